Source: an optimization exercise on an open RTL-to-GDS flow (aim: small area). Production flows keep margins and buffers that such runs may drop. Function was checked by simulation only, so behaviour that the tests miss may differ from the original. Order is by start time. A run may have started before the one above it ended, and the first run may already hold edits. The series may have gaps, and a smaller design here may also do less where the tests do not look. Power is estimated from default activity; no workload was simulated. The flow treats the clock pin as an ideal source, which a real chip does not have.

==> design.v <==
`default_nettype none
module adc_capture #(
    parameter int DATA_W = 8,
    parameter int ADDR_W = 8
) (
    input  logic              sys_clk,
    input  logic              sys_rst,
    input  logic [DATA_W-1:0] adc_data,
    input  logic              arm,
    input  logic [DATA_W-1:0] trig_level,
    input  logic              force_trig,
    input  logic              rd_req,
    output logic [DATA_W-1:0] rd_data,
    output logic              rd_valid,
    output logic              busy,
    output logic              done
);
    localparam int DEPTH = 2 ** ADDR_W;
    localparam logic [ADDR_W-1:0] c_LAST_ADDR = '1;
    localparam logic [ADDR_W-1:0] c_ADDR_ONE  = ADDR_W'(1);
    typedef enum logic [1:0] {
        ST_IDLE    = 2'd0,
        ST_ARMED   = 2'd1,
        ST_CAPTURE = 2'd2,
        ST_DONE    = 2'd3
    } state_t;
    state_t              state_q;
    logic [DATA_W-1:0]   s1_q;
    logic [DATA_W-1:0]   s2_q;
    logic [DATA_W-1:0]   lvl_q;
    logic [ADDR_W-1:0]   wr_ptr_q;
    logic [ADDR_W-1:0]   rd_ptr_q;
    logic [DATA_W-1:0]   rd_data_q;
    logic                rd_valid_q;
    logic                busy_q;
    logic                done_q;
    logic [DATA_W-1:0]   mem [DEPTH];
    logic                w_trig;
    logic                w_wr_en;
    logic [ADDR_W-1:0]   w_wr_addr;
    logic                w_rd_en;
    assign w_trig = ((s2_q < lvl_q) && (s1_q >= lvl_q)) || force_trig;
    assign w_wr_en   = ((state_q == ST_ARMED) && w_trig) || (state_q == ST_CAPTURE);
    assign w_wr_addr = (state_q == ST_ARMED) ? '0 : wr_ptr_q;
    assign w_rd_en   = (state_q == ST_DONE) && rd_req;
    always_ff @(posedge sys_clk or posedge sys_rst) begin
        if (sys_rst) begin
            s1_q <= '0;
            s2_q <= '0;
        end else begin
            s1_q <= adc_data;
            s2_q <= s1_q;
        end
    end
    always_ff @(posedge sys_clk) begin
        if (w_wr_en) begin
            mem[w_wr_addr] <= s1_q;
        end
    end
    always_ff @(posedge sys_clk or posedge sys_rst) begin
        if (sys_rst) begin
            rd_data_q <= '0;
        end else if (w_rd_en) begin
            rd_data_q <= mem[rd_ptr_q];
        end
    end
    always_ff @(posedge sys_clk or posedge sys_rst) begin
        if (sys_rst) begin
            state_q    <= ST_IDLE;
            lvl_q      <= '0;
            wr_ptr_q   <= '0;
            rd_ptr_q   <= '0;
            rd_valid_q <= 1'b0;
            busy_q     <= 1'b0;
            done_q     <= 1'b0;
        end else begin
            rd_valid_q <= 1'b0;
            case (state_q)
                ST_IDLE: begin
                    if (arm) begin
                        lvl_q   <= trig_level;
                        busy_q  <= 1'b1;
                        state_q <= ST_ARMED;
                    end
                end
                ST_ARMED: begin
                    if (w_trig) begin
                        wr_ptr_q <= c_ADDR_ONE;
                        state_q  <= ST_CAPTURE;
                    end
                end
                ST_CAPTURE: begin
                    wr_ptr_q <= wr_ptr_q + c_ADDR_ONE;
                    if (wr_ptr_q == c_LAST_ADDR) begin
                        rd_ptr_q <= '0;
                        busy_q   <= 1'b0;
                        done_q   <= 1'b1;
                        state_q  <= ST_DONE;
                    end
                end
                ST_DONE: begin
                    if (rd_req) begin
                        rd_valid_q <= 1'b1;
                        rd_ptr_q   <= rd_ptr_q + c_ADDR_ONE;
                        if (rd_ptr_q == c_LAST_ADDR) begin
                            done_q  <= 1'b0;
                            state_q <= ST_IDLE;
                        end
                    end
                end
                default: begin
                    state_q <= ST_IDLE;
                    busy_q  <= 1'b0;
                    done_q  <= 1'b0;
                end
            endcase
        end
    end
    assign rd_data  = rd_data_q;
    assign rd_valid = rd_valid_q;
    assign busy     = busy_q;
    assign done     = done_q;
endmodule
`default_nettype wire
==> run.sh <==
#!/bin/bash
# synth_recipe.tcl (not shown) runs the flow's synth.tcl, then flattens the netlist and writes it again
# the make line also repeats each setting of config.mk as NAME=value (left out here)
make -C /OpenROAD-flow-scripts/flow DESIGN_CONFIG=/design/flow/config.mk WORK_HOME=/design/flow/orfs CLKGATE_MAP_FILE= SYNTH_SCRIPT=/design/flow/synth_recipe.tcl finish
==> config.mk <==
export PLATFORM = sky130hd
export DESIGN_NAME = adc_capture
export DESIGN_NICKNAME = adc_capture
export VERILOG_FILES = /design/flow/design.v
export SDC_FILE = /design/flow/constraint.sdc
export NUM_CORES = 4
export LEC_CHECK = 0
export CAP_MARGIN = 20
export CORE_MARGIN = 2
export CORE_UTILIZATION = 40
export SLEW_MARGIN = 20
==> constraint.sdc <==
create_clock -name core_clock -period 5.0 [get_ports {sys_clk}]
set_input_delay 1.0000 -clock core_clock [delete_from_list [all_inputs] [get_ports {sys_clk}]]
set_output_delay 1.0000 -clock core_clock [all_outputs]
set_load 0.01 [all_outputs]
==> impl_metrics.csv, run 1 <==
group,metric,value,unit
final_layout,area_growth,13.9,%
floorplan,die_width,457,µm
worst_setup_path,crit_arrival,5.06,ns
placement,gp_congestion,0.884,
cts,clockBufferDepth,3,
yosys,synth_warnings,1,
cts,numClockSinks,2101,
yosys,synth_simple_gate_area_share,3.06,%
yosys,synthMuxAreaShare,14.6,%
sta,finalCritPeriodShare,86.7,%
yosys,synth-xor-area-share,0.0640,%
hold_path,whs_path_depth,1,
floorplan,fp-row-count,166,
global_routing,antenna_found_initial,12,
detailed_routing,met1_length,93500,µm
detailed_routing,drtIter0Drc,5186,
detailed_routing,wl_met3,19800,µm
floorplan,core,0.204,mm²
detailed_routing,post-route-drc-count,0,
detailed_routing,dr_wl_met2,106000,µm
sta,clock_skew,0.0417,ns
final_layout,final_cell_mix,"2048 x edfxtp_1, 446 x mux4_2, 319 x nor2_1",
yosys,synth_area_leaders,"edfxtp_1 75%, mux4_2 12%, mux2i_1 2.1%, dfrtp_1 1.6%, nor2_1 1.5%",
yosys,yosysUniqueCellTypes,73,
worst_setup_path,required,5.73,ns
placement,port_buffers,31,
cts,clk_latency,0.87,ns
yosys,synth_comb_area_leader,"multiplexers",
final_layout,layout_commonest_cell,"edfxtp_1",
yosys,avgSynthCellArea,20.3,µm²
detailed_routing,routedWlPerCell,31.8,µm
yosys,synth_edf_count,2048,
detailed_routing,vias,42300,
pwr,ir_worst_vdd,0.000381,V
placement,dp_hpwl,140000,µm
global_routing,grt_pass1_wl,324000,µm
yosys,synthesis.area,0.0821,mm²
worst_setup_path,critical_path_class,"flop to flop",
worst_setup_path,r2r_start,"rd_ptr_q[1]",
sta,rsz0062_at_grt,"no",
yosys,synth_top_flop_cell,"edfxtp_1",
global_routing,first_global_vias,42400,
sta,worst_pin_slew,1.19,ns
sta,tns,0,ns
sta,drv_slew,0,
sta,max_freq,231,MHz
hold_path,min_from,"lvl_q[2]",
floorplan,start_util,40.2,%
yosys,syn-num-nets,4081,
detailed_routing,viasPerCell,5.91,
placement,place_ws,0.648,ns
final_layout,nets,4343,
final_layout,drive_gt1_share,23.6,%
floorplan,io_pins,32,
cts,tritoncts,"built",
yosys,synth_compound_area_share,3.61,%
run,cap_violations,0,
yosys,ys_seq_elements,2101,
cts,htree_num_levels,4,
floorplan,die_h,457,µm
yosys,ys_seq_area_share,76.5,%
pwr,p_leak,0.0287,µW
worst_setup_path,startpoint_type,"flop",
hold_path,hold_path_end,"lvl_q[2]",
cts,cts_made_buffers,209,
cts,ctsHoldBuffers,0,
global_routing,grt_usage,21.7,%
worst_setup_path,r2r_slack,0.66,ns
cts,cts_root_buffer,"clkbuf_16",
sta,relSlewSlack,20.7,%
outcome,outcome,"finished clean",
global_routing,gr-total-overflow,0,
cts,clk_pin_slew,0.06,ns
sta,setup_viol,0,
yosys,yosysTopAreaCell,"edfxtp_1",
worst_setup_path,critPathMaxFanout,46,
detailed_routing,ant_nets,0,
sta,worst_slack,0.663,ns
hold_path,min_path_type,"flop to flop",
cts,cts_setup_buffers,0,
yosys,synthArstFlopShare,2.52,%
detailed_routing,dr.pass1.iters,6,
worst_setup_path,r2r_end,"rd_data_q[0]",
yosys,synthCells,4039,
worst_setup_path,r2r_cells,10,
floorplan,die-area,0.209,mm²
pwr,powerDensity,493,mW/mm²
yosys,synth_fa_ha_area_share,0.320,%
sta,hold_viol_final,0,
global_routing,grt_max_degree,183,
cts,cts_resized,0,
yosys,synth_top_area_share,74.9,%
detailed_routing,totalWireLength,228000,µm
worst_setup_path,cp-end-kind,"flop",
pwr,power.total,46100,µW
detailed_routing,topRoutingLayerUsed,"met5",
sta,fin_crit,4.34,ns
-- power breakdown --
part / internal [µW] / total (µW) / switching (µW)
Clock: 8820 / 15600 / 6800
Sequential: 19600 / 20000 / 444
Combinational: 3820 / 10500 / 6670
-- cell families after synthesis --
kind of cell             Yosys count
flip-flops                      2101
multiplexers                     638
AND/OR/NAND/NOR                  592
AO/OA/AOI/OAI                    424
buffers and inverters            257
adder cells (fa/ha/maj)           21
XOR/XNOR                           6
-- how the worst max path moves through the flow --
stage,slack [ns],start,cells after the start,to
2_1_floorplan,0.33,s1_q[0],11,mem[128][0]
3_3_place_gp,-0.03,rd_ptr_q[1],9,rd_data_q[0]
3_5_place_dp,0.65,rd_ptr_q[1],10,rd_data_q[0]
4_1_cts,0.61,rd_ptr_q[1],10,rd_data_q[0]
5_1_grt,0.57,rd_ptr_q[1],10,rd_data_q[0]
6_report,0.66,rd_ptr_q[1],10,rd_data_q[0]
-- critical path, cell delays in order, from the launching register on --
cell,delay [ns]
dfrtp_4,1.04
buf_12,0.37
nor2b_1,0.08
a2111oi_0,0.91
a2111oi_0,0.21
o21ai_0,0.18
o311ai_2,0.14
buf_4,0.22
a311oi_1,0.51
o41ai_1,0.18
o32a_1,0.31
-- registers in the layout, summed over array words and instances, names as in the netlist --
signal      cells
state_q         2
s1_q            8
rd_data_q       8
busy_q          1
s2_q            8
wr_ptr_q        8
rd_valid_q      1
done_q          1
mem          2048
lvl_q           8
rd_ptr_q        8
-- cells in the mapped netlist, types with 21 or more instances --
cell      instances
o22ai_1          24
nor2_1          323
nor3_1           28
dfrtp_1          53
buf_6            35
a21oi_1          83
ha_1             21
buf_2            59
a221oi_1         36
clkbuf_1         95
a22oi_1          74
o221ai_1         21
nand3_1          30
a211oi_1         23
o21ai_0          53
nand2_1         129
mux2i_1         173
edfxtp_1       2048
mux4_2          446
nor2b_1          27
-- area by class of cell --
class                   instances  area [µm²]
inverters                      21        82.6
clock buffers                 251        5440
diodes                          2        5.00
clock inverters               136        1390
flip-flops and latches       2101       62900
repair buffers                287        2530
fillers                     17100      111000
multi-input cells            1681       17900
well taps                    2688        3360
-- through the flow --
stage                     hold slack [ns]  cells  utilization (%)  instance area (µm²)
after floorplan                     0.479   4039                -                82100
after global placement              0.498   6774             42.4                86700
after detailed placement            0.498   6776             42.4                86700
after CTS                           0.509   7163             45.8                93500
after global routing                0.535   7166             45.8                93600
final                               0.508   7167             45.8                93600
-- routing by layer --
metal | vias to the layer above | global-route usage, %
li1 | 17300 | -
met1 | 22700 | 30.6
met2 | 1986 | 33.4
met3 | 390 | 4.51
met4 | 6 | 7.75
met5 | - | 0
==> run 2: changes to the inputs <==
==> design.v (replaced) <==
`default_nettype none
module adc_capture #(
    parameter int DATA_W = 8,
    parameter int ADDR_W = 8
) (
    input  logic              sys_clk,
    input  logic              sys_rst,
    input  logic [DATA_W-1:0] adc_data,
    input  logic              arm,
    input  logic [DATA_W-1:0] trig_level,
    input  logic              force_trig,
    input  logic              rd_req,
    output logic [DATA_W-1:0] rd_data,
    output logic              rd_valid,
    output logic              busy,
    output logic              done
);
    localparam int DEPTH = 2 ** ADDR_W;
    localparam int LO_W  = ADDR_W / 2;
    localparam int HI_W  = ADDR_W - LO_W;
    localparam int N_LO  = 2 ** LO_W;
    localparam int N_HI  = 2 ** HI_W;
    localparam logic [ADDR_W-1:0] c_LAST_ADDR = '1;
    localparam logic [ADDR_W-1:0] c_CAP_LAST  = c_LAST_ADDR - ADDR_W'(1);
    logic [DATA_W-1:0] s1_q;
    logic [DATA_W-1:0] s2_q;
    logic [DATA_W-1:0] lvl_q;
    logic              busy_q;      
    logic              cap_q;       
    logic              done_q;      
    logic [ADDR_W-1:0] pos_q;       
    logic [ADDR_W-1:0] rd_cnt_q;    
    logic [DATA_W-1:0] rd_data_q;
    logic              rd_valid_q;
    logic [DATA_W-1:0] ring [DEPTH];
    logic              w_trig;
    logic              w_wr;
    logic              w_rd;
    logic [DATA_W-1:0] w_rd_word;
    assign w_trig = ((s2_q < lvl_q) && (s1_q >= lvl_q)) || force_trig;
    assign w_wr   = (busy_q && !cap_q && w_trig) || cap_q;
    assign w_rd   = done_q && rd_req;
    always_ff @(posedge sys_clk or posedge sys_rst) begin
        if (sys_rst) begin
            s1_q <= '0;
            s2_q <= '0;
        end else begin
            s1_q <= adc_data;
            s2_q <= s1_q;
        end
    end
    always_ff @(posedge sys_clk) begin
        ring[0] <= w_wr ? s1_q : ring[DEPTH-1];
        for (int i = 1; i < DEPTH; i++) begin
            ring[i] <= ring[i-1];
        end
    end
    logic [N_LO-1:0] w_sel_lo;
    logic [N_HI-1:0] w_sel_hi;
    logic [DATA_W-1:0] w_grp [N_HI];
    always_comb begin
        for (int l = 0; l < N_LO; l++) w_sel_lo[l] = (pos_q[LO_W-1:0] == LO_W'(l));
        for (int h = 0; h < N_HI; h++) w_sel_hi[h] = (pos_q[ADDR_W-1:LO_W] == HI_W'(h));
        for (int h = 0; h < N_HI; h++) begin
            w_grp[h] = '0;
            for (int l = 0; l < N_LO; l++) begin
                w_grp[h] = w_grp[h] | ({DATA_W{w_sel_lo[l]}} & ring[h*N_LO + l]);
            end
        end
        w_rd_word = '0;
        for (int h = 0; h < N_HI; h++) begin
            w_rd_word = w_rd_word | ({DATA_W{w_sel_hi[h]}} & w_grp[h]);
        end
    end
    always_ff @(posedge sys_clk) begin
        if (cap_q || done_q) begin
            pos_q <= pos_q + ADDR_W'(cap_q || !rd_req);
        end else begin
            pos_q <= '0;
        end
    end
    always_ff @(posedge sys_clk or posedge sys_rst) begin
        if (sys_rst) begin
            rd_data_q <= '0;
        end else if (w_rd) begin
            rd_data_q <= w_rd_word;
        end
    end
    always_ff @(posedge sys_clk) begin
        if (!busy_q && !done_q && arm) begin
            lvl_q <= trig_level;
        end
    end
    always_ff @(posedge sys_clk or posedge sys_rst) begin
        if (sys_rst) begin
            busy_q     <= 1'b0;
            cap_q      <= 1'b0;
            done_q     <= 1'b0;
            rd_cnt_q   <= '0;
            rd_valid_q <= 1'b0;
        end else begin
            rd_valid_q <= w_rd;
            if (!busy_q && !done_q) begin
                if (arm) busy_q <= 1'b1;
            end else if (busy_q && !cap_q) begin
                if (w_trig) cap_q <= 1'b1;
            end else if (cap_q) begin
                if (pos_q == c_CAP_LAST) begin
                    cap_q  <= 1'b0;
                    busy_q <= 1'b0;
                    done_q <= 1'b1;
                end
            end else if (rd_req) begin
                rd_cnt_q <= rd_cnt_q + ADDR_W'(1);
                if (rd_cnt_q == c_LAST_ADDR) done_q <= 1'b0;
            end
        end
    end
    assign rd_data  = rd_data_q;
    assign rd_valid = rd_valid_q;
    assign busy     = busy_q;
    assign done     = done_q;
endmodule
`default_nettype wire
==> impl_metrics.csv, run 2 <==
group,metric,value,unit
outcome,outcome,"finished clean",
worst_setup_path,startpoint_type,"flop",
cts,numClockSinks,2100,
detailed_routing,drtIter0Drc,5193,
cts,cts_root_buffer,"clkbuf_16",
yosys,synthArstFlopShare,1.71,%
sta,relSlewSlack,16.5,%
worst_setup_path,cp-end-kind,"flop",
yosys,synthCells,4202,
pwr,p_leak,0.0253,µW
yosys,yosysMostFrequentCell,"dfxtp_1",
yosys,synthesis.area,0.0572,mm²
detailed_routing,ant_nets,0,
global_routing,first_global_vias,37400,
placement,gp_congestion,0.893,
pwr,ir_worst_vdd,0.000524,V
final_layout,nets,4367,
detailed_routing,totalWireLength,199000,µm
final_layout,layout_commonest_cell,"dfxtp_1",
final_layout,final_area,0.0670,mm²
yosys,yosysUniqueCellTypes,78,
worst_setup_path,worstPathCellList,"buf_12, buf_12, buf_4, mux2i_1, nor2_1, a21oi_1, nand4_1, o21ai_0, nand4_1, or3_1, o32a_1",
detailed_routing,dr.pass1.iters,7,
global_routing,gr-total-overflow,0,
yosys,avgSynthCellArea,13.6,µm²
sta,setup_viol,0,
cts,clk_pin_slew,0.06,ns
final_layout,final_cell_mix,"2052 x dfxtp_1, 478 x a22oi_1, 201 x clkbuf_16",
floorplan,die-area,0.146,mm²
cts,cts_resized,0,
sta,fin_crit,4.42,ns
worst_setup_path,cp_slowest_cell,"dfxtp_4",
worst_setup_path,critical_path_class,"flop to flop",
yosys,ys_seq_area_share,73.9,%
worst_setup_path,crit_arrival,5.13,ns
yosys,synth_top_area_share,71.9,%
worst_setup_path,r2r_cells,11,
floorplan,die_width,382,µm
cts,tritoncts,"built",
global_routing,antenna_found_initial,13,
worst_setup_path,required,5.71,ns
global_routing,grt_max_degree,86,
final_layout,fin_util,47.3,%
yosys,synth_warnings,3,
sta,clock_skew,0.0270,ns
sta,hold_viol_final,0,
cts,cts_made_buffers,192,
detailed_routing,post-route-drc-count,0,
pwr,powerDensity,588,mW/mm²
hold_path,min_path_type,"flop to flop",
yosys,ys_seq_elements,2100,
final_layout,fill_cells,12300,
floorplan,die_h,382,µm
yosys,synth_common_cells,"2056 x dfxtp_1, 478 x a22oi_1, 180 x a22o_1, 142 x o21ai_0, 124 x a221oi_1",
sta,tns,0,ns
yosys,synth_top_flop_cell,"dfxtp_1",
cts,ctsHoldBuffers,0,
floorplan,io_pins,32,
global_routing,grt_pass1_wl,279000,µm
sta,worst_slack,0.582,ns
yosys,syn-num-nets,4241,
cts,htree_num_levels,4,
cts,clockBufferDepth,3,
final_layout,drive_gt1_share,13.9,%
worst_setup_path,critPathMaxStageDelay,0.76,ns
sta,max_freq,226,MHz
sta,worst_pin_slew,1.25,ns
yosys,yosysTopAreaCell,"dfxtp_1",
hold_path,whs_path_depth,0,
sta,drv_slew,0,
final_layout,largest_register_ffs,2048,
floorplan,fp-row-count,138,
placement,dp_hpwl,122000,µm
pwr,power.total,39400,µW
placement,place_ws,0.863,ns
run,cap_violations,0,
sta,finalCritPeriodShare,88.4,%
floorplan,start_util,40.4,%
cts,cts_setup_buffers,0,
final_layout,area_growth,17.1,%
placement,port_buffers,31,
sta,rsz0062_at_grt,"no",
floorplan,core,0.142,mm²
detailed_routing,routedWlPerCell,31.1,µm
placement,dpl_cell_area,0.0604,mm²
yosys,synth_area_leaders,"dfxtp_1 72%, a22oi_1 6.3%, a22o_1 2.8%, a221oi_1 1.9%, dfrtp_1 1.6%",
detailed_routing,viasPerCell,5.97,
final_layout,regMostFlops,"ring",
detailed_routing,vias,38100,
worst_setup_path,critPathMaxFanout,29,
cts,clk_latency,0.82,ns
global_routing,grt_usage,26.5,%
yosys,synth_edf_count,8,
==> run 2: cell types whose count changed after synthesis, sizes merged, moves of 62 or more <==
| cell | delta |
|---|---|
| dfxtp | +2056 |
| nor2 | -236 |
| a221oi | +92 |
| a22o | +173 |
| mux2i | -130 |
| a222oi | +86 |
| nand2 | -62 |
| a22oi | +405 |
| edfxtp | -2040 |
| mux4 | -441 |
| nand3 | +75 |
| o21ai | +96 |
==> run 2: power by group <==
group	internal (µW)	leakage, µW	switching [µW]
clock network	8760	0.00325	6390
registers	17100	0.0172	536
logic	1540	0.00481	5110
==> run 2: metal layers <==
metal	part of all wire, %	global-route usage [%]
met1	42	36.6
met2	43	39.3
met3	11	6.30
met4	4.8	11.7
met5	0.027	0
==> run 2: cell type report <==
type	instances	area, µm²	share of cell area [%]
Antenna cell	5	12.5	0.0187
Clock buffer	288	5760	8.59
Clock inverter	68	830	1.24
Inverter	13	48.8	0.0728
Multi-Input combinational cell	1825	13900	20.7
Sequential cell	2100	42300	63.1
Tap cell	1890	2360	3.53
Timing Repair Buffer	196	1810	2.70
==> run 2: worst paths after layout <==
check / startpoint / to / slack [ns]
setup / recovery: pos_q[2] / rd_data_q[2] / 0.58
hold / removal: ring[138][1] / ring[139][1] / 0.34
setup reg to reg: pos_q[2] / rd_data_q[2] / 0.58
hold reg to reg: ring[138][1] / ring[139][1] / 0.34
max in group asynchronous: sys_rst / rd_valid_q / 3.77
min in group asynchronous: sys_rst / rd_cnt_q[0] / 0.71
==> run 2: cells by family (layout without fill, tap and decap cells) <==
| kind of cell | after synthesis | after routing | share of synthesized area (%) |
|---|---|---|---|
| XOR/XNOR | 13 | 13 | 0.199 |
| AND/OR/NAND/NOR | 431 | 431 | 3.93 |
| other | 0 | 5 | 0 |
| buffers and inverters | 277 | 565 | 2.37 |
| flip-flops | 2100 | 2100 | 73.9 |
| AO/OA/AOI/OAI | 1240 | 1240 | 16.8 |
| adder cells (fa/ha/maj) | 18 | 18 | 0.394 |
| multiplexers | 123 | 123 | 2.42 |
==> run 2: critical path: cells and delay by family, from the launching register on <==
family	cells	cell delay, ns
AOI/OAI and AO/OA	3	0.74
DFF	1	0.76
muxes	1	0.69
buffers and inverters	3	0.84
and+or+nand+nor	4	1.22
==> run 2: per-stage QoR <==
stage / hold WS, ns / std cells
CTS: 0.329 / 6380
detailed placement: 0.331 / 6024
global route: 0.339 / 6380
floorplan: 0.324 / 4202
global placement: 0.329 / 6024
finish: 0.336 / 6385
==> run 3: changes to the inputs <==
--- a/design.v
+++ b/design.v
@@ -34,3 +34,3 @@
     logic              rd_valid_q;
-    logic [DATA_W-1:0] ring [DEPTH];
+    logic [DEPTH-1:0][DATA_W-1:0] ring;
     logic              w_trig;
@@ -57,5 +57,8 @@
     end
-    logic [N_LO-1:0] w_sel_lo;
-    logic [N_HI-1:0] w_sel_hi;
-    logic [DATA_W-1:0] w_grp [N_HI];
+    localparam int N_GRP = DEPTH / 3;                 
+    localparam int N_AOI = N_GRP + 1;                 
+    logic [N_LO-1:0]   w_sel_lo;
+    logic [N_HI-1:0]   w_sel_hi;
+    logic [DEPTH-1:0]  w_sel;
+    logic [DATA_W-1:0] w_aoi [N_AOI];                 
     always_comb begin
@@ -63,12 +66,19 @@
         for (int h = 0; h < N_HI; h++) w_sel_hi[h] = (pos_q[ADDR_W-1:LO_W] == HI_W'(h));
-        for (int h = 0; h < N_HI; h++) begin
-            w_grp[h] = '0;
-            for (int l = 0; l < N_LO; l++) begin
-                w_grp[h] = w_grp[h] | ({DATA_W{w_sel_lo[l]}} & ring[h*N_LO + l]);
-            end
+        for (int p = 0; p < DEPTH; p++) w_sel[p] = w_sel_hi[p/N_LO] & w_sel_lo[p%N_LO];
+    end
+    for (genvar g = 0; g < N_GRP; g++) begin : g_aoi
+        for (genvar b = 0; b < DATA_W; b++) begin : g_bit
+            adc_capture_aoi3 u_aoi (
+                .s ({w_sel[3*g+2], w_sel[3*g+1], w_sel[3*g]}),
+                .d ({ring[3*g+2][b], ring[3*g+1][b], ring[3*g][b]}),
+                .y (w_aoi[g][b])
+            );
         end
+    end
+    for (genvar b = 0; b < DATA_W; b++) begin : g_last
+        assign w_aoi[N_GRP][b] = ~(w_sel[DEPTH-1] & ring[DEPTH-1][b]);
+    end
+    always_comb begin
         w_rd_word = '0;
-        for (int h = 0; h < N_HI; h++) begin
-            w_rd_word = w_rd_word | ({DATA_W{w_sel_hi[h]}} & w_grp[h]);
-        end
+        for (int g = 0; g < N_AOI; g++) w_rd_word = w_rd_word | ~w_aoi[g];
     end
@@ -123,2 +133,9 @@
 endmodule
+module adc_capture_aoi3 (
+    input  logic [2:0] s,
+    input  logic [2:0] d,
+    output logic       y
+);
+    assign y = ~|(s & d);
+endmodule
 `default_nettype wire
--- a/config.mk
+++ b/config.mk
@@ -9,3 +9,5 @@
 export CORE_MARGIN = 2
-export CORE_UTILIZATION = 40
+export CORE_UTILIZATION = 70
+export CTS_BUF_LIST = sky130_fd_sc_hd__clkbuf_4 sky130_fd_sc_hd__clkbuf_8
 export SLEW_MARGIN = 20
+export SYNTH_HIERARCHICAL = 1
==> impl_metrics.csv, run 3 <==
group,metric,value,unit
yosys,synthCells,3490,
sta,rsz0062_at_grt,"no",
worst_setup_path,critPathMaxFanout,12,
cts,htree_num_levels,5,
yosys,synthArstFlopShare,1.71,%
global_routing,grt_use_met2,58.7,%
detailed_routing,totalWireLength,153000,µm
final_layout,layout_commonest_cell,"dfxtp_1",
yosys,yosysUniqueCellTypes,36,
placement,gp_congestion,0.952,
floorplan,die_h,279,µm
cts,cts_setup_buffers,0,
cts,clk_pin_slew,0.06,ns
yosys,yosysTopAreaCell,"dfxtp_1",
yosys,synth_common_cells,"2056 x dfxtp_1, 680 x a222oi_1, 277 x nor2_1, 167 x nand4_1, 39 x nand2_1",
sta,clock_skew,0.0842,ns
worst_setup_path,required,5.75,ns
yosys,yosysMostFrequentCell,"dfxtp_1",
worst_setup_path,cp-end-kind,"flop",
floorplan,start_util,70.8,%
sta,worst_pin_slew,1.21,ns
sta,finalCritPeriodShare,94.4,%
floorplan,fp-row-count,100,
global_routing,grt_use_met3,9.15,%
global_routing,grt_most_used_layer,"met2",
cts,clk_latency,0.96,ns
final_layout,regMostFlops,"ring",
floorplan,die_width,279,µm
yosys,synth_warnings,9,
global_routing,gr-total-overflow,0,
yosys,avgSynthCellArea,15.1,µm²
yosys,ys_seq_area_share,80.1,%
cts,cts_root_buffer,"clkbuf_8",
pwr,ir_worst_vdd,0.000387,V
yosys,ys_seq_elements,2100,
worst_setup_path,startpoint_type,"flop",
cts,cts_made_buffers,309,
cts,ctsHoldBuffers,0,
detailed_routing,ant_nets,0,
outcome,outcome,"finished clean",
detailed_routing,drtIter0Drc,7809,
yosys,synth_top_flop_cell,"dfxtp_1",
sta,max_freq,212,MHz
sta,drv_slew,0,
yosys,synth_edf_count,8,
global_routing,first_global_vias,34900,
final_layout,largest_register_ffs,2048,
yosys,synth_area_leaders,"dfxtp_1 78%, a222oi_1 13%, nand4_1 2.0%, nor2_1 2.0%, dfrtp_1 1.7%",
worst_setup_path,critical_path_class,"flop to flop",
worst_setup_path,crit_arrival,5.47,ns
yosys,syn-num-nets,3529,
final_layout,multiInputGateArea,0.0103,mm²
yosys,synthesis.area,0.0528,mm²
detailed_routing,viasPerCell,6.95,
final_layout,nets,3867,
sta,fin_crit,4.72,ns
final_layout,area_growth,15.0,%
global_routing,grt_max_degree,37,
final_layout,drive_gt1_share,14.2,%
placement,port_buffers,31,
global_routing,met1_usage,52.6,%
run,cap_violations,0,
cts,clockBufferDepth,4,
placement,dp_hpwl,104000,µm
pwr,power.total,32600,µW
hold_path,min_path_type,"flop to flop",
final_layout,final_cell_mix,"2056 x dfxtp_1, 680 x a222oi_1, 375 x clkbuf_8",
sta,hold_viol_final,0,
detailed_routing,vias,34800,
sta,relSlewSlack,18.7,%
global_routing,antenna_found_initial,6,
final_layout,fill_cells,3970,
cts,cts_resized,0,
floorplan,core,0.0746,mm²
pwr,powerDensity,537,mW/mm²
pwr,p_leak,0.0231,µW
detailed_routing,routedWlPerCell,30.5,µm
detailed_routing,dr.pass1.iters,13,
floorplan,io_pins,32,
global_routing,grt_usage,38.8,%
final_layout,seq_area,0.0423,mm²
detailed_routing,post-route-drc-count,0,
sta,tns,0,ns
yosys,synth_top_area_share,77.9,%
global_routing,grt_pass1_wl,223000,µm
cts,numClockSinks,2100,
floorplan,die-area,0.0777,mm²
sta,setup_viol,0,
cts,tritoncts,"built",
final_layout,fin_util,81.5,%
run 3: cell types whose count changed in the layout (fill, tap and decap cells not counted), moves of 112 or more:
| cell | change |
|---|---|
| a221oi_1 | -124 |
| a222oi_1 | +594 |
| a22o_1 | -180 |
| a22oi_1 | -477 |
| clkbuf_16 | -201 |
| clkbuf_4 | +112 |
| clkbuf_8 | +335 |
| nor2_1 | +209 |
| o21ai_0 | -138 |
run 3: logic make-up (layout without fill, tap and decap cells):
group	count (synthesis)	after routing	synth area share, %
AO/OA/AOI/OAI	714	714	13.3
XOR/XNOR	13	13	0.216
adder cells (fa/ha/maj)	18	18	0.426
buffers and inverters	52	599	0.377
flip-flops	2100	2100	80.1
multiplexers	9	9	0.192
other	0	3	0
AND/OR/NAND/NOR	584	584	5.40
run 3: area by class of cell:
class                   instances  share of cell area (%)
inverters                      12                  0.0742
diodes                          3                  0.0124
clock inverters                33                   0.402
clock buffers                 487                    9.88
well taps                     969                    2.00
repair buffers                 67                   0.997
multi-input cells            1338                    17.0
flip-flops and latches       2100                    69.6
run 3: routing by layer:
metal,wire [µm],vias to the layer above
met4,8120,0
met5,0,-
met3,18100,480
met1,58300,17000
li1,-,14700
met2,68100,2657
run 3: stage by stage:
stage | worst slack [ns] | hold WS [ns] | instances | cell area (µm²)
after CTS | 0.539 | 0.286 | 5006 | 60700
final | 0.278 | 0.302 | 5009 | 60700
after global routing | 0.419 | 0.298 | 5007 | 60700
after global placement | 0.367 | 0.332 | 4486 | 54500
after detailed placement | 0.671 | 0.335 | 4486 | 54500
after floorplan | 2.25 | 0.330 | 3490 | 52800
run 3: worst max-delay path, cell delays in order, from the launching register on:
cell and delay (ns):
dfxtp_1 0.51, nor2_1 0.17, nand2_1 0.79, nor2_1 0.39
a222oi_1 1.04, nand4_1 0.23, nor4_1 0.60, nand2_1 0.35
nor4_1 0.33, a31oi_1 0.14
run 3: where the power goes:
part	total, µW	switching [µW]	internal, µW
Clock	13800	6110	7650
Combinational	1700	1300	403
Sequential	17200	193	17000
Total	32600	7600	25000
run 3: per-module statistics from Yosys (local to each module, per instance):
module | times used | cell area [µm²]
adc_capture | 1 | 46000
adc_capture_aoi3 | 680 | 10.0
run 3: final timing paths:
path	startpoint	to	slack [ns]	cells past startpoint
max	pos_q[1]	rd_data_q[3]	0.28	9
min reg2reg	ring[2009]	ring[2017]	0.30	0
min	ring[2009]	ring[2017]	0.30	0
max reg2reg	pos_q[1]	rd_data_q[3]	0.28	9
max in group asynchronous	sys_rst	rd_valid_q	4.06	3
min in group asynchronous	sys_rst	rd_cnt_q[2]	0.52	3
==> run 4: changes to the inputs <==
--- a/config.mk
+++ b/config.mk
@@ -9,4 +9,6 @@
 export CORE_MARGIN = 2
-export CORE_UTILIZATION = 70
-export CTS_BUF_LIST = sky130_fd_sc_hd__clkbuf_4 sky130_fd_sc_hd__clkbuf_8
+export CORE_UTILIZATION = 80
+export CTS_BUF_LIST = sky130_fd_sc_hd__clkbuf_8
+export CTS_CLUSTER_DIAMETER = 40
+export CTS_CLUSTER_SIZE = 16
 export SLEW_MARGIN = 20
==> impl_metrics.csv, run 4 <==
group,metric,value,unit
yosys,synth_top_flop_cell,"dfxtp_1",
final_layout,regMostFlops,"ring",
final_layout,final_area,0.0574,mm²
worst_setup_path,critPathMaxFanout,11,
yosys,yosysUniqueCellTypes,36,
placement,dpl_cell_area,0.0543,mm²
run,cap_violations,0,
hold_path,min_path_type,"flop to flop",
detailed_routing,drtIter0Drc,9723,
cts,htree_num_levels,4,
cts,cts_setup_buffers,0,
worst_setup_path,startpoint_type,"flop",
pwr,powerDensity,486,mW/mm²
cts,numClockSinks,2100,
yosys,synthesis.area,0.0528,mm²
floorplan,die-area,0.0681,mm²
placement,port_buffers,31,
detailed_routing,post-route-drc-count,0,
yosys,syn-num-nets,3529,
cts,clk_latency,0.87,ns
floorplan,die_width,261,µm
global_routing,grt_usage,44.9,%
pwr,ir_worst_vdd,0.000411,V
cts,clockBufferDepth,3,
yosys,synth_warnings,9,
global_routing,first_global_vias,34600,
sta,setup_viol,0,
yosys,synth_area_leaders,"dfxtp_1 78%, a222oi_1 13%, nand4_1 2.0%, nor2_1 2.0%, dfrtp_1 1.7%",
final_layout,area_growth,8.65,%
sta,finalCritPeriodShare,95.4,%
worst_setup_path,crit_arrival,5.50,ns
floorplan,start_util,80.6,%
worst_setup_path,required,5.73,ns
sta,max_freq,210,MHz
yosys,yosysTopAreaCell,"dfxtp_1",
floorplan,io_pins,32,
floorplan,die_h,261,µm
cts,cts_made_buffers,162,
global_routing,antenna_found_initial,8,
cts,ctsHoldBuffers,0,
final_layout,largest_register_ffs,2048,
cts,cts_root_buffer,"clkbuf_8",
floorplan,fp-row-count,94,
yosys,synth_top_area_share,77.9,%
outcome,outcome,"finished clean",
sta,clock_skew,0.0325,ns
sta,drv_slew,0,
worst_setup_path,critical_path_class,"flop to flop",
sta,worst_pin_slew,1.14,ns
final_layout,layout_commonest_cell,"dfxtp_1",
global_routing,grt_pass1_wl,224000,µm
cts,tritoncts,"built",
final_layout,final_cell_mix,"2056 x dfxtp_1, 680 x a222oi_1, 277 x nor2_1",
yosys,synth_common_cells,"2056 x dfxtp_1, 680 x a222oi_1, 277 x nor2_1, 167 x nand4_1, 39 x nand2_1",
yosys,synth_edf_count,8,
sta,relSlewSlack,23.3,%
detailed_routing,viasPerCell,7.63,
yosys,avgSynthCellArea,15.1,µm²
placement,dp_hpwl,105000,µm
detailed_routing,vias,35300,
yosys,synthCells,3490,
yosys,synthArstFlopShare,1.71,%
detailed_routing,ant_nets,0,
detailed_routing,routedWlPerCell,33.5,µm
final_layout,drive_gt1_share,7.31,%
yosys,ys_seq_area_share,80.1,%
yosys,yosysMostFrequentCell,"dfxtp_1",
cts,cts_resized,0,
global_routing,grt_max_degree,37,
placement,gp_congestion,1.04,
yosys,ys_seq_elements,2100,
sta,fin_crit,4.77,ns
pwr,power.total,27900,µW
cts,clk_pin_slew,0.10,ns
detailed_routing,totalWireLength,155000,µm
worst_setup_path,cp-end-kind,"flop",
final_layout,nets,3721,
detailed_routing,dr.pass1.iters,13,
global_routing,gr-total-overflow,0,
pwr,p_leak,0.0214,µW
sta,tns,0,ns
floorplan,core,0.0655,mm²
sta,hold_viol_final,0,
sta,rsz0062_at_grt,"no",
-- run 4: cell counts after synthesis --
Identical to the previous run, type by type.
-- run 4: final cells by class --
class	count	area, µm²
Clock buffer	173	2380
Multi-Input combinational cell	1338	10300
Tap cell	864	1080
Timing Repair Buffer	68	601
Sequential cell	2100	42300
Antenna cell	2	5.00
Clock inverter	71	656
Fill cell	2770	8130
Inverter	12	45.0
-- run 4: Yosys stat by module (local to each module, per instance) --
module            cell area, µm²  flops+latches  cells
adc_capture                46000           2100   2810
adc_capture_aoi3            10.0              0      1
-- run 4: layer usage --
layer | track usage [%] | share of wire, % | vias up
li1 | - | - | 14300
met1 | 58.5 | 35 | 17000
met2 | 68.7 | 45 | 3279
met3 | 12.2 | 14 | 656
met4 | 25.5 | 6.4 | 12
met5 | 0 | 0.050 | -
-- run 4: worst max-delay path: stages (launching register included) --
cell and delay (ns):
dfxtp_1 0.51, nor2_1 0.15, nand2_1 0.80, buf_4 0.34, nor2_1 0.16, a222oi_1 0.60, nand4_1 0.23, nor4_1 0.86
nand2_1 0.36, nor4_1 0.47, a31oi_1 0.15
-- run 4: worst paths after layout --
check | from | to | slack [ns] | cells past startpoint
worst max-delay path | pos_q[1] | rd_data_q[5] | 0.23 | 10
worst min-delay path | ring[764] | ring[772] | 0.34 | 0
worst max register to register | pos_q[1] | rd_data_q[5] | 0.23 | 10
worst min register to register | ring[764] | ring[772] | 0.34 | 0
max in group asynchronous | sys_rst | s1_q[1] | 4.00 | 3
min in group asynchronous | sys_rst | rd_data_q[3] | 0.60 | 3
-- run 4: power breakdown --
part           leakage, µW  switching, µW  internal, µW
Clock              0.00163           5380          3630
Combinational      0.00252           1310           390
Sequential          0.0172            201         17000
-- run 4: logic make-up (layout without fill, tap and decap cells) --
logic type	Yosys count	in the layout	synth area share (%)
flip-flops	2100	2100	80.1
AO/OA/AOI/OAI	714	714	13.3
AND/OR/NAND/NOR	584	584	5.40
buffers and inverters	52	324	0.377
adder cells (fa/ha/maj)	18	18	0.426
XOR/XNOR	13	13	0.216
multiplexers	9	9	0.192
other	0	2	0
-- run 4: through the flow --
step / utilization (%) / worst slack [ns] / std cells / hold WS [ns]
2_1_floorplan: - / 2.25 / 3490 / 0.330
3_3_place_gp: 82.9 / 0.662 / 4382 / 0.331
3_5_place_dp: 82.9 / 0.667 / 4382 / 0.335
4_1_cts: 87.6 / 0.607 / 4626 / 0.333
5_1_grt: 87.6 / 0.429 / 4626 / 0.336
6_report: 87.6 / 0.232 / 4628 / 0.337
==> run 5: changes to the inputs <==
--- a/config.mk
+++ b/config.mk
@@ -10,5 +10,5 @@
 export CORE_UTILIZATION = 80
-export CTS_BUF_LIST = sky130_fd_sc_hd__clkbuf_8
-export CTS_CLUSTER_DIAMETER = 40
-export CTS_CLUSTER_SIZE = 16
+export CTS_BUF_LIST = sky130_fd_sc_hd__clkbuf_16
+export CTS_CLUSTER_DIAMETER = 60
+export CTS_CLUSTER_SIZE = 30
 export SLEW_MARGIN = 20
==> impl_metrics.csv, run 5 <==
group,metric,value,unit
outcome,outcome,"finished clean",
pwr,p_leak,0.0209,µW
run,cap_violations,0,
hold_path,hold_path_end,"ring[1564]",
sta,tns,0,ns
placement,gp_congestion,1.04,
sta,setup_viol,0,
yosys,synthMuxAreaShare,0.192,%
yosys,yosysTopAreaCell,"dfxtp_1",
yosys,ys_seq_elements,2100,
detailed_routing,drtIter0Drc,9253,
global_routing,first_global_vias,33700,
worst_setup_path,crit_buf_inv,1,
yosys,synth-xor-area-share,0.216,%
hold_path,whs_path_depth,0,
cts,htree_num_levels,3,
detailed_routing,dr.pass1.iters,11,
pwr,ir_worst_vdd,0.000445,V
detailed_routing,ant_nets,0,
floorplan,fp-row-count,94,
worst_setup_path,r2r_slack,0.24,ns
final_layout,largest_register_ffs,2048,
yosys,synth_warnings,9,
sta,hold_viol_final,0,
cts,ctsHoldBuffers,0,
yosys,synth_top_flop_cell,"dfxtp_1",
placement,dpl_cell_area,0.0543,mm²
yosys,avgSynthCellArea,15.1,µm²
sta,rsz0062_at_grt,"no",
floorplan,die_width,261,µm
pwr,power.total,27000,µW
sta,fin_crit,4.76,ns
detailed_routing,post-route-drc-count,0,
global_routing,gr-total-overflow,0,
floorplan,core,0.0655,mm²
floorplan,io_pins,32,
yosys,synth_edf_count,8,
global_routing,grt_pass1_wl,223000,µm
sta,worst_pin_slew,1.07,ns
final_layout,regMostFlops,"ring",
global_routing,grt_max_degree,37,
detailed_routing,routedWlPerCell,34.3,µm
pwr,intPower,20600,µW
yosys,synth_fa_ha_area_share,0.426,%
cts,clk_latency,0.68,ns
worst_setup_path,required,5.56,ns
final_layout,nets,3642,
worst_setup_path,startpoint_type,"flop",
placement,port_buffers,31,
yosys,synth_simple_gate_area_share,5.40,%
yosys,synth_comb_area_leader,"compound AO/OA/AOI/OAI gates",
yosys,synthesis.area,0.0528,mm²
pwr,powerDensity,475,mW/mm²
final_layout,final_cell_mix,"2056 x dfxtp_1, 680 x a222oi_1, 277 x nor2_1",
global_routing,antenna_found_initial,11,
floorplan,start_util,80.6,%
sta,clock_skew,0.0362,ns
worst_setup_path,r2r_cells,10,
worst_setup_path,crit_arrival,5.32,ns
yosys,synth_compound_area_share,13.3,%
worst_setup_path,critPathMaxStageDelay,0.91,ns
global_routing,grt_usage,44.6,%
worst_setup_path,r2r_end,"rd_data_q[5]",
final_layout,layout_commonest_cell,"dfxtp_1",
cts,cts_resized,0,
worst_setup_path,worstPathCellList,"nor2_1, nand2_1, buf_4, nor2_1, a222oi_1, nand4_1, nor4_1, nand2_1, nor4_1, a31oi_1",
worst_setup_path,crit_family,"simple AND/OR/NAND/NOR gates",
yosys,synth_top_area_share,77.9,%
worst_setup_path,critical_path_class,"flop to flop",
detailed_routing,totalWireLength,154000,µm
pwr,power_frac_comb,6.3,%
yosys,syn-num-nets,3529,
placement,dp_hpwl,105000,µm
cts,cts_root_buffer,"clkbuf_16",
detailed_routing,vias,34500,
pwr,p_sw_share,23.7,%
cts,clk_pin_slew,0.11,ns
final_layout,seq_area,0.0423,mm²
sta,finalCritPeriodShare,95.1,%
final_layout,fill_cells,2861,
sta,relSlewSlack,27.8,%
sta,drv_slew,0,
cts,tritoncts,"built",
final_layout,fin_util,86.6,%
pwr,power_frac_clock,30.1,%
hold_path,min_from,"ring[1556]",
yosys,ys_seq_area_share,80.1,%
hold_path,min_path_type,"flop to flop",
yosys,synthArstFlopShare,1.71,%
yosys,yosysMostFrequentCell,"dfxtp_1",
worst_setup_path,critPathMaxFanout,11,
yosys,synthCells,3490,
final_layout,final_area,0.0567,mm²
pwr,seqPwrFrac,63.7,%
final_layout,area_growth,7.38,%
floorplan,die_h,261,µm
cts,cts_made_buffers,83,
cts,numClockSinks,2100,
cts,cts_setup_buffers,0,
pwr,power.switching,6400,µW
yosys,synth_common_cells,"2056 x dfxtp_1, 680 x a222oi_1, 277 x nor2_1, 167 x nand4_1, 39 x nand2_1",
final_layout,drive_gt1_share,4.16,%
detailed_routing,viasPerCell,7.68,
worst_setup_path,r2r_start,"pos_q[1]",
cts,clockBufferDepth,3,
yosys,yosysUniqueCellTypes,36,
yosys,synth_area_leaders,"dfxtp_1 78%, a222oi_1 13%, nand4_1 2.0%, nor2_1 2.0%, dfrtp_1 1.7%",
final_layout,multiInputGateArea,0.0103,mm²
sta,max_freq,210,MHz
worst_setup_path,cp_slowest_cell,"nor4_1",
worst_setup_path,cp-end-kind,"flop",
floorplan,die-area,0.0681,mm²
-- run 5: per-module statistics from Yosys (local to each module, per instance) --
module,flip-flops and latches,copies in the design,cell area [µm²],cells
adc_capture_aoi3,0,680,10.0,1
adc_capture,2100,1,46000,2810
-- run 5: logic make-up after synthesis --
logic type                 Yosys count
xor gates and xnor gates            13
adders and majority gates           18
AOI/OAI and AO/OA                  714
DFF                               2100
and+or+nand+nor                    584
buffers and inverters               52
muxes                                9
-- run 5: final cells by class --
class | count | area share, %
diodes | 1 | 0.00441
clock buffers | 85 | 3.75
clock inverters | 27 | 0.417
inverters | 12 | 0.0794
multi-input cells | 1338 | 18.2
flip-flops and latches | 2100 | 74.6
well taps | 864 | 1.91
repair buffers | 68 | 1.06
-- run 5: layer usage --
layer | track usage [%] | up-vias | share of wire, %
met5 | 0 | - | 0.062
met4 | 25.0 | 14 | 7.0
met3 | 11.6 | 659 | 13
met2 | 68.2 | 3053 | 44
met1 | 58.6 | 16700 | 35
li1 | - | 14100 | -
-- run 5: power groups by stage --
stage | registers (µW) | clock network, µW | logic [µW]
after global placement | 17500 | 0 | 1500
after CTS | 17100 | 8050 | 1570
after global routing | 17200 | 8580 | 1670
after floorplan | 17400 | 0 | 790
final | 17200 | 8100 | 1690
after detailed placement | 17500 | 0 | 1540
-- run 5: stage by stage --
step / cells / setup WS (ns) / hold WS, ns
after floorplan: 3490 / 2.25 / 0.330
after global placement: 4382 / 0.662 / 0.331
after detailed placement: 4382 / 0.667 / 0.335
after CTS: 4494 / 0.604 / 0.335
after global routing: 4494 / 0.480 / 0.339
final: 4495 / 0.243 / 0.328
-- run 5: how the worst max path moves through the flow --
stage	end	cells after the start	slack (ns)	from
4_1_cts	rd_data_q[5]	10	0.60	pos_q[1]
5_1_grt	rd_data_q[5]	10	0.48	pos_q[1]
2_1_floorplan	rd_data_q[0]	10	2.25	pos_q[4]
3_3_place_gp	rd_data_q[4]	10	0.66	pos_q[1]
6_report	rd_data_q[5]	10	0.24	pos_q[1]
3_5_place_dp	rd_data_q[5]	10	0.67	pos_q[1]
-- run 5: worst reg2reg max path: stages (launching register included) --
cell and delay [ns]:
dfxtp_1 0.52, nor2_1 0.15, nand2_1 0.77, buf_4 0.35
nor2_1 0.16, a222oi_1 0.59, nand4_1 0.19, nor4_1 0.91
nand2_1 0.37, nor4_1 0.51, a31oi_1 0.14
==> run 6: changes to the inputs <==
--- a/design.v
+++ b/design.v
@@ -23,5 +23,2 @@
     localparam logic [ADDR_W-1:0] c_LAST_ADDR = '1;
-    localparam logic [ADDR_W-1:0] c_CAP_LAST  = c_LAST_ADDR - ADDR_W'(1);
-    logic [DATA_W-1:0] s1_q;
-    logic [DATA_W-1:0] s2_q;
     logic [DATA_W-1:0] lvl_q;
@@ -36,15 +33,17 @@
     logic              w_trig;
-    logic              w_wr;
     logic              w_rd;
+    logic              w_cap_last;
+    logic              w_rd_last;
+    logic              w_hold;
     logic [DATA_W-1:0] w_rd_word;
-    assign w_trig = ((s2_q < lvl_q) && (s1_q >= lvl_q)) || force_trig;
-    assign w_wr   = (busy_q && !cap_q && w_trig) || cap_q;
-    assign w_rd   = done_q && rd_req;
+    assign w_trig     = ((ring[1] < lvl_q) && (ring[0] >= lvl_q)) || force_trig;
+    assign w_rd       = done_q && rd_req;
+    assign w_cap_last = cap_q && (pos_q == c_LAST_ADDR);
+    assign w_rd_last  = w_rd && (rd_cnt_q == c_LAST_ADDR);
+    assign w_hold     = w_cap_last || (done_q && !w_rd_last);
     always_ff @(posedge sys_clk or posedge sys_rst) begin
         if (sys_rst) begin
-            s1_q <= '0;
-            s2_q <= '0;
+            ring[0] <= '0;
         end else begin
-            s1_q <= adc_data;
-            s2_q <= s1_q;
+            ring[0] <= w_hold ? ring[DEPTH-1] : adc_data;
         end
@@ -52,3 +51,2 @@
     always_ff @(posedge sys_clk) begin
-        ring[0] <= w_wr ? s1_q : ring[DEPTH-1];
         for (int i = 1; i < DEPTH; i++) begin
@@ -88,3 +86,3 @@
         end else begin
-            pos_q <= '0;
+            pos_q <= ADDR_W'(1);
         end
@@ -117,3 +115,3 @@
             end else if (cap_q) begin
-                if (pos_q == c_CAP_LAST) begin
+                if (w_cap_last) begin
                     cap_q  <= 1'b0;
@@ -124,3 +122,3 @@
                 rd_cnt_q <= rd_cnt_q + ADDR_W'(1);
-                if (rd_cnt_q == c_LAST_ADDR) done_q <= 1'b0;
+                if (w_rd_last) done_q <= 1'b0;
             end
--- a/config.mk
+++ b/config.mk
@@ -9,3 +9,3 @@
 export CORE_MARGIN = 2
-export CORE_UTILIZATION = 80
+export CORE_UTILIZATION = 86
 export CTS_BUF_LIST = sky130_fd_sc_hd__clkbuf_16
==> impl_metrics.csv, run 6 <==
group,metric,value,unit
yosys,synth_edf_count,8,
yosys,synth_compound_area_share,13.3,%
yosys,synthCells,3480,
yosys,synthArstFlopShare,1.34,%
yosys,ys_seq_area_share,79.9,%
yosys,yosysMostFrequentCell,"dfxtp_1",
yosys,synth_warnings,9,
cts,clockBufferDepth,3,
floorplan,io_pins,32,
cts,cts_setup_buffers,0,
yosys,yosysUniqueCellTypes,39,
cts,htree_num_levels,3,
outcome,lastStage,"5_1_grt",
global_routing,antenna_found_initial,42,
outcome,outcome,"stopped before the end",
placement,dpl_cell_area,0.0540,mm²
yosys,yosysTopAreaCell,"dfxtp_1",
yosys,syn-num-nets,3519,
yosys,synth_fa_ha_area_share,0.429,%
floorplan,start_util,87.0,%
cts,cts_made_buffers,79,
yosys,synthesis.area,0.0525,mm²
floorplan,die_width,251,µm
floorplan,die_h,251,µm
yosys,ys_seq_elements,2084,
yosys,synth_top_flop_cell,"dfxtp_1",
sta,worstEndpointGrtRepair,"rd_data_q[0]$_DFFE_PP0P_/D",
yosys,synth_common_cells,"2048 x dfxtp_1, 680 x a222oi_1, 277 x nor2_1, 177 x nand4_1, 43 x nand2_1",
outcome,error,"[ERROR GRT-0232] Routing congestion too high. Check the congestion heatmap in the GUI.",
placement,port_buffers,31,
cts,cts_root_buffer,"clkbuf_16",
cts,cts_resized,0,
yosys,synthMuxAreaShare,0.193,%
global_routing,grt_usage,72.3,%
placement,dp_hpwl,114000,µm
global_routing,gr-total-overflow,6,
placement,placed_cells,4301,
global_routing,grt_max_degree,32,
yosys,synth_area_leaders,"dfxtp_1 78%, a222oi_1 13%, nand4_1 2.1%, nor2_1 2.0%, dfrtp_1 1.3%",
cts,ctsHoldBuffers,0,
yosys,synth-xor-area-share,0.217,%
sta,worstEpCategory,"register data pin",
yosys,synth_simple_gate_area_share,5.51,%
yosys,synth_top_area_share,78.1,%
yosys,synth_comb_area_leader,"compound AO/OA/AOI/OAI gates",
placement,gp_congestion,1.02,
yosys,avgSynthCellArea,15.1,µm²
floorplan,fp-row-count,90,
cts,numClockSinks,2084,
placement,place_ws,0.669,ns
[run 6: stage by stage]
stage	hold slack, ns	power [µW]
floorplan	0.330	17500
global placement	0.331	17900
detailed placement	0.335	18000
CTS	0.342	25500
[run 6: kinds of logic after synthesis]
group	Yosys count
flip-flops	2084
AO/OA/AOI/OAI	707
AND/OR/NAND/NOR	595
buffers and inverters	54
adder cells (fa/ha/maj)	18
XOR/XNOR	13
multiplexers	9
[run 6: how the worst max path moves through the flow]
stage	start	to	slack, ns	cells after the start
after global placement	pos_q[2]	rd_data_q[2]	0.58	8
after floorplan	pos_q[3]	rd_data_q[0]	2.63	10
after detailed placement	pos_q[1]	rd_data_q[0]	0.67	9
after CTS	pos_q[1]	rd_data_q[0]	0.45	9
[run 6: power groups by stage]
stage | Sequential (µW) | Combinational [µW] | Clock (µW)
after floorplan | 17000 | 467 | 0
after global placement | 17100 | 817 | 0
after detailed placement | 17100 | 869 | 0
after CTS | 16700 | 926 | 7840
[run 6: per-module statistics from Yosys, one instance, submodules excluded]
module	cells inside	area, µm²	flip-flops and latches	copies in the design
adc_capture	2800	45700	2084	1
adc_capture_aoi3	1	10.0	0	680
[run 6: per-layer routing]
metal / overflow / GRT usage (%)
met5: 0 / 26.7
met4: 2 / 69.3
met2: 4 / 90.6
met1: 0 / 74.4
met3: 0 / 53.1
==> run 7: changes to the inputs <==
==> flow/run.sh (new file) <==
#!/bin/bash
# Layout: the standard flow (standard.sh, every step unchanged) except for
# two sets of arguments:
#  - the port buffers that global placement inserts on every input and output
#    are buf_1 instead of the default choice (repair still resizes them);
#  - the clock tree uses sink clusters of up to 30 flip-flops within 60 um,
#    each driven by a clkbuf_16, and adds no dummy loads for balancing.
# The make output (every step's tool output) goes to orfs_make.log here; ORFS
# also keeps each step's log under orfs/logs/.
set -euo pipefail
bash standard.sh \
  "BUFFER_PORTS_ARGS=-buffer_cell sky130_fd_sc_hd__buf_1" \
  "CTS_ARGS=-sink_clustering_enable -repair_clock_nets -sink_clustering_size 30 -sink_clustering_max_diameter 60 -buf_list sky130_fd_sc_hd__clkbuf_16 -dont_use_dummy_load" \
  finish > orfs_make.log 2>&1
==> standard.sh (new file) <==
#!/bin/bash
# synth_recipe.tcl (not shown) runs the flow's synth.tcl, then flattens the netlist and writes it again
# the make line also repeats each setting of config.mk as NAME=value (left out here)
make -C /OpenROAD-flow-scripts/flow DESIGN_CONFIG=/design/flow/config.mk WORK_HOME=/design/flow/orfs CLKGATE_MAP_FILE= SYNTH_SCRIPT=/design/flow/synth_recipe.tcl "${@:-finish}"
--- a/config.mk
+++ b/config.mk
@@ -9,3 +9,3 @@
 export CORE_MARGIN = 2
-export CORE_UTILIZATION = 86
+export CORE_UTILIZATION = 80
 export CTS_BUF_LIST = sky130_fd_sc_hd__clkbuf_16
removed: run.sh
==> impl_metrics.csv, run 7 <==
group,metric,value,unit
worst_setup_path,r2r_cells,9,
yosys,synth_warnings,9,
cts,clk_pin_slew,0.11,ns
cts,cts_root_buffer,"clkbuf_16",
cts,cts_made_buffers,80,
cts,htree_num_levels,3,
yosys,yosysUniqueCellTypes,39,
cts,cts_setup_buffers,0,
pwr,seqPwrFrac,66.0,%
detailed_routing,post-route-drc-count,0,
pwr,power_frac_comb,4.0,%
floorplan,fp-row-count,93,
hold_path,whs_path_depth,0,
sta,max_freq,208,MHz
yosys,ys_seq_elements,2084,
hold_path,min_path_type,"flop to flop",
sta,relSlewSlack,18.2,%
yosys,yosysMostFrequentCell,"dfxtp_1",
worst_setup_path,critPathMaxFanout,9,
global_routing,grt_usage,46.2,%
sta,worst_pin_slew,1.22,ns
placement,dp_hpwl,106000,µm
placement,port_buffers,31,
yosys,synth_edf_count,8,
hold_path,min_from,"ring[889]",
final_layout,layout_commonest_cell,"dfxtp_1",
detailed_routing,ant_nets,0,
sta,drv_slew,0,
pwr,p_leak,0.0203,µW
global_routing,grt_max_degree,31,
cts,cts_resized,0,
sta,clock_skew,0.0518,ns
cts,clk_latency,0.68,ns
hold_path,hold_path_end,"ring[897]",
detailed_routing,totalWireLength,158000,µm
final_layout,drive_gt1_share,3.57,%
yosys,synth_top_flop_cell,"dfxtp_1",
global_routing,first_global_vias,34000,
sta,hold_slack,0.318,ns
worst_setup_path,cp-end-kind,"flop",
run,cap_violations,0,
floorplan,die_h,260,µm
floorplan,core,0.0647,mm²
pwr,power.switching,5620,µW
yosys,synth_top_area_share,78.1,%
pwr,intPower,19700,µW
worst_setup_path,startpoint_type,"flop",
worst_setup_path,r2r_end,"rd_data_q[6]",
cts,ctsHoldBuffers,0,
sta,fin_crit,4.80,ns
sta,rsz0062_at_grt,"no",
cts,tritoncts,"built",
yosys,synthCells,3480,
detailed_routing,dr.pass1.iters,15,
detailed_routing,routedWlPerCell,35.5,µm
worst_setup_path,required,5.55,ns
outcome,outcome,"finished clean",
sta,hold_viol_final,0,
final_layout,final_cell_mix,"2048 x dfxtp_1, 680 x a222oi_1, 277 x nor2_1",
floorplan,die_width,260,µm
yosys,ys_seq_area_share,79.9,%
cts,numClockSinks,2084,
detailed_routing,vias,34800,
final_layout,regMostFlops,"ring",
floorplan,start_util,81.1,%
detailed_routing,drtIter0Drc,9473,
worst_setup_path,critical_path_class,"flop to flop",
pwr,powerDensity,453,mW/mm²
floorplan,io_pins,32,
sta,finalCritPeriodShare,96.0,%
floorplan,die-area,0.0677,mm²
yosys,synthesis.area,0.0525,mm²
yosys,avgSynthCellArea,15.1,µm²
pwr,p_sw_share,22.2,%
detailed_routing,viasPerCell,7.82,
global_routing,gr-total-overflow,0,
worst_setup_path,r2r_start,"pos_q[2]",
final_layout,area_growth,6.36,%
worst_setup_path,r2r_slack,0.20,ns
sta,setup_viol,0,
pwr,power_frac_clock,30.0,%
pwr,ir_worst_vdd,0.000380,V
final_layout,nets,3630,
sta,tns,0,ns
yosys,synth_common_cells,"2048 x dfxtp_1, 680 x a222oi_1, 277 x nor2_1, 177 x nand4_1, 43 x nand2_1",
worst_setup_path,crit_arrival,5.35,ns
global_routing,grt_pass1_wl,229000,µm
yosys,synthArstFlopShare,1.34,%
yosys,syn-num-nets,3519,
final_layout,largest_register_ffs,2048,
yosys,yosysTopAreaCell,"dfxtp_1",
yosys,synth_area_leaders,"dfxtp_1 78%, a222oi_1 13%, nand4_1 2.1%, nor2_1 2.0%, dfrtp_1 1.3%",
placement,gp_congestion,1.07,
global_routing,antenna_found_initial,2,
cts,clockBufferDepth,3,
run 7: modules after synthesis, one instance, submodules excluded:
module	flip-flops and latches	cells	times used
adc_capture_aoi3	0	1	680
adc_capture	2084	2800	1
run 7: cells by family (layout without fill, tap and decap cells):
family                     count (synthesis)  after routing  synth area share (%)
DFF                                     2084           2084                  79.9
xor gates and xnor gates                  13             13                 0.217
AOI/OAI and AO/OA                        707            707                  13.3
other                                      0              4                     0
buffers and inverters                     54            163                 0.417
adders and majority gates                 18             18                 0.429
and+or+nand+nor                          595            595                  5.51
muxes                                      9              9                 0.193
run 7: per-layer routing:
layer | up-vias | GRT usage, % | share of wire [%]
met5 | - | 0 | 0.010
met4 | 2 | 27.7 | 7.6
met1 | 16800 | 61.2 | 35
met3 | 744 | 12.1 | 14
li1 | 14100 | - | -
met2 | 3222 | 69.1 | 43
run 7: final cells by class:
type                       count  area (µm²)
antenna                        4        10.0
clock buffer                  80        2000
fill                        2870        8870
inverter                      11        41.3
multi-input combinational   1342       10300
sequential                  2084       41900
tap                          855        1070
timing repair buffer          72         424
run 7: stage by stage:
stage	instance area (µm²)	instances	util, %	worst slack, ns	power, µW
after detailed placement	53800	4364	83.2	0.565	18000
after global placement	53800	4364	83.2	0.601	18000
after floorplan	52500	3480	-	2.63	17500
final	55800	4448	86.3	0.201	25300
after CTS	55800	4444	86.3	0.595	25100
after global routing	55800	4444	86.3	0.267	25800
run 7: worst max path at each step:
| stage | startpoint | end | depth (start not counted) |
|---|---|---|---|
| after global routing | pos_q[2] | rd_data_q[6] | 9 |
| final | pos_q[2] | rd_data_q[6] | 9 |
| after global placement | pos_q[1] | rd_data_q[6] | 9 |
| after CTS | pos_q[3] | rd_data_q[1] | 9 |
| after floorplan | pos_q[3] | rd_data_q[0] | 10 |
| after detailed placement | pos_q[1] | rd_data_q[6] | 9 |
run 7: worst max-delay path, cell delays in order (launching register included):
cell and delay, ns:
dfxtp_1 0.39, and2_0 0.29, nand2_1 0.71, buf_4 0.39, nor2_1 0.21, a222oi_1 0.65, nand4_1 0.32, nor4_1 1.03
nand3_1 0.42, o22a_1 0.29
run 7: power groups by stage:
stage	logic, µW	clock network, µW	registers (µW)
4_1_cts	923	7500	16700
3_3_place_gp	887	0	17100
3_5_place_dp	915	0	17100
6_report	1000	7590	16700
5_1_grt	984	8060	16700
2_1_floorplan	467	0	17000
==> run 8: changes to the inputs <==
--- a/flow/run.sh
+++ b/flow/run.sh
@@ -6,3 +6,4 @@
 #  - the clock tree uses sink clusters of up to 30 flip-flops within 60 um,
-#    each driven by a clkbuf_16, and adds no dummy loads for balancing.
+#    each driven by a clkbuf_16, clkbuf_8 for the root and upper tree levels,
+#    and adds no dummy loads for balancing.
 # The make output (every step's tool output) goes to orfs_make.log here; ORFS
@@ -12,3 +13,3 @@
   "BUFFER_PORTS_ARGS=-buffer_cell sky130_fd_sc_hd__buf_1" \
-  "CTS_ARGS=-sink_clustering_enable -repair_clock_nets -sink_clustering_size 30 -sink_clustering_max_diameter 60 -buf_list sky130_fd_sc_hd__clkbuf_16 -dont_use_dummy_load" \
+  "CTS_ARGS=-sink_clustering_enable -repair_clock_nets -sink_clustering_size 30 -sink_clustering_max_diameter 60 -buf_list sky130_fd_sc_hd__clkbuf_16 -sink_clustering_buffer sky130_fd_sc_hd__clkbuf_16 -tree_buf sky130_fd_sc_hd__clkbuf_8 -root_buf sky130_fd_sc_hd__clkbuf_8 -dont_use_dummy_load" \
   finish > orfs_make.log 2>&1
==> impl_metrics.csv, run 8 <==
group,metric,value,unit
outcome,outcome,"finished clean",
cts,cts_resized,0,
worst_setup_path,required,5.69,ns
detailed_routing,routedWlPerCell,35.6,µm
yosys,synth-xor-area-share,0.217,%
cts,cts_made_buffers,80,
detailed_routing,dr.pass1.iters,13,
cts,clockBufferDepth,3,
worst_setup_path,crit_arrival,5.54,ns
yosys,yosysTopAreaCell,"dfxtp_1",
yosys,synth_warnings,9,
final_layout,drive_gt1_share,3.59,%
yosys,synth_common_cells,"2048 x dfxtp_1, 680 x a222oi_1, 277 x nor2_1, 177 x nand4_1, 43 x nand2_1",
sta,max_freq,206,MHz
global_routing,grt_max_degree,31,
pwr,p_leak,0.0203,µW
final_layout,regMostFlops,"ring",
cts,cts_setup_buffers,0,
yosys,synthArstFlopShare,1.34,%
pwr,ir_worst_vdd,0.000382,V
cts,cts_root_buffer,"clkbuf_8",
worst_setup_path,cp-end-kind,"flop",
yosys,synthesis.area,0.0525,mm²
floorplan,die_h,260,µm
worst_setup_path,r2r_end,"rd_data_q[6]",
yosys,syn-num-nets,3519,
yosys,synth_top_flop_cell,"dfxtp_1",
placement,dp_hpwl,106000,µm
worst_setup_path,critical_path_class,"flop to flop",
yosys,ys_seq_elements,2084,
placement,gp_congestion,1.07,
final_layout,final_cell_mix,"2048 x dfxtp_1, 680 x a222oi_1, 277 x nor2_1",
final_layout,nets,3630,
sta,tns,0,ns
yosys,synth_simple_gate_area_share,5.51,%
final_layout,layout_commonest_cell,"dfxtp_1",
worst_setup_path,r2r_start,"pos_q[3]",
cts,tritoncts,"built",
final_layout,final_area,0.0557,mm²
sta,clock_skew,0.0582,ns
floorplan,die-area,0.0677,mm²
floorplan,core,0.0647,mm²
sta,worst_slack,0.146,ns
final_layout,largest_register_ffs,2048,
yosys,yosysMostFrequentCell,"dfxtp_1",
yosys,synth_compound_area_share,13.3,%
global_routing,grt_pass1_wl,229000,µm
sta,fin_crit,4.85,ns
global_routing,first_global_vias,34000,
detailed_routing,ant_nets,0,
detailed_routing,drtIter0Drc,9404,
floorplan,fp-row-count,93,
floorplan,die_width,260,µm
global_routing,gr-total-overflow,0,
cts,numClockSinks,2084,
detailed_routing,viasPerCell,7.87,
hold_path,min_path_type,"input port to asynchronous set/reset pin",
cts,htree_num_levels,3,
worst_setup_path,startpoint_type,"flop",
yosys,synth_fa_ha_area_share,0.429,%
placement,place_ws,0.565,ns
sta,worst_pin_slew,1.19,ns
yosys,ys_seq_area_share,79.9,%
detailed_routing,post-route-drc-count,0,
sta,rsz0062_at_grt,"no",
pwr,powerDensity,451,mW/mm²
run,cap_violations,0,
detailed_routing,vias,35000,
global_routing,grt_usage,46.3,%
floorplan,start_util,81.1,%
yosys,yosysUniqueCellTypes,39,
sta,setup_viol,0,
worst_setup_path,critPathMaxFanout,9,
cts,clk_latency,0.81,ns
yosys,synth_edf_count,8,
yosys,synthMuxAreaShare,0.193,%
sta,hold_slack,0.252,ns
sta,drv_slew,0,
yosys,avgSynthCellArea,15.1,µm²
final_layout,area_growth,6.16,%
worst_setup_path,r2r_cells,9,
yosys,synth_top_area_share,78.1,%
sta,hold_viol_final,0,
yosys,synth_area_leaders,"dfxtp_1 78%, a222oi_1 13%, nand4_1 2.1%, nor2_1 2.0%, dfrtp_1 1.3%",
yosys,synth_comb_area_leader,"compound AO/OA/AOI/OAI gates",
placement,dpl_cell_area,0.0538,mm²
worst_setup_path,r2r_slack,0.15,ns
placement,port_buffers,31,
sta,finalCritPeriodShare,97.1,%
cts,clk_pin_slew,0.11,ns
detailed_routing,totalWireLength,158000,µm
floorplan,io_pins,32,
cts,ctsHoldBuffers,0,
yosys,synthCells,3480,
sta,relSlewSlack,20.0,%
global_routing,antenna_found_initial,3,
[run 8: cell counts after synthesis]
Identical to the previous run, type by type.
[run 8: through the flow]
step / total power (µW) / instances / util, %
finish: 25100 / 4445 / 86.1
CTS: 24900 / 4444 / 86.1
global route: 25600 / 4444 / 86.1
detailed placement: 18000 / 4364 / 83.2
global placement: 18000 / 4364 / 83.2
floorplan: 17500 / 3480 / -
[run 8: how the worst max path moves through the flow]
stage              endpoint     start  slack (ns)  cells after the start
2_1_floorplan  rd_data_q[0]  pos_q[3]        2.63                     10
4_1_cts        rd_data_q[6]  pos_q[1]        0.46                      9
3_3_place_gp   rd_data_q[6]  pos_q[1]        0.60                      9
6_report       rd_data_q[6]  pos_q[3]        0.15                      9
5_1_grt        rd_data_q[6]  pos_q[2]        0.34                      9
3_5_place_dp   rd_data_q[6]  pos_q[1]        0.56                      9
[run 8: final cells by class]
| class | count | area (µm²) |
|---|---|---|
| antenna | 1 | 2.50 |
| clock buffer | 80 | 1900 |
| fill | 2925 | 8970 |
| inverter | 11 | 41.3 |
| multi-input combinational | 1342 | 10300 |
| sequential | 2084 | 41900 |
| tap | 855 | 1070 |
| timing repair buffer | 72 | 424 |
[run 8: critical path, cell delays in order, from the launching register on]
cell	delay [ns]
dfxtp_1	0.38
and2_0	0.31
nand2_1	0.63
buf_4	0.39
nor2_1	0.22
a222oi_1	0.71
nand4_1	0.38
nor4_1	1.06
nand3_1	0.41
o22a_1	0.29
[run 8: logic make-up (layout without fill, tap and decap cells)]
| family | after synthesis | after routing |
|---|---|---|
| muxes | 9 | 9 |
| and+or+nand+nor | 595 | 595 |
| xor gates and xnor gates | 13 | 13 |
| adders and majority gates | 18 | 18 |
| other | 0 | 1 |
| buffers and inverters | 54 | 163 |
| AOI/OAI and AO/OA | 707 | 707 |
| DFF | 2084 | 2084 |
[run 8: metal layers]
metal	global-route usage, %	share of wire [%]	vias to the layer above
met1	61.5	35	16900
met4	26.4	7.4	6
met5	0	0.023	-
li1	-	-	14100
met2	69.7	43	3277
met3	12.1	14	756
[run 8: per-module statistics from Yosys (local to each module, per instance)]
| module | cells | area (µm²) |
|---|---|---|
| adc_capture | 2800 | 45700 |
| adc_capture_aoi3 | 1 | 10.0 |
[run 8: power breakdown]
part	internal [µW]	leakage (µW)	total [µW]	switching (µW)
registers	16600	0.0169	16700	77.3
clock network	2710	0.000940	7390	4680
logic	154	0.00241	1000	848

## separate check: timing with driven ports
In the flow no input, the clock included, has a driving cell. The finished layouts below were timed again as built, in two steps.
Step 1: set_driving_cell puts a clkbuf_16 on sys_clk and a buf_2 on each other input, an assumption about the parent block.
Step 2 adds t to the input delays and takes it off the output delays; t is the mean of the earliest and latest rising clock arrival at the registers after step 1. Input paths then give back, and output paths get back, about the clock's delay inside the block.
a / b / c = ideal ports / drivers / drivers and shift; a / b = the first two.
run | t (ns) | setup slack, ns | worst setup path at the end | slew at the worst register clock pin (ns) | worst data-port slew with drivers (ns)
run 1 | 0.930 | 0.663 / 0.663 / 0.663 | register to register | 0.07 / 0.07 | 0.04
run 2 | 0.883 | 0.582 / 0.582 / 0.582 | register to register | 0.07 / 0.07 | 0.04
run 3 | 0.982 | 0.278 / 0.278 / 0.278 | register to register | 0.07 / 0.07 | 0.05
run 4 | 0.915 | 0.232 / 0.232 / 0.232 | register to register | 0.10 / 0.10 | 0.05
run 5 | 0.732 | 0.243 / 0.243 / 0.243 | register to register | 0.12 / 0.12 | 0.05
run 7 | 0.725 | 0.201 / 0.201 / 0.201 | register to register | 0.11 / 0.11 | 0.04
run 8 | 0.845 | 0.146 / 0.146 / 0.146 | register to register | 0.11 / 0.11 | 0.04
After both steps setup and hold are still met in every run listed.
